What follows belongs to an exercise in optimizing a design on an open flow for small area, a short achievable clock period and few clock cycles per item; a production flow would make more cautious choices.
RTL that was checked went through simulation tests only; none was proved equivalent to the original.
Runs are listed by start time; runs that overlapped did not see each other's results, and the first one shown may already differ from the original design.
Some runs may be left out. An edit can pass the tests and still lose a function that they never use.
Function not checked in run 2: the RTL went through the layout flow alone.
Power figures rest on the tool's default switching activity, not on a simulated workload.

## flow/design.v

```verilog
`timescale 1ns / 1ps
`default_nettype none
package sia_pkg;
    localparam int WIDTH      = 32;
    localparam int DIV_STEPS  = 4;
    localparam int DIV_STAGES = (WIDTH + DIV_STEPS - 1) / DIV_STEPS;
    localparam int S_IN   = 0;
    localparam int S_PREP = 1;
    localparam int S_DIV0 = 2;
    localparam int NSTAGE = DIV_STAGES + 3;
    localparam int S_OUT  = NSTAGE - 1;
    typedef logic [WIDTH-1:0] t_word;
    typedef enum logic [1:0] {
        OP_ADD = 2'd0,
        OP_SUB = 2'd1,
        OP_MUL = 2'd2,
        OP_DIV = 2'd3
    } t_op;
    typedef struct packed {
        t_op   op;
        logic  neg;    
        logic  dz;     
        t_word rem;    
        t_word nq;     
        t_word dvs;    
        t_word res;    
    } t_stage;
endpackage
`default_nettype wire
`timescale 1ns / 1ps
`default_nettype none
import sia_pkg::*;
module signed_integer_alu (
    input  wire         i_clk,
    input  wire         i_rst_n,
    input  wire         s_axis_tvalid,
    output logic        s_axis_tready,
    input  wire  [63:0] s_axis_tdata,    
    input  wire  [1:0]  s_axis_tuser,    
    output logic        m_axis_tvalid,
    input  wire         m_axis_tready,
    output logic [31:0] m_axis_tdata,    
    output logic [0:0]  m_axis_tuser     
);
    logic [NSTAGE-1:0] r_valid;
    logic [NSTAGE-1:0] adv;
    logic [NSTAGE-1:0][1:0]       r_op,  n_op;
    logic [NSTAGE-1:0]            r_neg, n_neg;
    logic [NSTAGE-1:0]            r_dz,  n_dz;
    logic [NSTAGE-1:0][WIDTH-1:0] r_rem, n_rem;
    logic [NSTAGE-1:0][WIDTH-1:0] r_nq,  n_nq;
    logic [NSTAGE-1:0][WIDTH-1:0] r_dvs, n_dvs;
    logic [NSTAGE-1:0][WIDTH-1:0] r_res, n_res;
    always_comb begin
        adv[S_OUT] = !r_valid[S_OUT] || m_axis_tready;
        for (int k = S_OUT - 1; k >= 0; k--) begin
            adv[k] = !r_valid[k] || adv[k+1];
        end
    end
    assign s_axis_tready = adv[S_IN];
    always_comb begin
        n_op[S_IN]  = s_axis_tuser;
        n_neg[S_IN] = 1'b0;
        n_dz[S_IN]  = 1'b0;
        n_rem[S_IN] = '0;
        n_nq[S_IN]  = s_axis_tdata[31:0];
        n_dvs[S_IN] = s_axis_tdata[63:32];
        n_res[S_IN] = '0;
    end
    always_comb begin
        logic [WIDTH-1:0] a;
        logic [WIDTH-1:0] b;
        a = r_nq[S_IN];
        b = r_dvs[S_IN];
        n_op[S_PREP]  = r_op[S_IN];
        n_rem[S_PREP] = '0;
        n_neg[S_PREP] = a[WIDTH-1] ^ b[WIDTH-1];
        n_dz[S_PREP]  = (r_op[S_IN] == OP_DIV) && (b == '0);
        n_nq[S_PREP]  = a[WIDTH-1] ? (~a + 1'b1) : a;
        n_dvs[S_PREP] = b[WIDTH-1] ? (~b + 1'b1) : b;
        case (r_op[S_IN])
            OP_ADD:  n_res[S_PREP] = a + b;
            OP_SUB:  n_res[S_PREP] = a - b;
            OP_MUL:  n_res[S_PREP] = a * b;
            default: n_res[S_PREP] = '0;
        endcase
    end
    for (genvar g = 0; g < DIV_STAGES; g++) begin : g_div
        logic [WIDTH:0] shifted;
        logic [WIDTH:0] diff;
        always_comb begin
            n_op[S_DIV0+g]  = r_op[S_DIV0+g-1];
            n_neg[S_DIV0+g] = r_neg[S_DIV0+g-1];
            n_dz[S_DIV0+g]  = r_dz[S_DIV0+g-1];
            n_dvs[S_DIV0+g] = r_dvs[S_DIV0+g-1];
            n_res[S_DIV0+g] = r_res[S_DIV0+g-1];
            n_rem[S_DIV0+g] = r_rem[S_DIV0+g-1];
            n_nq[S_DIV0+g]  = r_nq[S_DIV0+g-1];
            for (int s = 0; s < DIV_STEPS; s++) begin
                if (g * DIV_STEPS + s < WIDTH) begin
                    shifted = {n_rem[S_DIV0+g], n_nq[S_DIV0+g][WIDTH-1]};
                    diff    = shifted - {1'b0, r_dvs[S_DIV0+g-1]};
                    n_nq[S_DIV0+g] = {n_nq[S_DIV0+g][WIDTH-2:0], ~diff[WIDTH]};
                    if (!diff[WIDTH]) begin
                        n_rem[S_DIV0+g] = diff[WIDTH-1:0];
                    end else begin
                        n_rem[S_DIV0+g] = shifted[WIDTH-1:0];
                    end
                end
            end
        end
    end
    always_comb begin
        n_op[S_OUT]  = r_op[S_OUT-1];
        n_neg[S_OUT] = r_neg[S_OUT-1];
        n_dz[S_OUT]  = r_dz[S_OUT-1];
        n_rem[S_OUT] = r_rem[S_OUT-1];
        n_nq[S_OUT]  = r_nq[S_OUT-1];
        n_dvs[S_OUT] = r_dvs[S_OUT-1];
        n_res[S_OUT] = r_res[S_OUT-1];
        if (r_dz[S_OUT-1]) begin
            n_res[S_OUT] = '1;
        end else if (r_op[S_OUT-1] == OP_DIV) begin
            n_res[S_OUT] = r_neg[S_OUT-1] ? (~r_nq[S_OUT-1] + 1'b1) : r_nq[S_OUT-1];
        end
    end
    always_ff @(posedge i_clk) begin
        if (!i_rst_n) begin
            r_valid <= '0;
        end else begin
            if (adv[S_IN]) begin
                r_valid[S_IN] <= s_axis_tvalid;
            end
            for (int k = 1; k < NSTAGE; k++) begin
                if (adv[k]) begin
                    r_valid[k] <= r_valid[k-1];
                end
            end
        end
    end
    always_ff @(posedge i_clk) begin
        for (int k = 0; k < NSTAGE; k++) begin
            if (adv[k]) begin
                r_op[k]  <= n_op[k];
                r_neg[k] <= n_neg[k];
                r_dz[k]  <= n_dz[k];
                r_rem[k] <= n_rem[k];
                r_nq[k]  <= n_nq[k];
                r_dvs[k] <= n_dvs[k];
                r_res[k] <= n_res[k];
            end
        end
    end
    assign m_axis_tvalid   = r_valid[S_OUT];
    assign m_axis_tdata    = r_res[S_OUT];
    assign m_axis_tuser[0] = r_dz[S_OUT];
endmodule
`default_nettype wire
```

## flow/run.sh

```bash
#!/bin/bash
# synth_recipe.tcl (not shown) runs the flow's synth.tcl, then flattens the netlist and writes it again
# the make line also repeats each setting of config.mk as NAME=value (left out here)
make -C /OpenROAD-flow-scripts/flow DESIGN_CONFIG=/design/flow/config.mk WORK_HOME=/design/flow/orfs CLKGATE_MAP_FILE= SYNTH_SCRIPT=/design/flow/synth_recipe.tcl finish
```

## flow/config.mk

```make
export PLATFORM = sky130hd
export DESIGN_NAME = signed_integer_alu
export DESIGN_NICKNAME = signed_integer_alu
export VERILOG_FILES = /design/flow/design.v
export SDC_FILE = /design/flow/constraint.sdc
export NUM_CORES = 4
export LEC_CHECK = 0
export CAP_MARGIN = 20
export CORE_MARGIN = 2
export CORE_UTILIZATION = 40
export SLEW_MARGIN = 20
```

## flow/constraint.sdc

```tcl
create_clock -name core_clock -period 14.0 [get_ports {i_clk}]
set_input_delay 2.8000 -clock core_clock [delete_from_list [all_inputs] [get_ports {i_clk}]]
set_output_delay 2.8000 -clock core_clock [all_outputs]
set_load 0.01 [all_outputs]
```

==> results of run 1 <==
==> cells in the final DEF, fill, tap and decap left out, types with 60 or more instances in the layout <==
| master | Yosys | final |
|---|---|---|
| edfxtp_1 | 1191 | 1191 |
| ha_1 | 1151 | 1148 |
| inv_1 | 1129 | 1121 |
| nand2_1 | 1096 | 1090 |
| buf_4 | 32 | 1068 |
| a21oi_1 | 910 | 894 |
| nor2_1 | 712 | 710 |
| o21ai_0 | 674 | 658 |
| xnor2_1 | 650 | 640 |
| fa_1 | 439 | 439 |
| xor2_1 | 386 | 377 |
| a21o_1 | 361 | 361 |
| mux2_2 | 275 | 275 |
| o21a_1 | 220 | 220 |
| and2_1 | 217 | 217 |
| nand2b_1 | 213 | 212 |
| nor2b_1 | 156 | 153 |
| nand3_1 | 151 | 151 |
| nor3_1 | 156 | 151 |
| clkbuf_16 | 0 | 151 |
| clkdlybuf4s50_1 | 0 | 104 |
| or3_1 | 102 | 102 |
| o21bai_1 | 102 | 100 |
| mux2i_1 | 99 | 95 |
| and3_1 | 93 | 93 |
| o31ai_1 | 89 | 84 |
| a31oi_1 | 87 | 76 |
| a22oi_1 | 73 | 72 |
| a211o_1 | 69 | 69 |
| a211oi_1 | 75 | 65 |
| o221ai_1 | 64 | 62 |
| o211ai_1 | 60 | 60 |
==> sequential cells by signal, indices dropped and copies added, names as in the netlist <==
name / cells
r_dvs: 32
r_dz: 10
r_rem: 224
n_nq: 256
r_valid: 11
r_res: 320
g_div.shifted: 8
n_neg: 9
n_op: 20
n_dvs: 256
r_nq: 56
==> area by class of cell <==
| type | count | area [um^2] | area share |
|---|---|---|---|
| Multi-Input combinational cell | 9428 | 73800 | 0.554 |
| Inverter | 1138 | 4300 | 0.0323 |
| Timing Repair Buffer | 1214 | 9830 | 0.0737 |
| Sequential cell | 1202 | 36000 | 0.270 |
| Clock buffer | 174 | 3820 | 0.0287 |
| Clock inverter | 79 | 840 | 0.00630 |
| Tap cell | 3762 | 4710 | 0.0353 |
| Antenna cell | 3 | 7.51 | 0.0000563 |
==> worst max-delay path: cells and delay by family (launching register included) <==
kind,cells,cell delay (ns)
compound gates,34,7.21
simple gates,11,2.08
buf+inv,11,1.45
fa+ha+maj,4,1.32
flops,1,0.38
mux,2,0.67
==> per-stage QoR <==
stage               TNS, ns  std cells  setup slack, ns
finish                    0      17000            0.582
global route          -2.68      17000          -0.0806
CTS                       0      17000          0.00404
detailed placement   -0.405      16700           -0.212
global placement     -0.296      16700           -0.150
floorplan                 0      12100           0.0167
==> routing by layer <==
metal | routed length, um | GRT usage | vias up
met5 | 0 | 0 | -
met4 | 13100 | 0.0783 | 0
met3 | 15200 | 0.0249 | 542
met2 | 153000 | 0.370 | 2172
met1 | 142000 | 0.282 | 44100
li1 | - | - | 45500
==> kinds of logic (layout without fill, tap and decap cells) <==
family	count (synthesis)	in the layout	share of synthesized area
mux	403	403	0.0394
fa+ha+maj	1594	1594	0.203
xor+xnor	1041	1044	0.0799
other cells	1	18	0.0000327
compound gates	3258	3258	0.184
buf+inv	1511	2605	0.0509
flops	1202	1202	0.314
simple gates	3114	3114	0.129
==> timing repair <==
| action | CTS | global route |
|---|---|---|
| endpoints found under the hold margin | 0 | 0 |
| setup endpoints to repair | 57 | 230 |
| gates resized for setup | 7 | 140 |
| pin swaps | 0 | 40 |
| cloned | 0 | 6 |
| hold buffers | 0 | 0 |
| setup buffers | 0 | 24 |
==> worst max path at each step <==
stage	start	endpoint	slack [ns]	depth (start not counted)
2_1_floorplan	n_dvs[129]$_DFFE_PP_	r_rem[147]$_DFFE_PP_	0.02	60
3_3_place_gp	r_nq[191]$_DFFE_PP_	r_rem[215]$_DFFE_PP_	-0.15	71
3_5_place_dp	r_nq[191]$_DFFE_PP_	r_rem[215]$_DFFE_PP_	-0.21	71
4_1_cts	r_nq[223]$_DFFE_PP_	r_rem[227]$_DFFE_PP_	0.004	59
5_1_grt	r_nq[95]$_DFFE_PP_	r_rem[123]$_DFFE_PP_	-0.08	67
6_report	n_dvs[271]$_DFFE_PP_	r_rem[260]$_DFFE_PP_	0.58	62
==> impl_results.md, run 1 <==
* Status: no timing/DRC/antenna violations
* Clock sink count at 1202
* Core Footprint at 285000 um^2
* DR iter-0 viols at 5540
* Post-synth top area cell: edfxtp_1
* Ys async rst share at 0
* CTS buffer count at between 100 and 150
* Syn Inst Count at 12.1k
* # setup viols final at 0
* First-pass GRT wire length at 505000 um
* Worst Hold Slack at 0.347 ns
* R2R Path End: r_rem[260]$_DFFE_PP_
* Synth Cell Area at 115000 um^2
* Antenna Nets Post-Route at 0
* Vias/cell at roughly 5.4
* Peak Freq at 74.5 MHz
* Worst-path clk slew at about 0.06 ns
* Worst-margin pin slew at 1.39 ns
* CTS tree: done
* Synth cell types at 100
* Worst setup path category: reg2reg
* Drt drc at 0
* Synthesis warning total at 1
* Highest-delay cell along the critical path: fa_1
* Root Driver: clkbuf_16
* Slew HR at 0.0489
* Layout cell share with drive strength beyond 1 at 0.140
* Final-report hold violation count at 0
* Hold Path Class: reg2reg
* Main synth FF type: edfxtp_1
* IO Port Bufs at 104
* Worst r2r path cells at 62
* Dominant cell by count in the synthesized netlist: edfxtp_1
* Final #Nets at 14.8k
* Total grt overflow at 0
* Maximum fanout along the worst path at 13
* Critical Path Sink Type: flip-flop
* Initial core utilization at 0.402
* First-pass iteration count of the detailed router at 6
* Post-DP HPWL at 251000 um
* Clock skew at 0.0788 ns
* EDFF count, synth at ~1.2k
* Mean routed wirelength per cell at 19.0 um
* Initial antenna violation count at 2
* Seq/Total Area, Yosys at 0.314
* Yosys reg bits at 1202
* Vias at 92.3k
* CP startpoint kind: flip-flop
* Die Y at roughly 540 um
* Synth top cells by count: 1191 x edfxtp_1, 1151 x ha_1, 1129 x inv_1, 1096 x nand2_1, 910 x a21oi_1
* Cell row count at 196
* R2r setup slk at 0.58 ns
* Number of global-route vias before repair at 90.3k
* Top cells by area, synth: edfxtp_1 31%, ha_1 13%, fa_1 7.7%, xnor2_1 5.0%, a21oi_1 4.0%
* Worst-Skew Late Latency at 0.83 ns
* Placement Cell Area at between 100000 and 150000 um^2
* Die X-Extent at 539 um
* CTS H-tree depth at 4
* Hold path start: r_res[175]$_DFFE_PP_
* Finished layout cell area at 133000 um^2
* Post-Route Utilization at 0.468
* Arrival time of the worst setup path at 13.96 ns
* Hold path depth at 0
* Crit path largest cell delay at 0.41 ns
* Gpl congestion at 0.910
* Period utilisation layout at 0.958
* P&R area growth vs syn at 16.4%
* Synth top area share at 0.312
* Hold Path End: r_res[207]$_DFFE_PP_
* Final Max Slew Viols at 0
* Max Cap Viol at 0
* Worst endpoint required time at 14.54 ns
* Clk buf depth at 4
* Drt total wl at 323000 um
* Filler cells at 27.1k
* # IOs at around 110
* Die ar. at 291000 um^2
* Total GRT Usage at 0.217
* Syn Area/Cell at 9.45 um^2
* Largest net degree at the start of global routing at 76
* Fin crit period at 13.42 ns
* Reg2reg start: n_dvs[271]$_DFFE_PP_
Testbench counts, summed over its fixed seeds: cycles 6,044, items 6,000.
Power of run 1 is left out: the tool's default activity adds up to more than one toggle a clock period on the data nets, which glitch-free logic cannot reach.
==> inputs of run 2 (changes only) <==
==> flow/design.v (replaced) <==
`timescale 1ns / 1ps
`default_nettype none
package sia_pkg;
    localparam int WIDTH = 32;
    typedef enum logic [1:0] {
        OP_ADD = 2'd0,
        OP_SUB = 2'd1,
        OP_MUL = 2'd2,
        OP_DIV = 2'd3
    } t_op;
endpackage
`default_nettype wire
`timescale 1ns / 1ps
`default_nettype none
import sia_pkg::*;
module signed_integer_alu (
    input  wire         i_clk,
    input  wire         i_rst_n,
    input  wire         s_axis_tvalid,
    output logic        s_axis_tready,
    input  wire  [63:0] s_axis_tdata,    
    input  wire  [1:0]  s_axis_tuser,    
    output logic        m_axis_tvalid,
    input  wire         m_axis_tready,
    output logic [31:0] m_axis_tdata,    
    output logic [0:0]  m_axis_tuser     
);
    function automatic logic [5:0] blen(input logic [31:0] v);
        blen = 6'd0;
        for (int i = 0; i < 32; i++) begin
            if (v[i]) blen = 6'(i + 1);
        end
    endfunction
    function automatic logic [2:0] bdec(input logic [2:0] bits);
        bdec[2] = bits[1] ^ bits[0];
        bdec[1] = (bits == 3'b011) || (bits == 3'b100);
        bdec[0] = bits[2] && !(bits[1] && bits[0]);
    endfunction
    function automatic logic [2:0] cls(input logic [31:0] v);
        cls[0] = (v[31:7]  == '0) || (v[31:7]  == '1);
        cls[1] = (v[31:15] == '0) || (v[31:15] == '1);
        cls[2] = (v[31:23] == '0) || (v[31:23] == '1);
    endfunction
    logic        busy;       
    logic        m_as;       
    logic        m_mul;      
    logic        m_dprep;    
    logic        m_dstep;    
    logic        m_dfin;     
    logic        sub;
    logic [31:0] a;          
    logic [34:0] b;          
    logic [34:0] r;          
    logic        r_v;        
    logic        r_dz;
    logic [1:0]  bx1;        
    logic [1:0]  bx2;        
    logic [1:0]  bng;        
    logic        neg;        
    logic        dzf;        
    logic [5:0]  la;         
    logic [5:0]  lb;         
    logic [31:0] o;
    logic        o_v;
    logic        o_dz;
    wire [31:0] in_a = s_axis_tdata[31:0];
    wire [31:0] in_b = s_axis_tdata[63:32];
    wire o_free = !o_v || m_axis_tready;
    wire go     = busy && !r_v;
    wire qz = la < lb;
    wire mul_last = (b[34:3] == '0) || (b[34:3] == '1);
    wire last_step = la == lb;
    wire fin_c = m_as || (m_mul && mul_last) || (m_dprep && (dzf || qz)) ||
                 (m_dstep && last_step && !neg) || m_dfin;
    assign s_axis_tready = !r_v && (!busy || fin_c);
    wire acc = s_axis_tvalid && s_axis_tready;
    wire fin = go && fin_c;
    wire        n0 = bng[0];
    wire        n1 = bng[1];
    wire [31:0] m0 = (({32{bx1[0]}} & a) | ({32{bx2[0]}} & {a[30:0], 1'b0})) ^ {32{n0}};
    wire [31:0] m1 = (({32{bx1[1]}} & {a[29:0], 2'b0}) | ({32{bx2[1]}} & {a[28:0], 3'b0})) ^ {32{n1}};
    wire [31:0] cs_s = r[31:0] ^ m0 ^ m1;
    wire [31:0] cs_c = {(r[30:0] & m0[30:0]) | (r[30:0] & m1[30:0]) | (m0[30:0] & m1[30:0]), n1};
    logic [34:0] x, y;
    logic        inv, cin;
    always_comb begin
        x = '0;
        y = '0;
        inv = 1'b0;
        cin = 1'b0;
        if (m_as) begin
            x = {3'b0, a};
            y = b;
            inv = sub;
            cin = sub;
        end
        if (m_mul) begin
            x = {3'b0, cs_s};
            y = {3'b0, cs_c};
            cin = n0;
        end
        if (m_dprep) begin
            y = {{3{a[31]}}, a};
            inv = a[31];
            cin = a[31];
        end
        if (m_dstep) begin
            x = r;
            y = b;
            inv = r[34] ~^ b[34];
            cin = r[34] ~^ b[34];
        end
        if (m_dfin) begin
            y = {3'b0, a};
            inv = 1'b1;
            cin = 1'b1;
        end
    end
    wire [35:0] sum_w = {x, cin} + {y ^ {35{inv}}, cin};
    wire [34:0] sum = sum_w[35:1];
    wire        q  = !sum[34];
    wire [31:0] qn = {a[30:0], q};
    wire [34:0] b_sh = b << (la - lb);
    logic [31:0] res;
    logic        res_dz;
    always_comb begin
        res_dz = 1'b0;
        res = sum[31:0];
        if (m_dprep) begin
            res    = {32{dzf}};
            res_dz = dzf;
        end
        if (m_dstep) res = qn;
    end
    always_ff @(posedge i_clk) begin
        if (!i_rst_n) begin
            busy    <= 1'b0;
            r_v     <= 1'b0;
            o_v     <= 1'b0;
            m_as    <= 1'b0;
            m_mul   <= 1'b0;
            m_dprep <= 1'b0;
            m_dstep <= 1'b0;
            m_dfin  <= 1'b0;
        end else begin
            if (acc) begin
                busy    <= 1'b1;
                m_as    <= !s_axis_tuser[1];
                m_mul   <= s_axis_tuser == OP_MUL;
                m_dprep <= s_axis_tuser == OP_DIV;
                m_dstep <= 1'b0;
                m_dfin  <= 1'b0;
            end else if (fin) begin
                busy    <= 1'b0;
                m_as    <= 1'b0;
                m_mul   <= 1'b0;
                m_dprep <= 1'b0;
                m_dstep <= 1'b0;
                m_dfin  <= 1'b0;
            end else if (go) begin
                if (m_dprep) begin
                    m_dprep <= 1'b0;
                    m_dstep <= 1'b1;
                end
                if (m_dstep && last_step) begin
                    m_dstep <= 1'b0;
                    m_dfin  <= 1'b1;
                end
            end
            if (r_v) begin
                if (o_free) begin
                    o_v <= 1'b1;
                    r_v <= 1'b0;
                end
            end else if (fin) begin
                if (o_free) begin
                    o_v <= 1'b1;
                end else begin
                    r_v <= 1'b1;
                end
            end else if (o_free) begin
                o_v <= 1'b0;
            end
        end
    end
    always_ff @(posedge i_clk) begin
        if (o_free) begin
            if (r_v) begin
                o    <= r[31:0];
                o_dz <= r_dz;
            end else if (fin) begin
                o    <= res;
                o_dz <= res_dz;
            end
        end
    end
    wire [2:0] ca = cls(in_a);
    wire [2:0] cb = cls(in_b);
    wire       swap = (s_axis_tuser == OP_MUL) && |(ca & ~cb);
    wire [2:0] dia0 = bdec({in_a[1:0], 1'b0});
    wire [2:0] dia1 = bdec(in_a[3:1]);
    wire [2:0] dib0 = bdec({in_b[1:0], 1'b0});
    wire [2:0] dib1 = bdec(in_b[3:1]);
    wire [2:0] dm0  = bdec(b[5:3]);
    wire [2:0] dm1  = bdec(b[7:5]);
    always_ff @(posedge i_clk) begin
        if (r_v) begin
            if (o_free) begin
                r <= '0;
            end
        end else if (fin && !o_free) begin
            r    <= {3'b0, res};
            r_dz <= res_dz;
        end else if (acc) begin
            r <= '0;
        end else if (go) begin
            if (m_mul || m_dprep || m_dstep) r <= sum;
        end
        if (acc) begin
            a   <= swap ? in_b : in_a;
            b   <= swap ? {{3{in_a[31]}}, in_a} : {{3{in_b[31]}}, in_b};
            sub <= s_axis_tuser[0];
            {bx1[0], bx2[0], bng[0]} <= swap ? dia0 : dib0;
            {bx1[1], bx2[1], bng[1]} <= swap ? dia1 : dib1;
            neg <= in_a[31] ^ in_b[31];
            dzf <= in_b == '0;
            la  <= blen(in_a ^ {32{in_a[31]}}) + 6'(in_a[31]);
            lb  <= blen(in_b ^ {32{in_b[31]}});
        end else if (go) begin
            if (m_mul) begin
                a  <= {a[27:0], 4'b0};
                b  <= {{4{b[34]}}, b[34:4]};
                {bx1[0], bx2[0], bng[0]} <= dm0;
                {bx1[1], bx2[1], bng[1]} <= dm1;
            end
            if (m_dprep) begin
                a   <= '0;
                b   <= b_sh;
            end
            if (m_dstep) begin
                a   <= qn;
                b   <= {b[34], b[34:1]};
                la  <= la - 6'd1;
            end
        end
    end
    assign m_axis_tvalid   = o_v;
    assign m_axis_tdata    = o;
    assign m_axis_tuser[0] = o_dz;
endmodule
`default_nettype wire
==> run 2 against run 1 <==
  * Sequential share of layout area fell by 2.6 points
  * Cell count decreased by 84%
  * Non-clock buffer count decreased by 1069
  * First-iteration DRC count down 62%
  * Die area fell by 84%
  * Via count decreased by 80%
  * Sequential cell count down 1038
  * Register-to-register slack improved by 7.2 ns
  * Critical path depth shrank 50
  * Fmax up 110%
  * Global-route usage is 8.4 points higher
==> impl_results.md, run 2 <==
* Synthesis warning total at 1
* Yosys reg bits at 164
* Worst-Skew Late Latency at 0.49 ns
* Synth Cell Area at 18000 um^2
* Main synth FF type: edfxtp_1
* Worst-path clk slew at roughly 0.07 ns
* Clock sink count at 164
* EDFF count, synth at 156
* Postcts setup bufs at 0
* Clock skew at 0.0165 ns
* DR iter-0 viols at 2120
* Final Max Slew Viols at 0
* # setup viols final at 0
* Die X-Extent at 216 um
* Core Footprint at 44400 um^2
* Peak Freq at 156 MHz
* Total power at 2.21 mW
* Number of global-route vias before repair at 17.2k
* Mean routed wirelength per cell at approximately 26 um
* Vias/cell at 6.57
* First-pass GRT wire length at 107000 um
* Setup tns final at 0 ns
* Root Driver: clkbuf_16
* RSZ-0062 raised after global routing: false
* CTS buffer count at 17
* Maximum fanout along the worst path at 47
* Fin crit period at 6.39 ns
* Initial antenna violation count at 0
* Vias at 18.1k
* Ys async rst share at 0
* Hold Path Class: reg2reg
* First-pass iteration count of the detailed router at 6
* Cts hold-fix bufs at 0
* PwrDens at 111 nW/um^2
* Seq/Total Area, Yosys at 0.268
* Period utilisation layout at 0.456
* Cell row count at 77
* Gpl congestion at 0.921
* Most frequent cells in the layout: 212 x a21oi_1, 193 x nand2_1, 184 x nor2_1, 156 x edfxtp_1, 134 x a22oi_1
* Total GRT Usage at 0.300
* Post-DP HPWL at between 50000 and 60000 um
* Layout cell share with drive strength beyond 1 at 0.0733
* Drt drc at 0
* Worst-margin pin slew at 1.15 ns
* Commonest non-fill, non-tap cell in the layout: a21oi_1
* CP startpoint kind: input port
* Synth top area share at 0.260
* Final #Nets at 2296
* Initial core utilization at 0.406
* Top cells by area, synth: edfxtp_1 26%, a21oi_1 5.9%, a22oi_1 5.6%, xnor2_1 5.4%, mux2i_1 5.0%
* Drt total wl at approximately 71000 um
* Max Cap Viol at 0
* Worst endpoint required time at 14.23 ns
* Die Y at between 200 and 250 um
* Critical Path Sink Type: flip-flop
* Synth cell types at ~90
* Clk buf depth at 2
* Total grt overflow at 0
* Maximum VDD drop at 0.0820 mV
* Dominant cell by count in the synthesized netlist: a21oi_1
* Post-synth top area cell: edfxtp_1
* P&R area growth vs syn at 10.1%
* Arrival time of the worst setup path at 6.62 ns
* IO Port Bufs at 104
* Antenna Nets Post-Route at 0
* Worst setup path category: in2reg
* Slew HR at 0.226
* Status: no timing/DRC/antenna violations
* Syn Inst Count at around 2.2k
* Synth top cells by count: 212 x a21oi_1, 194 x nand2_1, 187 x nor2_1, 162 x clkbuf_1, 156 x edfxtp_1
* Largest net degree at the start of global routing at 79
* Final-report hold violation count at 0
* Post-cts repair resize count at 0
* # IOs at 105
* P_leak at 6.95 nW
* CTS tree: done
* Die ar. at between 40000 and 50000 um^2
* CTS H-tree depth at 4
* Syn Area/Cell at approximately 8.2 um^2
[run 2: path summary, 6_finish.rpt]
path | start | end | slack, ns | cells past startpoint
max | s_axis_tdata[15] | b[1]$_DFFE_PP_ | 7.61 | 12
max reg2reg | m_dstep$_SDFFE_PP0P_ | o[31]$_DFFE_PP_ | 7.76 | 17
min | r_dz$_DFFE_PP_ | o_dz$_DFFE_PP_ | 0.55 | 2
min reg2reg | r_dz$_DFFE_PP_ | o_dz$_DFFE_PP_ | 0.55 | 2
[run 2: logic make-up after synthesis]
kind of cell / count (synthesis) / share of synthesized area
compound gates: 791 / 0.289
xor+xnor: 140 / 0.0684
fa+ha+maj: 83 / 0.0713
buf+inv: 281 / 0.0646
flops: 164 / 0.268
mux: 127 / 0.0798
simple gates: 619 / 0.158
[run 2: layout make-up]
type | instances | area, um^2
fillers | 4394 | 24500
multi-input cells | 1760 | 12100
flip-flops and latches | 164 | 4850
repair buffers | 145 | 1350
well taps | 592 | 741
clock buffers | 18 | 429
inverters | 55 | 208
clock inverters | 14 | 141
diodes | 1 | 2.50
[run 2: metrics by stage]
stage	hold slack, ns	setup slack [ns]	instances	cell area [um^2]	util
after global placement	0.521	7.08	2716	19300	0.434
after floorplan	0.500	8.28	2205	18000	-
after detailed placement	0.534	7.09	2716	19300	0.434
after CTS	0.552	7.62	2748	19900	0.447
after global routing	0.582	7.36	2748	19900	0.447
final	0.546	7.61	2749	19900	0.447
[run 2: layer usage]
| metal | routed length (um) | global-route usage | vias to the layer above |
|---|---|---|---|
| met1 | 29600 | 0.414 | 8789 |
| li1 | - | - | 8133 |
| met3 | 6380 | 0.0401 | 144 |
| met2 | 32300 | 0.469 | 987 |
| met4 | 2880 | 0.135 | 0 |
| met5 | 0 | 0 | - |
[run 2: critical path, cell delays in order]
cell             delay (ns)
clkdlybuf4s50_1        0.58
or4_4                  0.61
nor3_2                 0.28
a31o_2                 0.19
o2bb2ai_1              0.12
nand2_1                0.10
a31oi_4                0.17
buf_4                  0.50
buf_4                  0.60
mux2i_1                0.28
nor2_1                 0.06
a221o_1                0.27
[run 2: report_power, final]
part,internal (mW),switching (mW)
clock,0.250,0.234
combinational,0.395,0.602
sequential,0.621,0.106
==> inputs of run 3 (changes only) <==
--- a/flow/design.v
+++ b/flow/design.v
@@ -31,10 +31,12 @@
             if (v[i]) blen = 6'(i + 1);
         end
     endfunction
-    function automatic logic [2:0] bdec(input logic [2:0] bits);
-        bdec[2] = bits[1] ^ bits[0];
-        bdec[1] = (bits == 3'b011) || (bits == 3'b100);
-        bdec[0] = bits[2] && !(bits[1] && bits[0]);
+    function automatic logic [31:0] booth(input logic [2:0] bits, input logic [31:0] x);
+        case (bits)
+            3'b001, 3'b010, 3'b101, 3'b110: booth = x;
+            3'b011, 3'b100:                 booth = {x[30:0], 1'b0};
+            default:                        booth = '0;
+        endcase
     endfunction
     function automatic logic [2:0] cls(input logic [31:0] v);
         cls[0] = (v[31:7]  == '0) || (v[31:7]  == '1);
@@ -50,12 +52,11 @@
     logic        sub;
     logic [31:0] a;          
     logic [34:0] b;          
-    logic [34:0] r;          
+    logic [31:0] r;          
     logic        r_v;        
     logic        r_dz;
-    logic [1:0]  bx1;        
-    logic [1:0]  bx2;        
-    logic [1:0]  bng;        
+    logic        bp;         
+    logic [5:0]  cnt;        
     logic        neg;        
     logic        dzf;        
     logic [5:0]  la;         
@@ -69,17 +70,18 @@
     wire go     = busy && !r_v;
     wire qz = la < lb;
     wire mul_last = (b[34:3] == '0) || (b[34:3] == '1);
-    wire last_step = la == lb;
     wire fin_c = m_as || (m_mul && mul_last) || (m_dprep && (dzf || qz)) ||
-                 (m_dstep && last_step && !neg) || m_dfin;
+                 (m_dstep && cnt == 6'd1 && !neg) || m_dfin;
     assign s_axis_tready = !r_v && (!busy || fin_c);
     wire acc = s_axis_tvalid && s_axis_tready;
     wire fin = go && fin_c;
-    wire        n0 = bng[0];
-    wire        n1 = bng[1];
-    wire [31:0] m0 = (({32{bx1[0]}} & a) | ({32{bx2[0]}} & {a[30:0], 1'b0})) ^ {32{n0}};
-    wire [31:0] m1 = (({32{bx1[1]}} & {a[29:0], 2'b0}) | ({32{bx2[1]}} & {a[28:0], 3'b0})) ^ {32{n1}};
-    wire [31:0] cs_s = r[31:0] ^ m0 ^ m1;
+    wire [2:0]  d0 = {b[1], b[0], bp};
+    wire [2:0]  d1 = {b[3], b[2], b[1]};
+    wire        n0 = d0[2] && !(d0[1] && d0[0]);
+    wire        n1 = d1[2] && !(d1[1] && d1[0]);
+    wire [31:0] m0 = booth(d0, a) ^ {32{n0}};
+    wire [31:0] m1 = booth(d1, {a[29:0], 2'b00}) ^ {32{n1}};
+    wire [31:0] cs_s = r ^ m0 ^ m1;
     wire [31:0] cs_c = {(r[30:0] & m0[30:0]) | (r[30:0] & m1[30:0]) | (m0[30:0] & m1[30:0]), n1};
     logic [34:0] x, y;
     logic        inv, cin;
@@ -100,15 +102,15 @@
             cin = n0;
         end
         if (m_dprep) begin
-            y = {{3{a[31]}}, a};
+            y = {3'b0, a};
             inv = a[31];
             cin = a[31];
         end
         if (m_dstep) begin
-            x = r;
+            x = {3'b0, r};
             y = b;
-            inv = r[34] ~^ b[34];
-            cin = r[34] ~^ b[34];
+            inv = !b[34];
+            cin = !b[34];
         end
         if (m_dfin) begin
             y = {3'b0, a};
@@ -116,8 +118,7 @@
             cin = 1'b1;
         end
     end
-    wire [35:0] sum_w = {x, cin} + {y ^ {35{inv}}, cin};
-    wire [34:0] sum = sum_w[35:1];
+    wire [34:0] sum = x + (y ^ {35{inv}}) + 35'(cin);
     wire        q  = !sum[34];
     wire [31:0] qn = {a[30:0], q};
     wire [34:0] b_sh = b << (la - lb);
@@ -162,7 +163,7 @@
                     m_dprep <= 1'b0;
                     m_dstep <= 1'b1;
                 end
-                if (m_dstep && last_step) begin
+                if (m_dstep && cnt == 6'd1) begin
                     m_dstep <= 1'b0;
                     m_dfin  <= 1'b1;
                 end
@@ -186,7 +187,7 @@
     always_ff @(posedge i_clk) begin
         if (o_free) begin
             if (r_v) begin
-                o    <= r[31:0];
+                o    <= r;
                 o_dz <= r_dz;
             end else if (fin) begin
                 o    <= res;
@@ -197,31 +198,25 @@
     wire [2:0] ca = cls(in_a);
     wire [2:0] cb = cls(in_b);
     wire       swap = (s_axis_tuser == OP_MUL) && |(ca & ~cb);
-    wire [2:0] dia0 = bdec({in_a[1:0], 1'b0});
-    wire [2:0] dia1 = bdec(in_a[3:1]);
-    wire [2:0] dib0 = bdec({in_b[1:0], 1'b0});
-    wire [2:0] dib1 = bdec(in_b[3:1]);
-    wire [2:0] dm0  = bdec(b[5:3]);
-    wire [2:0] dm1  = bdec(b[7:5]);
     always_ff @(posedge i_clk) begin
         if (r_v) begin
             if (o_free) begin
                 r <= '0;
             end
         end else if (fin && !o_free) begin
-            r    <= {3'b0, res};
+            r    <= res;
             r_dz <= res_dz;
         end else if (acc) begin
             r <= '0;
         end else if (go) begin
-            if (m_mul || m_dprep || m_dstep) r <= sum;
+            if (m_mul || m_dprep) r <= sum[31:0];
+            if (m_dstep && q)     r <= sum[31:0];
         end
         if (acc) begin
             a   <= swap ? in_b : in_a;
             b   <= swap ? {{3{in_a[31]}}, in_a} : {{3{in_b[31]}}, in_b};
             sub <= s_axis_tuser[0];
-            {bx1[0], bx2[0], bng[0]} <= swap ? dia0 : dib0;
-            {bx1[1], bx2[1], bng[1]} <= swap ? dia1 : dib1;
+            bp  <= 1'b0;
             neg <= in_a[31] ^ in_b[31];
             dzf <= in_b == '0;
             la  <= blen(in_a ^ {32{in_a[31]}}) + 6'(in_a[31]);
@@ -230,17 +225,17 @@
             if (m_mul) begin
                 a  <= {a[27:0], 4'b0};
                 b  <= {{4{b[34]}}, b[34:4]};
-                {bx1[0], bx2[0], bng[0]} <= dm0;
-                {bx1[1], bx2[1], bng[1]} <= dm1;
+                bp <= b[3];
             end
             if (m_dprep) begin
                 a   <= '0;
                 b   <= b_sh;
+                cnt <= la - lb + 6'd1;
             end
             if (m_dstep) begin
                 a   <= qn;
                 b   <= {b[34], b[34:1]};
-                la  <= la - 6'd1;
+                cnt <= cnt - 6'd1;
             end
         end
     end
==> run 3 against run 2 <==
  * Still clean on timing, DRC and antenna
  * Global-route usage is 0.87 points lower
  * Die area is 0.14% lower
  * Final area decreased by 0.20%
  * Register-to-register slack worse by 0.43 ns
  * Power decreased by 6.5%
  * Via count hardly changed
  * Setup slack worse by 0.28 ns
  * Count of clock-buffer cells in the layout unchanged
  * Largest cell class unchanged
  * Largest power group unchanged
==> impl_results.md, run 3 <==
* Synthesis warning total at 1
* Post-DP HPWL at 50100 um
* Clock sink count at 162
* Number of flip-flops under the largest register name at 35
* Syn Inst Count at between 2k and 2.5k
* Clock skew at 0.00959 ns
* Hold path start: r_dz$_DFFE_PP_
* Dpl ws at 7.10 ns
* Core Footprint at 44300 um^2
* Fin crit period at roughly 6.7 ns
* Maximum fanout along the worst path at 57
* Simple-gate portion of the synthesized area at 0.159
* Commonest non-fill, non-tap cell in the layout: a21oi_1
* # setup viols final at 0
* Final #Nets at 2341
* Peak Freq at ~150 MHz
* Worst-path clk slew at around 0.070 ns
* Drt total wl at 69400 um
* Cts hold-fix bufs at 0
* Worst-Skew Late Latency at 0.46 ns
* Multi-input gate area at 12200 um^2
* Drt drc at 0
* Critical path buffers and inverters at 4
* Final-report hold violation count at 0
* P&R area growth vs syn at 10.0%
* Post-synthesis compound-gate area fraction at 0.311
* Number of global-route vias before repair at 16.7k
* # IOs at ~110
* CTS tree: done
* Gpl congestion at 0.973
* Setup crit start: m_dstep$_SDFFE_PP0P_
* CTS H-tree depth at 4
* Total grt overflow at 0
* Dominant cell by count in the synthesized netlist: a21oi_1
* Period utilisation layout at 0.477
* Hold Path Class: reg2reg
* Die ar. at 46800 um^2
* Synth Cell Area at 18000 um^2
* Seq/Total Area, Yosys at 0.265
* Largest register by flop count: b
* Worst r2r path cells at 20
* Post-synth top area cell: edfxtp_1
* Finished layout cell area at ~20000 um^2
* Vias/cell at 6.44
* Final Max Slew Viols at 0
* Main combinational cell family by area after synthesis: compound AO/OA/AOI/OAI gates
* Setup ws final at 7.33 ns
* Post-cts repair resize count at 0
* Crit path largest cell delay at 0.72 ns
* PwrDens at 104 nW/um^2
* Sequential cell area at 4780 um^2
* Vias at 18.0k
* Critical Path Sink Type: flip-flop
* Worst-margin pin slew at 1.09 ns
* Status: no timing/DRC/antenna violations
* Total GRT Usage at 0.292
* Root Driver: clkbuf_16
* Cell row count at 77
* Highest-delay cell along the critical path: dfxtp_4
* Main synth FF type: edfxtp_1
* Total power at 2.07 mW
* EDFF count, synth at 153
* CTS buffer count at 17
* Filler cells at 4480
* Die Y at 216 um
* Mean routed wirelength per cell at 24.8 um
* Worst setup path category: reg2reg
* Syn Area/Cell at 7.95 um^2
* Most frequent cells in the layout: 260 x a21oi_1, 210 x o21ai_0, 178 x nand2_1, 160 x nor2_1, 153 x edfxtp_1
* Top cells by area, synth: edfxtp_1 25%, a21oi_1 7.3%, o21ai_0 5.8%, xor2_1 5.3%, mux2i_1 4.7%
* Worst-path cell chain: inv_1 -> a31oi_1 -> buf_4 -> nor2_2 -> buf_4 -> xnor2_1 -> fa_1 -> inv_1 -> fa_1 -> a21o_1 -> a21oi_1 -> o21ai_1 -> a21o_1 -> a21o_1 -> a31oi_1 -> o31ai_1 -> a21oi_1 -> nand2_1 -> a21oi_1 -> a21oi_4
* CP startpoint kind: flip-flop
* Reg2reg start: m_dstep$_SDFFE_PP0P_
* Synth top cells by count: 262 x a21oi_1, 210 x o21ai_0, 180 x nand2_1, 174 x clkbuf_1, 162 x nor2_1
* First-pass GRT wire length at 105000 um
* Post-synthesis adder-cell area fraction at 0.0662
* Antenna Nets Post-Route at 0
* Largest net degree at the start of global routing at 82
* RSZ-0062 raised after global routing: false
* Arrival time of the worst setup path at 6.75 ns
* Clk buf depth at 2
* Ys async rst share at 0
* Setup tns final at 0 ns
* Die X-Extent at 216 um
* Synth cell types at between 80 and 90
* Critical Path Stages at 20
* First-pass iteration count of the detailed router at 6
* Initial antenna violation count at 1
* # diodes at 0
* Maximum VDD drop at 0.0734 mV
* Xor/xnor cell area share of the yosys netlist at 0.0661
* Worst endpoint required time at 14.08 ns
* DR iter-0 viols at 2207
* Final std cells w/o fill at 2800
* CP top delay family: compound AO/OA/AOI/OAI gates
* Placement Cell Area at 19200 um^2
* IO Port Bufs at roughly 100
* Max Cap Viol at 0
* Initial core utilization at 0.407
* P_leak at 7.19 nW
* Post-synthesis mux area share at 0.0679
* Postcts setup bufs at 0
* Yosys reg bits at 162
* Hold path depth at 2
* Slew HR at 0.275
* Placed insts at about 2.8k
* Layout cell share with drive strength beyond 1 at 0.0643
* Synth top area share at 0.255
[run 3: where the power goes]
part | internal, mW | total [mW] | switching (mW)
sequential | 0.604 | 0.720 | 0.116
combinational | 0.342 | 0.875 | 0.533
clock | 0.264 | 0.471 | 0.206
[run 3: metrics by stage]
| step | utilization | hold WS (ns) |
|---|---|---|
| 2_1_floorplan | - | 0.491 |
| 3_3_place_gp | 0.434 | 0.518 |
| 3_5_place_dp | 0.434 | 0.513 |
| 4_1_cts | 0.447 | 0.525 |
| 5_1_grt | 0.447 | 0.552 |
| 6_report | 0.447 | 0.522 |
[run 3: worst paths after layout]
| path | endpoint | slack [ns] |
|---|---|---|
| setup / recovery | r[10]$_SDFFCE_PP0P_ | 7.33 |
| hold / removal | o_dz$_DFFE_PP_ | 0.52 |
| setup reg to reg | r[10]$_SDFFCE_PP0P_ | 7.33 |
| hold reg to reg | o_dz$_DFFE_PP_ | 0.52 |
[run 3: cells by family (layout without fill, tap and decap cells)]
kind of cell               Yosys count  after routing
buffers and inverters              289            231
muxes                              114            114
DFF                                162            162
AOI/OAI and AO/OA                  885            885
adders and majority gates           75             75
xor gates and xnor gates           136            136
and+or+nand+nor                    605            605
[run 3: worst register-to-register path, stage by stage, from the launching register on]
cell and delay, ns:
dfxtp_4 0.72, inv_1 0.66, a31oi_1 0.33, buf_4 0.26, nor2_2 0.05, buf_4 0.29
xnor2_1 0.31, fa_1 0.24, inv_1 0.07, fa_1 0.47, a21o_1 0.21, a21oi_1 0.24
o21ai_1 0.14, a21o_1 0.21, a21o_1 0.23, a31oi_1 0.52, o31ai_1 0.20, a21oi_1 0.50
nand2_1 0.13, a21oi_1 0.26, a21oi_4 0.21
[run 3: cell type report]
| class | count | share of cell area |
|---|---|---|
| Clock buffer | 18 | 0.0216 |
| Clock inverter | 13 | 0.00764 |
| Inverter | 61 | 0.0116 |
| Multi-Input combinational cell | 1815 | 0.615 |
| Sequential cell | 162 | 0.241 |
| Tap cell | 592 | 0.0374 |
| Timing Repair Buffer | 139 | 0.0658 |
[run 3: per-layer routing]
layer  track usage  share of wire  vias to the layer above
li1              -              -                     8315
met1         0.401           0.43                     8570
met2         0.449           0.44                      987
met3        0.0460          0.085                      166
met4         0.134          0.046                        0
met5             0              0                        -
Testbench counts for the RTL of run 3, summed over its fixed seeds: cycles 20,583, items 6,000.
==> inputs of run 4 (changes only) <==
--- a/flow/design.v
+++ b/flow/design.v
@@ -26,24 +26,25 @@
     output logic [0:0]  m_axis_tuser     
 );
     function automatic logic [5:0] blen(input logic [31:0] v);
+        logic [31:0] top;
+        for (int i = 0; i < 32; i++) begin
+            top[i] = v[i] && ((v >> (i + 1)) == '0);
+        end
         blen = 6'd0;
         for (int i = 0; i < 32; i++) begin
-            if (v[i]) blen = 6'(i + 1);
+            blen = blen | ({6{top[i]}} & 6'(i + 1));
         end
     endfunction
-    function automatic logic [31:0] booth(input logic [2:0] bits, input logic [31:0] x);
-        case (bits)
-            3'b001, 3'b010, 3'b101, 3'b110: booth = x;
-            3'b011, 3'b100:                 booth = {x[30:0], 1'b0};
-            default:                        booth = '0;
-        endcase
+    function automatic logic [2:0] bdec(input logic [2:0] bits);
+        bdec[2] = bits[1] ^ bits[0];
+        bdec[1] = (bits == 3'b011) || (bits == 3'b100);
+        bdec[0] = bits[2] && !(bits[1] && bits[0]);
     endfunction
-    function automatic logic [2:0] cls(input logic [31:0] v);
-        cls[0] = (v[31:7]  == '0) || (v[31:7]  == '1);
-        cls[1] = (v[31:15] == '0) || (v[31:15] == '1);
-        cls[2] = (v[31:23] == '0) || (v[31:23] == '1);
+    function automatic logic fits(input logic [31:0] v, input int n);
+        fits = (v >> (n - 1)) == '0 || (v >> (n - 1)) == ('1 >> (n - 1));
     endfunction
     logic        busy;       
+    logic        fc;         
     logic        m_as;       
     logic        m_mul;      
     logic        m_dprep;    
@@ -52,11 +53,12 @@
     logic        sub;
     logic [31:0] a;          
     logic [34:0] b;          
-    logic [31:0] r;          
+    logic [34:0] r;          
     logic        r_v;        
     logic        r_dz;
-    logic        bp;         
-    logic [5:0]  cnt;        
+    logic [1:0]  bx1;        
+    logic [1:0]  bx2;        
+    logic [1:0]  bng;        
     logic        neg;        
     logic        dzf;        
     logic [5:0]  la;         
@@ -70,18 +72,17 @@
     wire go     = busy && !r_v;
     wire qz = la < lb;
     wire mul_last = (b[34:3] == '0) || (b[34:3] == '1);
+    wire last_step = la == lb;
     wire fin_c = m_as || (m_mul && mul_last) || (m_dprep && (dzf || qz)) ||
-                 (m_dstep && cnt == 6'd1 && !neg) || m_dfin;
-    assign s_axis_tready = !r_v && (!busy || fin_c);
+                 (m_dstep && last_step && !neg) || m_dfin;
+    assign s_axis_tready = !r_v && (!busy || fc);
     wire acc = s_axis_tvalid && s_axis_tready;
     wire fin = go && fin_c;
-    wire [2:0]  d0 = {b[1], b[0], bp};
-    wire [2:0]  d1 = {b[3], b[2], b[1]};
-    wire        n0 = d0[2] && !(d0[1] && d0[0]);
-    wire        n1 = d1[2] && !(d1[1] && d1[0]);
-    wire [31:0] m0 = booth(d0, a) ^ {32{n0}};
-    wire [31:0] m1 = booth(d1, {a[29:0], 2'b00}) ^ {32{n1}};
-    wire [31:0] cs_s = r ^ m0 ^ m1;
+    wire        n0 = bng[0];
+    wire        n1 = bng[1];
+    wire [31:0] m0 = (({32{bx1[0]}} & a) | ({32{bx2[0]}} & {a[30:0], 1'b0})) ^ {32{n0}};
+    wire [31:0] m1 = (({32{bx1[1]}} & {a[29:0], 2'b0}) | ({32{bx2[1]}} & {a[28:0], 3'b0})) ^ {32{n1}};
+    wire [31:0] cs_s = r[31:0] ^ m0 ^ m1;
     wire [31:0] cs_c = {(r[30:0] & m0[30:0]) | (r[30:0] & m1[30:0]) | (m0[30:0] & m1[30:0]), n1};
     logic [34:0] x, y;
     logic        inv, cin;
@@ -102,15 +103,15 @@
             cin = n0;
         end
         if (m_dprep) begin
-            y = {3'b0, a};
+            y = {{3{a[31]}}, a};
             inv = a[31];
             cin = a[31];
         end
         if (m_dstep) begin
-            x = {3'b0, r};
+            x = r;
             y = b;
-            inv = !b[34];
-            cin = !b[34];
+            inv = r[34] ~^ b[34];
+            cin = r[34] ~^ b[34];
         end
         if (m_dfin) begin
             y = {3'b0, a};
@@ -118,7 +119,8 @@
             cin = 1'b1;
         end
     end
-    wire [34:0] sum = x + (y ^ {35{inv}}) + 35'(cin);
+    wire [35:0] sum_w = {x, cin} + {y ^ {35{inv}}, cin};
+    wire [34:0] sum = sum_w[35:1];
     wire        q  = !sum[34];
     wire [31:0] qn = {a[30:0], q};
     wire [34:0] b_sh = b << (la - lb);
@@ -163,7 +165,7 @@
                     m_dprep <= 1'b0;
                     m_dstep <= 1'b1;
                 end
-                if (m_dstep && cnt == 6'd1) begin
+                if (m_dstep && last_step) begin
                     m_dstep <= 1'b0;
                     m_dfin  <= 1'b1;
                 end
@@ -187,7 +189,7 @@
     always_ff @(posedge i_clk) begin
         if (o_free) begin
             if (r_v) begin
-                o    <= r;
+                o    <= r[31:0];
                 o_dz <= r_dz;
             end else if (fin) begin
                 o    <= res;
@@ -195,28 +197,54 @@
             end
         end
     end
-    wire [2:0] ca = cls(in_a);
-    wire [2:0] cb = cls(in_b);
-    wire       swap = (s_axis_tuser == OP_MUL) && |(ca & ~cb);
+    wire       swap = (s_axis_tuser == OP_MUL) && fits(in_a, 16) && !fits(in_b, 16);
+    wire [2:0] dia0 = bdec({in_a[1:0], 1'b0});
+    wire [2:0] dia1 = bdec(in_a[3:1]);
+    wire [2:0] dib0 = bdec({in_b[1:0], 1'b0});
+    wire [2:0] dib1 = bdec(in_b[3:1]);
+    wire [2:0] dm0  = bdec(b[5:3]);
+    wire [2:0] dm1  = bdec(b[7:5]);
+    wire ml_a = fits(in_a, 4);
+    wire ml_b = fits(in_b, 4);
+    logic qzf_in;
+    always_comb begin
+        qzf_in = 1'b0;
+        for (int n = 8; n < 32; n += 8) begin
+            if (fits(in_a, n) && !fits(in_b, n + 1)) qzf_in = 1'b1;
+        end
+    end
+    always_ff @(posedge i_clk) begin
+        if (acc) begin
+            case (s_axis_tuser)
+                OP_MUL:  fc <= swap ? ml_a : ml_b;
+                OP_DIV:  fc <= (in_b == '0) || qzf_in;
+                default: fc <= 1'b1;
+            endcase
+        end else if (go) begin
+            if (m_mul)   fc <= (b[34:7] == '0) || (b[34:7] == '1);
+            if (m_dprep) fc <= la == lb && !neg;
+            if (m_dstep) fc <= last_step || (la == lb + 6'd1 && !neg);
+        end
+    end
     always_ff @(posedge i_clk) begin
         if (r_v) begin
             if (o_free) begin
                 r <= '0;
             end
         end else if (fin && !o_free) begin
-            r    <= res;
+            r    <= {3'b0, res};
             r_dz <= res_dz;
         end else if (acc) begin
             r <= '0;
         end else if (go) begin
-            if (m_mul || m_dprep) r <= sum[31:0];
-            if (m_dstep && q)     r <= sum[31:0];
+            if (m_mul || m_dprep || m_dstep) r <= sum;
         end
         if (acc) begin
             a   <= swap ? in_b : in_a;
             b   <= swap ? {{3{in_a[31]}}, in_a} : {{3{in_b[31]}}, in_b};
             sub <= s_axis_tuser[0];
-            bp  <= 1'b0;
+            {bx1[0], bx2[0], bng[0]} <= swap ? dia0 : dib0;
+            {bx1[1], bx2[1], bng[1]} <= swap ? dia1 : dib1;
             neg <= in_a[31] ^ in_b[31];
             dzf <= in_b == '0;
             la  <= blen(in_a ^ {32{in_a[31]}}) + 6'(in_a[31]);
@@ -225,17 +253,17 @@
             if (m_mul) begin
                 a  <= {a[27:0], 4'b0};
                 b  <= {{4{b[34]}}, b[34:4]};
-                bp <= b[3];
+                {bx1[0], bx2[0], bng[0]} <= dm0;
+                {bx1[1], bx2[1], bng[1]} <= dm1;
             end
             if (m_dprep) begin
                 a   <= '0;
                 b   <= b_sh;
-                cnt <= la - lb + 6'd1;
             end
             if (m_dstep) begin
                 a   <= qn;
                 b   <= {b[34], b[34:1]};
-                cnt <= cnt - 6'd1;
+                la  <= la - 6'd1;
             end
         end
     end
==> flow/flow/run.sh (new file) <==
#!/bin/bash
# The standard layout (standard synthesis unchanged), with one change: the
# setup repair in CTS and global routing aims at 9 ns of slack instead of 0, so
# that the critical paths get sized and buffered for a shorter cycle. The SDC,
# the clock period and every other setting are the standard flow's.
set -euo pipefail
bash standard.sh synth > synth.log 2>&1
bash standard.sh SETUP_SLACK_MARGIN=9 finish > layout.log 2>&1
==> flow/standard.sh (new file) <==
#!/bin/bash
# synth_recipe.tcl (not shown) runs the flow's synth.tcl, then flattens the netlist and writes it again
# the make line also repeats each setting of config.mk as NAME=value (left out here)
make -C /OpenROAD-flow-scripts/flow DESIGN_CONFIG=/design/flow/config.mk WORK_HOME=/design/flow/orfs CLKGATE_MAP_FILE= SYNTH_SCRIPT=/design/flow/synth_recipe.tcl "${@:-finish}"
removed: flow/run.sh
==> run 4 against run 3 <==
  * Still clean
  * Clock power grew 12%
  * Utilization up 1.2 points
  * First-iteration DRC count rose by 9.1%
  * Non-clock buffer count is 31 higher
  * Global-route usage increased by 3.3 points
  * Via count is 8.6% higher
  * Die area rose by 3.5%
  * Routed wire length up 14%
  * Critical endpoint is now la[4]$_DFFE_PP_
  * Largest cell class unchanged
==> impl_results.md, run 4 <==
* Cell row count at just under 80
* Most frequent cells in the layout: 279 x nand2_1, 195 x o21ai_0, 176 x a21oi_1, 157 x edfxtp_1, 123 x nor2_1
* Clk buf depth at 2
* Post-synth top area cell: edfxtp_1
* Initial antenna violation count at 0
* CTS H-tree depth at 4
* # diodes at 0
* Maximum fanout along the worst path at 5
* Maximum VDD drop at 0.0730 mV
* CTS tree: done
* Switching share of power at 0.411
* PwrDens at 107 nW/um^2
* Root Driver: clkbuf_16
* Vias/cell at between 6 and 7
* Max Cap Viol at 0
* Largest net degree at the start of global routing at 87
* Final std cells w/o fill at 2909
* Main synth FF type: edfxtp_1
* Final #Nets at 2444
* Fin crit period at 4.97 ns
* Die Y at 220 um
* # IOs at between 100 and 150
* Synthesis warning total at 1
* Sequential cell fraction of total power at 0.323
* Yosys reg bits at 165
* P_leak at 7.63 nW
* Die X-Extent at 220 um
* Antenna Nets Post-Route at 0
* Worst-path clk slew at 0.06 ns
* First-pass iteration count of the detailed router at 6
* P&R area growth vs syn at 13.9%
* Top cells by area, synth: edfxtp_1 25%, nand2_1 5.7%, o21ai_0 5.3%, xnor2_1 5.0%, a21oi_1 4.9%
* Gpl congestion at around 0.99
* Arrival time of the worst setup path at ~5.2 ns
* Core Footprint at around 46000 um^2
* Final Max Slew Viols at 0
* Worst endpoint required time at about 14 ns
* DR iter-0 viols at 2407
* Initial core utilization at 0.403
* RSZ-0062 raised after global routing: true
* Post-DP HPWL at about 56000 um
* Total grt overflow at 0
* Synth Cell Area at ~19000 um^2
* Synth cell types at a little under 90
* Critical Path Sink Type: flip-flop
* Syn Inst Count at between 2k and 2.5k
* Peak Freq at between 200 and 250 MHz
* First-pass GRT wire length at 118000 um
* Drt total wl at 79200 um
* Post-Route Utilization at 0.460
* Clock sink count at 165
* Final-report hold violation count at 0
* EDFF count, synth at 157
* Syn Area/Cell at 7.99 um^2
* Hold Path Class: reg2reg
* Synth top cells by count: 285 x nand2_1, 199 x o21ai_0, 184 x a21oi_1, 169 x clkbuf_1, 157 x edfxtp_1
* Worst-Skew Late Latency at 0.48 ns
* Clock skew at 0.0168 ns
* Vias at 19.6k
* Ys async rst share at 0
* Number of global-route vias before repair at 18.5k
* Clock power share at 0.232
* Period utilisation layout at 0.355
* Dominant cell by count in the synthesized netlist: nand2_1
* Commonest non-fill, non-tap cell in the layout: nand2_1
* CP startpoint kind: input port
* Slew HR at 0.268
* Worst-margin pin slew at between 1 and 1.5 ns
* R2r setup slk at 9.09 ns
* CTS buffer count at 17
* Internal Power at 1.34 mW
* IO Port Bufs at 104
* Seq/Total Area, Yosys at 0.261
* Setup tns final at 0 ns
* Combinational Power Share at 0.445
* Total GRT Usage at 0.325
* Die ar. at 48400 um^2
* Synth top area share at 0.253
* Placed insts at about 2.9k
* Mean routed wirelength per cell at 27.2 um
* Sw power at 0.938 mW
* Worst setup path category: in2reg
* # setup viols final at 0
* Layout cell share with drive strength beyond 1 at 0.115
* Status: no timing/DRC/antenna violations
* Drt drc at 0
-- run 4: cell types whose count changed in the layout (fill, tap and decap cells not counted), sizes merged, moves of 29 or more --
cell / before / now
nor2: 164 / 135
o22ai: 19 / 52
clkdlybuf4s50: 104 / 54
buf: 35 / 76
a21oi: 264 / 184
xor2: 110 / 47
nand2: 180 / 285
xnor2: 26 / 108
a31oi: 19 / 52
-- run 4: worst paths after layout --
kind,to,depth (start not counted),start
worst min-delay path,o_dz$_DFFE_PP_,2,r_dz$_DFFE_PP_
worst min register to register,o_dz$_DFFE_PP_,2,r_dz$_DFFE_PP_
worst max-delay path,la[4]$_DFFE_PP_,11,s_axis_tdata[28]
worst max register to register,o[0]$_DFFE_PP_,18,m_mul$_SDFFE_PN0P_
-- run 4: worst max-delay path: stages --
cell	delay [ns]
buf_8	0.10
or4_4	0.59
or3_1	0.34
o211a_1	0.25
o22ai_2	0.20
a211oi_4	0.07
a41oi_2	0.19
ha_2	0.23
nand3_2	0.08
xnor2_2	0.22
a21oi_1	0.10
-- run 4: final cells by class --
cell class / instances / area [um^2]
Fill cell: 4592 / 25000
Multi-Input combinational cell: 1868 / 13100
Sequential cell: 165 / 4880
Timing Repair Buffer: 170 / 1680
Tap cell: 607 / 759
Clock buffer: 22 / 444
Inverter: 67 / 264
Clock inverter: 10 / 181
-- run 4: power groups by stage --
stage,Combinational (mW),Sequential [mW],Clock (mW)
6_report,1.01,0.737,0.528
3_5_place_dp,0.964,0.745,0
5_1_grt,1.10,0.738,0.549
2_1_floorplan,0.725,0.664,0
3_3_place_gp,0.956,0.745,0
4_1_cts,0.983,0.731,0.532
-- run 4: what timing repair did --
item	CTS	global route
setup endpoints to repair	124	69
resized for setup	161	90
pin swaps	21	26
gates cloned	2	3
setup buffers	14	8
hold buffers	0	0
-- run 4: routing by layer --
metal,GRT usage,share of wire,routed length (um)
met1,0.439,0.41,32300
met4,0.158,0.048,3800
met3,0.0551,0.090,7110
met2,0.502,0.45,36000
met5,0,0,0
-- run 4: kinds of logic after synthesis --
family                   Yosys count  share of synthesized area
adder cells (fa/ha/maj)           85                     0.0703
multiplexers                     101                     0.0664
AO/OA/AOI/OAI                    849                      0.294
flip-flops                       165                      0.261
buffers and inverters            303                     0.0654
AND/OR/NAND/NOR                  677                      0.170
XOR/XNOR                         155                     0.0731
-- run 4: through the flow --
stage	area, um^2	power, mW	worst slack, ns	hold slack, ns
after CTS	20900	2.25	8.99	0.555
after detailed placement	19900	1.71	7.72	0.539
final	21300	2.28	9.03	0.554
after global placement	19900	1.70	7.68	0.519
after floorplan	18700	1.39	8.96	0.500
after global routing	21300	2.39	8.87	0.600
Testbench counts for the RTL of run 4, summed over its fixed seeds: cycles 21,062, items 6,000.
==> inputs of run 5 (changes only) <==
--- a/flow/design.v
+++ b/flow/design.v
@@ -72,7 +72,7 @@
     wire go     = busy && !r_v;
     wire qz = la < lb;
     wire mul_last = (b[34:3] == '0) || (b[34:3] == '1);
-    wire last_step = la == lb;
+    wire last_step = la == 6'd0;
     wire fin_c = m_as || (m_mul && mul_last) || (m_dprep && (dzf || qz)) ||
                  (m_dstep && last_step && !neg) || m_dfin;
     assign s_axis_tready = !r_v && (!busy || fc);
@@ -82,8 +82,14 @@
     wire        n1 = bng[1];
     wire [31:0] m0 = (({32{bx1[0]}} & a) | ({32{bx2[0]}} & {a[30:0], 1'b0})) ^ {32{n0}};
     wire [31:0] m1 = (({32{bx1[1]}} & {a[29:0], 2'b0}) | ({32{bx2[1]}} & {a[28:0], 3'b0})) ^ {32{n1}};
-    wire [31:0] cs_s = r[31:0] ^ m0 ^ m1;
-    wire [31:0] cs_c = {(r[30:0] & m0[30:0]) | (r[30:0] & m1[30:0]) | (m0[30:0] & m1[30:0]), n1};
+    wire        inv1 = r[34] ~^ b[34];
+    wire [34:0] d1   = b ^ {35{inv1}};
+    wire [34:0] d2   = {b[34], b[34:1]};
+    wire [34:0] p2   = m_dstep ? d1 : {3'b0, m0};
+    wire [34:0] p3   = m_dstep ? ~d2 : {3'b0, m1};
+    wire [34:0] cs_s = r ^ p2 ^ p3;
+    wire [34:0] cs_c = {(r[33:0] & p2[33:0]) | (r[33:0] & p3[33:0]) | (p2[33:0] & p3[33:0]),
+                        m_dstep ? inv1 : n1};
     logic [34:0] x, y;
     logic        inv, cin;
     always_comb begin
@@ -97,22 +103,16 @@
             inv = sub;
             cin = sub;
         end
-        if (m_mul) begin
-            x = {3'b0, cs_s};
-            y = {3'b0, cs_c};
-            cin = n0;
+        if (m_mul || m_dstep) begin
+            x = cs_s;
+            y = cs_c;
+            cin = m_dstep || n0;
         end
         if (m_dprep) begin
             y = {{3{a[31]}}, a};
             inv = a[31];
             cin = a[31];
         end
-        if (m_dstep) begin
-            x = r;
-            y = b;
-            inv = r[34] ~^ b[34];
-            cin = r[34] ~^ b[34];
-        end
         if (m_dfin) begin
             y = {3'b0, a};
             inv = 1'b1;
@@ -121,9 +121,16 @@
     end
     wire [35:0] sum_w = {x, cin} + {y ^ {35{inv}}, cin};
     wire [34:0] sum = sum_w[35:1];
-    wire        q  = !sum[34];
-    wire [31:0] qn = {a[30:0], q};
-    wire [34:0] b_sh = b << (la - lb);
+    wire [35:0] t1_w = {r, inv1} + {d1, inv1};
+    wire        q1   = !t1_w[35];
+    wire [34:0] pb_s = r ^ d1 ^ d2;
+    wire [34:0] pb_c = {(r[33:0] & d1[33:0]) | (r[33:0] & d2[33:0]) | (d1[33:0] & d2[33:0]), inv1};
+    wire [34:0] sumb = pb_s + pb_c;
+    wire [34:0] sum2 = (t1_w[35] == b[34]) ? sum : sumb;
+    wire        q2   = !sum2[34];
+    wire [31:0] qn   = {a[29:0], q1, q2};
+    wire [5:0]  ld   = la - lb;
+    wire [34:0] b_sh = b << (ld | 6'd1);
     logic [31:0] res;
     logic        res_dz;
     always_comb begin
@@ -222,8 +229,8 @@
             endcase
         end else if (go) begin
             if (m_mul)   fc <= (b[34:7] == '0) || (b[34:7] == '1);
-            if (m_dprep) fc <= la == lb && !neg;
-            if (m_dstep) fc <= last_step || (la == lb + 6'd1 && !neg);
+            if (m_dprep) fc <= ld[5:1] == 5'd0 && !neg;
+            if (m_dstep) fc <= last_step || (la == 6'd1 && !neg);
         end
     end
     always_ff @(posedge i_clk) begin
@@ -237,7 +244,8 @@
         end else if (acc) begin
             r <= '0;
         end else if (go) begin
-            if (m_mul || m_dprep || m_dstep) r <= sum;
+            if (m_mul || m_dprep) r <= sum;
+            if (m_dstep)          r <= sum2;
         end
         if (acc) begin
             a   <= swap ? in_b : in_a;
@@ -259,10 +267,11 @@
             if (m_dprep) begin
                 a   <= '0;
                 b   <= b_sh;
+                la  <= {1'b0, ld[5:1]};
             end
             if (m_dstep) begin
                 a   <= qn;
-                b   <= {b[34], b[34:1]};
+                b   <= {{2{b[34]}}, b[34:2]};
                 la  <= la - 6'd1;
             end
         end
==> run 5 against run 4 <==
  * Setup slack worse by 0.15 ns
  * Non-clock buffer count is 127 higher
  * Sequential share of layout area is 5.4 points lower
  * Die area is 21% higher
  * Critical path depth is 10 higher
  * Global-route usage is 0.12 points higher
  * Via count is 27% higher
  * Highest routed layer unchanged
  * Cell count is 33% higher
  * Count of clock-buffer cells in the layout is 3 lower
  * Hold slack worse by 0.027 ns
==> impl_results.md, run 5 <==
* Setup tns final at 0 ns
* Mean routed wirelength per cell at 25.8 um
* Max Cap Viol at 0
* Core Footprint at ~56000 um^2
* Peak Freq at 195 MHz
* Clk buf depth at 2
* Cell row count at 87
* Final std cells w/o fill at 3855
* Antenna Nets Post-Route at 0
* CTS buffer count at 17
* PwrDens at 124 nW/um^2
* EDFF count, synth at 157
* Commonest non-fill, non-tap cell in the layout: nand2_1
* Post-Route Utilization at 0.494
* Synth Cell Area at roughly 23000 um^2
* Worst-margin pin slew at 1.19 ns
* Maximum VDD drop at 0.0983 mV
* Synth top area share at 0.209
* RSZ-0062 raised after global routing: true
* Drt drc at 0
* Sw power at 1.72 mW
* DR iter-0 viols at 3031
* Sequential cell area at 4880 um^2
* Syn Area/Cell at 7.53 um^2
* Total power at 3.45 mW
* IO Port Bufs at 104
* Total grt overflow at 0
* R2R Path End: o[31]$_DFFE_PP_
* Number of global-route vias before repair at 23.3k
* Dominant cell by count in the synthesized netlist: nand2_1
* Largest net degree at the start of global routing at 90
* Clock power share at 0.136
* Clock skew at 0.0194 ns
* Worst-path clk slew at 0.07 ns
* Period utilisation layout at 0.366
* Switching share of power at 0.498
* Status: no timing/DRC/antenna violations
* P&R area growth vs syn at 22.7%
* Synthesis warning total at 1
* Hold Path Class: reg2reg
* Combinational Power Share at 0.650
* Worst-Skew Late Latency at 0.51 ns
* Synth top cells by count: 428 x nand2_1, 234 x o21ai_0, 226 x a21oi_1, 217 x inv_1, 184 x clkbuf_1
* Sequential cell fraction of total power at 0.213
* Final #Nets at 3346
* Clock sink count at 165
* Worst setup path category: reg2reg
* Setup crit start: r[34]$_SDFFCE_PP0P_
* Final Max Slew Viols at 0
* Post-DP HPWL at ~70000 um
* Placed insts at 3671
* Cts hold-fix bufs at 0
* Maximum fanout along the worst path at 5
* Drt total wl at between 90000 and 100000 um
* Seq/Total Area, Yosys at 0.216
* # setup viols final at 0
* Fin crit period at 5.12 ns
* Yosys reg bits at between 150 and 200
* R2r setup slk at ~9 ns
* Internal Power at roughly 1.7 mW
* Main synth FF type: edfxtp_1
* First-pass iteration count of the detailed router at 9
* Die X-Extent at roughly 240 um
* Hold Path End: o_dz$_DFFE_PP_
* Die ar. at between 50000 and 60000 um^2
* # diodes at 0
* Vias at about 25k
* Final-report hold violation count at 0
* Total GRT Usage at 0.326
* Initial core utilization at 0.403
* Layout cell share with drive strength beyond 1 at 0.177
* P_leak at 11.5 nW
* Slew HR at 0.207
* Die Y at 242 um
* Hold path depth at 2
* CTS H-tree depth at 4
* Worst r2r path cells at 21
* First-pass GRT wire length at 146000 um
* Gpl congestion at ~1
* Synth cell types at 95
* Multi-input gate area at between 15000 and 20000 um^2
* Top cells by area, synth: edfxtp_1 21%, nand2_1 7.1%, ha_1 6.6%, fa_1 6.3%, xnor2_1 5.6%
* Post-synth top area cell: edfxtp_1
* Ys async rst share at 0
* # IOs at 105
* Vias/cell at around 6.4
* Reg2reg start: r[34]$_SDFFCE_PP0P_
* Root Driver: clkbuf_16
* Arrival time of the worst setup path at 5.35 ns
* Critical Path Sink Type: flip-flop
* Initial antenna violation count at 0
* Syn Inst Count at 3003
* Filler cells at 5478
* CP startpoint kind: flip-flop
* CTS tree: done
* Hold path start: r_dz$_DFFE_PP_
* Worst endpoint required time at 14.22 ns
* Most frequent cells in the layout: 371 x nand2_1, 212 x inv_1, 200 x a21oi_1, 186 x o21ai_0, 163 x nor2_1
==> run 5: cell count changes after synthesis, sizes merged, moves of 33 or more <==
| cell | delta |
|---|---|
| a21oi | +43 |
| ha | +67 |
| and3 | +33 |
| a21o | +36 |
| nand2 | +143 |
| o21ai | +47 |
| xnor2 | +38 |
| nor2 | +41 |
| a22oi | -38 |
| nand3 | +54 |
| inv | +154 |
| fa | +38 |
==> run 5: cell families after synthesis <==
kind of cell    Yosys count  share of synthesized area
compound gates          956                      0.271
xor+xnor                209                     0.0818
fa+ha+maj               190                      0.129
buf+inv                 455                     0.0770
flops                   165                      0.216
mux                      58                     0.0279
simple gates            970                      0.198
==> run 5: power groups by stage <==
stage / clock network (mW) / registers, mW / logic, mW
4_1_cts: 0.475 / 0.732 / 2.07
2_1_floorplan: 0 / 0.673 / 1.45
3_3_place_gp: 0 / 0.754 / 1.92
5_1_grt: 0.491 / 0.739 / 2.44
6_report: 0.470 / 0.736 / 2.24
3_5_place_dp: 0 / 0.753 / 1.95
==> run 5: critical path, cell delays in order, from the launching register on <==
cell	delay [ns]
edfxtp_1	0.48
xnor2_4	0.19
buf_12	0.16
buf_16	0.15
xnor2_4	0.12
inv_2	0.08
o21ai_2	0.07
fa_2	0.40
a21oi_2	0.16
o21ai_2	0.07
xor2_1	0.18
ha_1	0.40
a21o_1	0.21
a31o_2	0.24
a221o_1	0.30
and3_4	0.22
nor3_4	0.27
o41ai_4	0.14
a211oi_2	0.36
xnor2_2	0.12
a221oi_2	0.36
o21ai_1	0.14
==> run 5: metrics by stage <==
step | setup slack, ns | cell area [um^2] | hold slack [ns]
final | 8.88 | 27800 | 0.528
after global routing | 8.75 | 27800 | 0.577
after global placement | 7.19 | 24200 | 0.511
after floorplan | 8.62 | 22900 | 0.492
after detailed placement | 7.03 | 24200 | 0.514
after CTS | 8.89 | 26500 | 0.530
==> run 5: metal layers <==
layer | routed length, um | global-route usage
met1 | 40000 | 0.432
met2 | 43700 | 0.503
met3 | 9980 | 0.0644
met4 | 5620 | 0.172
met5 | 0 | 0
==> run 5: layout make-up <==
class,count,area share
Clock buffer,19,0.0160
Clock inverter,13,0.00356
Inverter,221,0.0312
Multi-Input combinational cell,2384,0.632
Sequential cell,165,0.176
Tap cell,756,0.0341
Timing Repair Buffer,297,0.107
==> run 5: timing repair <==
action | CTS | global route
setup endpoints to repair | 151 | 123
setup buffers | 71 | 67
gates cloned | 10 | 3
resized for setup | 262 | 244
pin swaps | 72 | 108
==> run 5: worst max-delay path by stage <==
stage / slack [ns] / to / cells after the start
CTS: 8.89 / la[4]$_DFFE_PP_ / 14
floorplan: 8.62 / la[4]$_DFFE_PP_ / 14
global route: 8.75 / r[29]$_SDFFCE_PP0P_ / 23
finish: 8.88 / o[31]$_DFFE_PP_ / 21
global placement: 7.19 / r[0]$_SDFFCE_PP0P_ / 18
detailed placement: 7.03 / r[0]$_SDFFCE_PP0P_ / 18
Testbench counts for the RTL of run 5, summed over its fixed seeds: cycles 16,283, items 6,000.

==> static timing again, ports no longer ideal <==
The flow's constraints put no driver on any port. The routed layouts listed below were extracted and timed again, unchanged, in two steps.
Step 1: set_driving_cell puts a clkbuf_16 on i_clk and a buf_2 on each other input, an assumption about the parent block.
Step 2 also shifts input and output timing later by t, the mid clock arrival at the registers, as if the neighbouring blocks saw the same clock.
Slacks: ideal / step 1 / step 2; pairs: ideal / step 1.
| run | t, ns | setup slack, ns | latest minus earliest clock arrival (ns) | worst data-port slew with drivers (ns) | pins driven straight from the clock port |
|---|---|---|---|---|---|
| run 1 | 0.879 | 0.582 / 0.582 / 0.582 | 0.082 / 0.081 | 0.06 | 1 |
| run 2 | 0.536 | 7.609 / 7.587 / 7.103 | 0.017 / 0.016 | 0.05 | 1 |
| run 3 | 0.514 | 7.328 / 7.328 / 6.984 | 0.009 / 0.009 | 0.05 | 1 |
| run 4 | 0.525 | 9.026 / 9.040 / 8.515 | 0.018 / 0.018 | 0.06 | 1 |
| run 5 | 0.573 | 8.878 / 8.878 / 8.400 | 0.019 / 0.019 | 0.05 | 1 |
After both steps setup and hold are still met in every run listed. The setup slack of run 4, which loses most, moves by +0.014 ns with the drivers and by -0.511 ns with both steps.
